This design comes from an exercise in tuning for a short achievable clock period and few clock cycles on the open sky130 flow, not from production work.
Only simulation tests tie the RTL to the original design; equivalence was not proved.
The runs stand in the order in which they began. Some may have run side by side, so a run need not build on the results above it, and the first need not be the original design.
Not every run is shown, and edits may drop behaviour that the tests do not exercise.
Power figures rest on the tool's default switching activity, not on a simulated workload.

==> flow/run.sh <==
#!/bin/bash
# synth_recipe.tcl (not shown) runs the flow's synth.tcl, then flattens the netlist and writes it again
# the make line also repeats each setting of config.mk as NAME=value (left out here)
make -C /OpenROAD-flow-scripts/flow DESIGN_CONFIG=/design/flow/config.mk WORK_HOME=/design/flow/orfs CLKGATE_MAP_FILE= SYNTH_SCRIPT=/design/flow/synth_recipe.tcl finish
==> flow/config.mk <==
export PLATFORM = sky130hd
export DESIGN_NAME = int_ex_unit
export DESIGN_NICKNAME = int_ex_unit
export VERILOG_FILES = /design/flow/design.v
export SDC_FILE = /design/flow/constraint.sdc
export NUM_CORES = 4
export LEC_CHECK = 0
export CAP_MARGIN = 20
export CORE_MARGIN = 2
export CORE_UTILIZATION = 40
export SLEW_MARGIN = 20
==> flow/constraint.sdc <==
create_clock -name core_clock -period 8.0 [get_ports {clk}]
set_input_delay 1.6000 -clock core_clock [delete_from_list [all_inputs] [get_ports {clk}]]
set_output_delay 1.6000 -clock core_clock [all_outputs]
set_load 0.01 [all_outputs]
==> flow/design.v <==
package rv_isa_pkg;
	localparam int xlen = 32;
	localparam int alu_func_w = 5;
	localparam logic [alu_func_w-1:0] alu_add  = 5'h00;
	localparam logic [alu_func_w-1:0] alu_sub  = 5'h01;
	localparam logic [alu_func_w-1:0] alu_and  = 5'h02;
	localparam logic [alu_func_w-1:0] alu_or   = 5'h03;
	localparam logic [alu_func_w-1:0] alu_xor  = 5'h04;
	localparam logic [alu_func_w-1:0] alu_sll  = 5'h05;
	localparam logic [alu_func_w-1:0] alu_srl  = 5'h06;
	localparam logic [alu_func_w-1:0] alu_sra  = 5'h07;
	localparam logic [alu_func_w-1:0] alu_slt  = 5'h08;
	localparam logic [alu_func_w-1:0] alu_sltu = 5'h09;
	localparam logic [alu_func_w-1:0] alu_div  = 5'h0a;
	localparam logic [alu_func_w-1:0] alu_rem  = 5'h0b;
	localparam logic [alu_func_w-1:0] alu_divu = 5'h0c;
	localparam logic [alu_func_w-1:0] alu_remu = 5'h0d;
endpackage
package ex_pkg;
	localparam int tag_w = 4;
	localparam logic [31:0] result_rst = '0;
	localparam logic st_idle = 1'b0;
	localparam logic st_pend = 1'b1;
endpackage
`timescale 1ns/1ps
import rv_isa_pkg::*;
module int_alu (
	input  logic [rv_isa_pkg::alu_func_w-1:0] func,
	input  logic [rv_isa_pkg::xlen-1:0]       opa,
	input  logic [rv_isa_pkg::xlen-1:0]       opb,
	output logic [rv_isa_pkg::xlen-1:0]       result
);
	logic [4:0] shamt;
	logic       lt_signed;
	logic       lt_unsigned;
	assign shamt       = opb[4:0];
	assign lt_signed   = $signed(opa) < $signed(opb);
	assign lt_unsigned = opa < opb;
	always_comb begin
		case (func)
			alu_add: begin
				result = opa + opb;
			end
			alu_sub: begin
				result = opa - opb;
			end
			alu_and: begin
				result = opa & opb;
			end
			alu_or: begin
				result = opa | opb;
			end
			alu_xor: begin
				result = opa ^ opb;
			end
			alu_sll: begin
				result = opa << shamt;
			end
			alu_srl: begin
				result = opa >> shamt;
			end
			alu_sra: begin
				result = $signed(opa) >>> shamt;
			end
			alu_slt: begin
				result = {{(xlen-1){1'b0}}, lt_signed};
			end
			alu_sltu: begin
				result = {{(xlen-1){1'b0}}, lt_unsigned};
			end
			default: begin
				result = '0;
			end
		endcase
	end
endmodule
`timescale 1ns/1ps
import rv_isa_pkg::*;
module divider (
	input  logic                              clk,
	input  logic                              rst,
	input  logic [rv_isa_pkg::xlen-1:0]       opa,
	input  logic [rv_isa_pkg::xlen-1:0]       opb,
	input  logic [rv_isa_pkg::alu_func_w-1:0] func,
	output logic [rv_isa_pkg::xlen-1:0]       quotient,
	output logic [rv_isa_pkg::xlen-1:0]       remainder,
	output logic                              busy,
	output logic                              div_sel
);
	logic            signed_op;
	logic [xlen-1:0] n_mag;
	logic [xlen-1:0] d_mag;
	logic [xlen-1:0] n_prev;
	logic [xlen-1:0] d_prev;
	logic            new_input;
	logic [4:0]      n_msb;
	logic [4:0]      d_msb;
	logic [xlen-1:0] q_mag;
	logic [xlen-1:0] r_mag;
	logic [xlen-1:0] sub;
	logic [5:0]      cnt;
	logic            done;
	logic            ec_flag;
	logic [xlen-1:0] q_ec;
	logic [xlen-1:0] r_ec;
	logic            q_neg;
	logic            r_neg;
	assign signed_op = (func == alu_div) || (func == alu_rem);
	assign div_sel   = signed_op || (func == alu_divu) || (func == alu_remu);
	assign n_mag = (signed_op && opa[xlen-1]) ? -opa : opa;
	assign d_mag = (signed_op && opb[xlen-1]) ? -opb : opb;
	assign new_input = (n_mag != n_prev) || (d_mag != d_prev);
	always_comb begin
		n_msb = '0;
		d_msb = '0;
		for (int i = 0; i < xlen; i++) begin
			if (n_mag[i]) begin
				n_msb = 5'(i);
			end
			if (d_mag[i]) begin
				d_msb = 5'(i);
			end
		end
	end
	always_comb begin
		if (opb == '0) begin
			q_ec    = '1;
			r_ec    = opa;
			ec_flag = 1'b1;
		end else if (signed_op && (opa == {1'b1, {(xlen-1){1'b0}}}) && (opb == '1)) begin
			q_ec    = opa;
			r_ec    = '0;
			ec_flag = 1'b1;
		end else begin
			q_ec    = '0;
			r_ec    = '0;
			ec_flag = 1'b0;
		end
	end
	assign done = (cnt == '0) && !new_input;
	always_ff @(posedge clk) begin
		if (rst) begin
			n_prev <= '0;
			d_prev <= '0;
			cnt    <= '0;
		end else if (new_input) begin
			n_prev <= n_mag;
			d_prev <= d_mag;
			if (n_msb >= d_msb) begin
				cnt <= {1'b0, n_msb} - {1'b0, d_msb} + 6'd1;
			end else begin
				cnt <= '0;
			end
		end else if (!done) begin
			cnt <= cnt - 6'd1;
		end
	end
	always_ff @(posedge clk) begin
		if (new_input) begin
			q_mag <= '0;
			r_mag <= n_mag;
			sub   <= d_mag << (n_msb - d_msb);
		end else if (!done) begin
			sub <= sub >> 1;
			if (r_mag >= sub) begin
				r_mag <= r_mag - sub;
				q_mag <= {q_mag[xlen-2:0], 1'b1};
			end else begin
				q_mag <= {q_mag[xlen-2:0], 1'b0};
			end
		end
	end
	assign q_neg = signed_op && (opa[xlen-1] ^ opb[xlen-1]);
	assign r_neg = signed_op && opa[xlen-1];
	assign quotient  = ec_flag ? q_ec : (q_neg ? -q_mag : q_mag);
	assign remainder = ec_flag ? r_ec : (r_neg ? -r_mag : r_mag);
	assign busy = ec_flag ? 1'b0 : (!done && div_sel);
endmodule
`timescale 1ns/1ps
import rv_isa_pkg::*;
import ex_pkg::*;
module ex_issue_ctrl (
	input  logic                              clk,
	input  logic                              rst,
	input  logic                              issue_valid,
	input  logic [rv_isa_pkg::alu_func_w-1:0] issue_func,
	input  logic [rv_isa_pkg::xlen-1:0]       issue_opa,
	input  logic [rv_isa_pkg::xlen-1:0]       issue_opb,
	input  logic [ex_pkg::tag_w-1:0]          issue_tag,
	input  logic [rv_isa_pkg::xlen-1:0]       alu_result,
	input  logic [rv_isa_pkg::xlen-1:0]       quotient,
	input  logic [rv_isa_pkg::xlen-1:0]       remainder,
	input  logic                              div_sel,
	input  logic                              div_busy,
	output logic [rv_isa_pkg::alu_func_w-1:0] op_func,
	output logic [rv_isa_pkg::xlen-1:0]       op_a,
	output logic [rv_isa_pkg::xlen-1:0]       op_b,
	output logic                              ex_busy,
	output logic                              result_valid,
	output logic [rv_isa_pkg::xlen-1:0]       result_data,
	output logic [ex_pkg::tag_w-1:0]          result_tag
);
	logic             state;
	logic [tag_w-1:0] op_tag;
	logic             op_done;
	logic [xlen-1:0]  op_result;
	assign ex_busy = (state == st_pend);
	assign op_done = (state == st_pend) && !(div_sel && div_busy);
	assign op_result = div_sel ? (op_func[0] ? remainder : quotient) : alu_result;
	always_ff @(posedge clk) begin
		if (rst) begin
			state        <= st_idle;
			op_func      <= '0;
			op_a         <= '0;
			op_b         <= '0;
			result_valid <= 1'b0;
			result_data  <= result_rst;
		end else begin
			result_valid <= 1'b0;
			case (state)
				st_idle: begin
					if (issue_valid) begin
						op_func <= issue_func;
						op_a    <= issue_opa;
						op_b    <= issue_opb;
						state   <= st_pend;
					end
				end
				st_pend: begin
					if (op_done) begin
						result_valid <= 1'b1;
						result_data  <= op_result;
						state        <= st_idle;
					end
				end
				default: begin
					state <= st_idle;
				end
			endcase
		end
	end
	always_ff @(posedge clk) begin
		if ((state == st_idle) && issue_valid) begin
			op_tag <= issue_tag;
		end
		if (op_done) begin
			result_tag <= op_tag;
		end
	end
endmodule
`timescale 1ns/1ps
import rv_isa_pkg::*;
module int_ex_unit (
	input  logic                              clk,
	input  logic                              rst,
	input  logic                              issue_valid,
	input  logic [rv_isa_pkg::alu_func_w-1:0] issue_func,
	input  logic [rv_isa_pkg::xlen-1:0]       issue_opa,
	input  logic [rv_isa_pkg::xlen-1:0]       issue_opb,
	input  logic [ex_pkg::tag_w-1:0]          issue_tag,
	output logic                              ex_busy,
	output logic                              result_valid,
	output logic [rv_isa_pkg::xlen-1:0]       result_data,
	output logic [ex_pkg::tag_w-1:0]          result_tag
);
	logic [alu_func_w-1:0] op_func;
	logic [xlen-1:0]       op_a;
	logic [xlen-1:0]       op_b;
	logic [xlen-1:0]       alu_result;
	logic [xlen-1:0]       quotient;
	logic [xlen-1:0]       remainder;
	logic                  div_busy;
	logic                  div_sel;
	ex_issue_ctrl ctrl_i (
		.clk          (clk),
		.rst          (rst),
		.issue_valid  (issue_valid),
		.issue_func   (issue_func),
		.issue_opa    (issue_opa),
		.issue_opb    (issue_opb),
		.issue_tag    (issue_tag),
		.alu_result   (alu_result),
		.quotient     (quotient),
		.remainder    (remainder),
		.div_sel      (div_sel),
		.div_busy     (div_busy),
		.op_func      (op_func),
		.op_a         (op_a),
		.op_b         (op_b),
		.ex_busy      (ex_busy),
		.result_valid (result_valid),
		.result_data  (result_data),
		.result_tag   (result_tag)
	);
	int_alu alu_i (
		.func   (op_func),
		.opa    (op_a),
		.opb    (op_b),
		.result (alu_result)
	);
	divider div_i (
		.clk       (clk),
		.rst       (rst),
		.opa       (op_a),
		.opb       (op_b),
		.func      (op_func),
		.quotient  (quotient),
		.remainder (remainder),
		.busy      (div_busy),
		.div_sel   (div_sel)
	);
endmodule
==> results of run 1 <==
==> worst paths after layout <==
kind                      from  slack [ns]  cells after the start                   end
max          ctrl_i.op_func[3]        1.01                     19         div_i.sub[19]
min           ctrl_i.op_tag[2]        0.42                      0  ctrl_i.result_tag[2]
max reg2reg  ctrl_i.op_func[3]        1.01                     19         div_i.sub[19]
min reg2reg   ctrl_i.op_tag[2]        0.42                      0  ctrl_i.result_tag[2]
==> metrics by stage <==
step                hold slack, ns  power (W)  std cells  util [%]  cell area [um2]
CTS                          0.422    0.00717       4667      44.8            31800
finish                       0.420    0.00728       4668      44.8            31800
detailed placement           0.408    0.00540       4602      43.0            30600
floorplan                    0.400    0.00423       3732         -            28600
global placement             0.401    0.00540       4602      43.0            30600
global route                 0.424    0.00761       4667      44.8            31800
==> sequential cells by signal, summed over array words and instances, names as in the netlist <==
name,cells
ctrl_i.op_a,32
ctrl_i.op_b,32
ctrl_i.op_func,5
ctrl_i.op_tag,4
ctrl_i.result_data,32
ctrl_i.result_tag,4
ctrl_i.result_valid,1
ctrl_i.state,1
div_i.cnt,6
div_i.d_prev,32
div_i.n_prev,32
div_i.q_mag,32
div_i.r_mag,32
div_i.sub,32
==> power breakdown <==
| part | internal (W) | switching [W] | total, W |
|---|---|---|---|
| registers | 0.00161 | 0.000175 | 0.00179 |
| logic | 0.00133 | 0.00239 | 0.00371 |
| clock network | 0.00103 | 0.000745 | 0.00177 |
| total | 0.00397 | 0.00331 | 0.00728 |
==> cells by family (layout without fill, tap and decap cells) <==
kind of cell	count (synthesis)	count (layout)	share of synthesized area, %
simple gates	1295	1295	21.7
flops	277	277	21.9
compound gates	1115	1115	25.7
buf+inv	481	466	6.77
mux	169	169	9.32
fa+ha+maj	153	153	6.86
other cells	0	1	0
xor+xnor	242	242	7.80
==> area by class of cell <==
class	count	area share (%)
Tap cell	950	3.73
Sequential cell	277	19.7
Timing Repair Buffer	229	6.29
Antenna cell	1	0.00786
Clock inverter	20	0.814
Clock buffer	45	3.14
Multi-Input combinational cell	2974	64.3
Inverter	172	2.03
==> cells in the final DEF (no fill, tap or decap), drive strengths merged, types with 24 or more instances in the layout <==
cell and instances:
nand2 448, nor2 355, a21oi 313, o21ai 245
dfxtp 205, xnor2 172, inv 170, ha 147
buf 117, clkdlybuf4s50 112, nor3 111, mux2i 76
mux4 76, nand3 74, edfxtp 72, xor2 64
a31oi 61, nor4 58, a211oi 55, nand4 55
clkbuf 45, o31ai 44, or3 38, a21boi 38
a21o 33, a221oi 31, nand2b 29, o22ai 25
a221o 24
==> worst max-delay path, delay by kind of cell, from the launching register on <==
family	cells	cell delay, ns
multiplexers	3	1.01
adder cells (fa/ha/maj)	2	0.46
AO/OA/AOI/OAI	6	1.52
XOR/XNOR	1	0.42
buffers and inverters	4	0.94
AND/OR/NAND/NOR	3	1.74
flip-flops	1	0.61
==> routing by layer <==
layer | vias to the layer above | wire (um) | GRT usage [%] | share of wire, %
met5 | - | 29 | 0 | 0.021
met4 | 4 | 11200 | 23.0 | 7.9
met3 | 566 | 18000 | 11.8 | 13
met2 | 2183 | 57600 | 53.9 | 41
met1 | 14800 | 53600 | 46.5 | 38
li1 | 13600 | - | - | -
==> results.yml, run 1 <==
timing:
  fmaxAchievable_mhz: 143
  setup_violations: 0
  finalSetupTns_ns: 0
  relSlewSlack_pct: 12.3
  final_max_slew_viol_count: 0
  rsz0062_at_grt: "no"
  fin_skew_ns: 0.0381
  post-route-period-util_pct: 87.4
  worst_pin_slew_ns: 1.28
  period_needed_ns: 6.99
  hold_viol_final: 0
  fin_ws_ns: 1.01
logic_synthesis:
  synthTopCellsByCount: "nand2_1 (447), nor2_1 (354), a21oi_1 (313)"
  async_flop_share_pct: 0
  synthCells: 3732
  syn_avg_cell_area_um2: 7.66
  ys_warn_count: 3
  synth_area_mm2: 0.0286
  ys_seq_area_share_pct: 21.9
  synthTopCellsByArea: "dfxtp_1 (14%), edfxtp_1 (7.6%), ha_1 (6.4%)"
  synth_edf_count: 72
  ys.flop_type: "dfxtp_1"
  synth_top_area_share_pct: 14.4
  synth_largest_area_cell: "dfxtp_1"
  yosysMostFrequentCell: "nand2_1"
  ys_types: 106
  ys_seq_elements: 277
finish:
  syn_to_final_growth_pct: 11.4
  final-seq-area_mm2: 0.00628
  layout.nets: 3919
  multi_input_area_mm2: 0.0205
  fill_cells: 7282
  layout-drive-gt1-share_pct: 9.63
critical_path:
  end_kind: "flip-flop"
  cp_max_fo: 15
  required_ns: 8.35
  start_kind: "flip-flop"
  crit_chain: "or4bb_1, nor2_1, o21ai_0, xnor2_1, o211ai_1, o41ai_1, o22a_1, ha_1, inv_1, ha_1, buf_4, inv_1, buf_4, mux4_2, mux2i_1, nor2_1, a31oi_1, o21ai_0, mux2_2"
  cp_slowest_stage_delay_ns: 0.85
  cpMaxStageDelayCell: "nor2_1"
  critPathKind: "reg2reg"
  crit_arrival_ns: 7.34
global_route:
  overflow: 0
  grt_max_degree: 74
  grt_usage_pct: 36.7
  grt_antenna_before_repair: 3
  first_global_vias: 28700
  grt_pass1_wl_um: 201000
clocking:
  cts_hold_repair.buffers: 0
  cts_resized: 0
  clock_path_buffers: 3
  clk_latency_ns: 0.62
  postCtsSetupRepairBufs: 0
  h-tree-depth: 2
  cts_root_buf: "clkbuf_16"
  cts_sinks: 277
  clk_pin_slew_ns: 0.06
  cts_buffers: 36
  tritoncts: "built"
floorplanning:
  core_area_mm2: 0.0711
  ioPinCount: 114
  initial_core_util_pct: 40.2
  dieWidth_um: 271
  die_h_um: 271
  dieArea_mm2: 0.0736
  rows: 98
route:
  num_vias: 31100
  wire_per_inst_um: 30.1
  antenna_left: 0
  drtIter0Drc: 4537
  routed_wl_um: 140000
  dr.pass1.iters: 10
  viasPerCell: 6.66
  drc: 0
power:
  p_leak_nw: 11.9
  power_density_mw_per_mm2: 229
  ir_drop_mv: 0.258
placement:
  dpl.hpwl_um: 105000
  pre_cts_ws_ns: 1.14
  portBuffers: 113
  place.gp.congestion: 1.09
run:
  max_cap_viol_count: 0
min_path:
  hp-class: "reg2reg"
status:
  status: "finished clean"
Testbench counts, summed over its fixed seeds: cycles 24,006.
==> run 2: changes to the inputs <==
==> flow/design.v (replaced) <==
package rv_isa_pkg;
	localparam int xlen = 32;
	localparam int alu_func_w = 5;
	localparam logic [alu_func_w-1:0] alu_add  = 5'h00;
	localparam logic [alu_func_w-1:0] alu_sub  = 5'h01;
	localparam logic [alu_func_w-1:0] alu_and  = 5'h02;
	localparam logic [alu_func_w-1:0] alu_or   = 5'h03;
	localparam logic [alu_func_w-1:0] alu_xor  = 5'h04;
	localparam logic [alu_func_w-1:0] alu_sll  = 5'h05;
	localparam logic [alu_func_w-1:0] alu_srl  = 5'h06;
	localparam logic [alu_func_w-1:0] alu_sra  = 5'h07;
	localparam logic [alu_func_w-1:0] alu_slt  = 5'h08;
	localparam logic [alu_func_w-1:0] alu_sltu = 5'h09;
	localparam logic [alu_func_w-1:0] alu_div  = 5'h0a;
	localparam logic [alu_func_w-1:0] alu_rem  = 5'h0b;
	localparam logic [alu_func_w-1:0] alu_divu = 5'h0c;
	localparam logic [alu_func_w-1:0] alu_remu = 5'h0d;
endpackage
package ex_pkg;
	localparam int tag_w = 4;
	localparam logic [31:0] result_rst = '0;
	localparam int div_b = 2;
	localparam int div_s = (32 + div_b - 1) / div_b;
	localparam int div_nw = div_s * div_b;
	localparam int div_mw   = 32 + div_b;
	localparam int div_mulw = div_mw * ((1 << div_b) - 1);
endpackage
`timescale 1ns/1ps
import rv_isa_pkg::*;
module int_alu (
	input  logic [rv_isa_pkg::alu_func_w-1:0] func,
	input  logic [rv_isa_pkg::xlen-1:0]       opa,
	input  logic [rv_isa_pkg::xlen-1:0]       opb,
	output logic [rv_isa_pkg::xlen-1:0]       result
);
	logic [4:0] shamt;
	logic       lt_signed;
	logic       lt_unsigned;
	assign shamt       = opb[4:0];
	assign lt_signed   = $signed(opa) < $signed(opb);
	assign lt_unsigned = opa < opb;
	always_comb begin
		case (func)
			alu_add: begin
				result = opa + opb;
			end
			alu_sub: begin
				result = opa - opb;
			end
			alu_and: begin
				result = opa & opb;
			end
			alu_or: begin
				result = opa | opb;
			end
			alu_xor: begin
				result = opa ^ opb;
			end
			alu_sll: begin
				result = opa << shamt;
			end
			alu_srl: begin
				result = opa >> shamt;
			end
			alu_sra: begin
				result = $signed(opa) >>> shamt;
			end
			alu_slt: begin
				result = {{(xlen-1){1'b0}}, lt_signed};
			end
			alu_sltu: begin
				result = {{(xlen-1){1'b0}}, lt_unsigned};
			end
			default: begin
				result = '0;
			end
		endcase
	end
endmodule
`timescale 1ns/1ps
import rv_isa_pkg::*;
import ex_pkg::*;
module div_stage (
	input  logic                             clk,
	input  logic [rv_isa_pkg::xlen-1:0]      r_in,
	input  logic [ex_pkg::div_nw-1:0]        nq_in,
	input  logic [ex_pkg::div_mulw-1:0]      mul_in,
	output logic [rv_isa_pkg::xlen-1:0]      r_out,
	output logic [ex_pkg::div_nw-1:0]        nq_out,
	output logic [ex_pkg::div_mulw-1:0]      mul_out
);
	localparam int mw = div_mw;
	localparam int nk = 1 << div_b;
	logic [mw-1:0]     rs;
	logic [mw:0]       diff [0:nk-1];
	logic [nk:0]       ge;
	logic [div_b-1:0]  digit;
	logic [xlen-1:0]   r_next;
	assign rs = {r_in, nq_in[div_nw-1 -: div_b]};
	always_comb begin
		diff[0] = {1'b0, rs};
		ge[0]   = 1'b1;
		ge[nk]  = 1'b0;
		for (int k = 1; k < nk; k++) begin
			diff[k] = {1'b0, rs} - {1'b0, mul_in[(k-1)*mw +: mw]};
			ge[k]   = !diff[k][mw];
		end
		digit  = '0;
		r_next = '0;
		for (int k = 0; k < nk; k++) begin
			if (ge[k] && !ge[k+1]) begin
				digit  = digit | div_b'(k);
				r_next = r_next | diff[k][xlen-1:0];
			end
		end
	end
	always_ff @(posedge clk) begin
		r_out   <= r_next;
		nq_out  <= {nq_in[div_nw-div_b-1:0], digit};
		mul_out <= mul_in;
	end
endmodule
module div_multiples (
	input  logic [rv_isa_pkg::xlen-1:0]      d,
	output logic [ex_pkg::div_mulw-1:0]      mul
);
	localparam int mw = div_mw;
	localparam int nk = 1 << div_b;
	always_comb begin
		for (int k = 1; k < nk; k++) begin
			mul[(k-1)*mw +: mw] = mw'(d) * mw'(k);
		end
	end
endmodule
module divider (
	input  logic                             clk,
	input  logic [rv_isa_pkg::xlen-1:0]      n_in,
	input  logic [ex_pkg::div_mulw-1:0]      mul_in,
	output logic [rv_isa_pkg::xlen-1:0]      quotient,
	output logic [rv_isa_pkg::xlen-1:0]      remainder
);
	logic [xlen-1:0]     r_p   [0:div_s];
	logic [div_nw-1:0]   nq_p  [0:div_s];
	logic [div_mulw-1:0] mul_p [0:div_s];
	assign r_p[0]   = '0;
	assign nq_p[0]  = div_nw'(n_in);
	assign mul_p[0] = mul_in;
	for (genvar s = 0; s < div_s; s++) begin : g_st
		div_stage st_i (
			.clk     (clk),
			.r_in    (r_p[s]),
			.nq_in   (nq_p[s]),
			.mul_in  (mul_p[s]),
			.r_out   (r_p[s+1]),
			.nq_out  (nq_p[s+1]),
			.mul_out (mul_p[s+1])
		);
	end
	assign quotient  = nq_p[div_s][xlen-1:0];
	assign remainder = r_p[div_s];
endmodule
`timescale 1ns/1ps
import rv_isa_pkg::*;
import ex_pkg::*;
module ex_issue_ctrl (
	input  logic                              clk,
	input  logic                              rst,
	input  logic                              issue_valid,
	input  logic [rv_isa_pkg::alu_func_w-1:0] issue_func,
	input  logic [rv_isa_pkg::xlen-1:0]       issue_opa,
	input  logic [rv_isa_pkg::xlen-1:0]       issue_opb,
	input  logic [ex_pkg::tag_w-1:0]          issue_tag,
	input  logic [rv_isa_pkg::xlen-1:0]       alu_result,
	input  logic [rv_isa_pkg::xlen-1:0]       quotient,
	input  logic [rv_isa_pkg::xlen-1:0]       remainder,
	output logic [rv_isa_pkg::alu_func_w-1:0] op_func,
	output logic [rv_isa_pkg::xlen-1:0]       op_a,
	output logic [rv_isa_pkg::xlen-1:0]       op_b,
	output logic [rv_isa_pkg::xlen-1:0]       div_n,
	output logic [ex_pkg::div_mulw-1:0]       div_mul,
	output logic                              ex_busy,
	output logic                              result_valid,
	output logic [rv_isa_pkg::xlen-1:0]       result_data,
	output logic [ex_pkg::tag_w-1:0]          result_tag
);
	localparam int meta_w = tag_w + 4;
	logic              v0;
	logic [tag_w-1:0]  t0;
	logic              is_div;
	logic              signed_op;
	logic [xlen-1:0]   a_mag;
	logic [xlen-1:0]   b_mag;
	logic              v1;
	logic [tag_w-1:0]  t1;
	logic              div1;
	logic              sel_r1;
	logic              qneg1;
	logic              rneg1;
	logic [xlen-1:0]   alu1;
	logic [xlen-1:0]   n1;
	logic [xlen-1:0]   d1;
	logic [meta_w-1:0] meta [0:div_s+1];
	logic [xlen-1:0]   q_fix;
	logic [xlen-1:0]   r_fix;
	assign ex_busy = 1'b0;
	always_ff @(posedge clk) begin
		if (rst) begin
			v0 <= 1'b0;
		end else begin
			v0 <= issue_valid;
		end
		op_func <= issue_func;
		op_a    <= issue_opa;
		op_b    <= issue_opb;
		t0      <= issue_tag;
	end
	assign is_div    = op_func[3] && (op_func[2] || op_func[1]);
	assign signed_op = op_func[3] && !op_func[2] && op_func[1];
	assign a_mag     = (signed_op && op_a[xlen-1]) ? -op_a : op_a;
	assign b_mag     = (signed_op && op_b[xlen-1]) ? -op_b : op_b;
	always_ff @(posedge clk) begin
		if (rst) begin
			v1 <= 1'b0;
		end else begin
			v1 <= v0;
		end
		t1     <= t0;
		div1   <= is_div;
		sel_r1 <= !is_div || op_func[0];
		qneg1  <= is_div && signed_op && (op_a[xlen-1] ^ op_b[xlen-1]) && (op_b != '0);
		rneg1  <= is_div && signed_op && op_a[xlen-1];
		alu1   <= alu_result;
		n1     <= a_mag;
		d1     <= is_div ? b_mag : '0;
	end
	logic [div_mulw-1:0] mul1;
	div_multiples mul_i (
		.d   (d1),
		.mul (mul1)
	);
	always_ff @(posedge clk) begin
		div_n   <= div1 ? n1 : alu1;
		div_mul <= mul1;
	end
	assign meta[0] = {v1, t1, sel_r1, qneg1, rneg1};
	always_ff @(posedge clk) begin
		for (int s = 0; s <= div_s; s++) begin
			if (rst) begin
				meta[s+1][meta_w-1] <= 1'b0;
			end else begin
				meta[s+1][meta_w-1] <= meta[s][meta_w-1];
			end
			meta[s+1][meta_w-2:0] <= meta[s][meta_w-2:0];
		end
	end
	assign q_fix = meta[div_s+1][1] ? -quotient : quotient;
	assign r_fix = meta[div_s+1][0] ? -remainder : remainder;
	always_ff @(posedge clk) begin
		if (rst) begin
			result_valid <= 1'b0;
		end else begin
			result_valid <= meta[div_s+1][meta_w-1];
		end
		result_tag  <= meta[div_s+1][meta_w-2 -: tag_w];
		result_data <= meta[div_s+1][2] ? r_fix : q_fix;
	end
endmodule
`timescale 1ns/1ps
import rv_isa_pkg::*;
import ex_pkg::*;
module int_ex_unit (
	input  logic                              clk,
	input  logic                              rst,
	input  logic                              issue_valid,
	input  logic [rv_isa_pkg::alu_func_w-1:0] issue_func,
	input  logic [rv_isa_pkg::xlen-1:0]       issue_opa,
	input  logic [rv_isa_pkg::xlen-1:0]       issue_opb,
	input  logic [ex_pkg::tag_w-1:0]          issue_tag,
	output logic                              ex_busy,
	output logic                              result_valid,
	output logic [rv_isa_pkg::xlen-1:0]       result_data,
	output logic [ex_pkg::tag_w-1:0]          result_tag
);
	logic [alu_func_w-1:0] op_func;
	logic [xlen-1:0]       op_a;
	logic [xlen-1:0]       op_b;
	logic [xlen-1:0]       alu_result;
	logic [xlen-1:0]       div_n;
	logic [div_mulw-1:0]   div_mul;
	logic [xlen-1:0]       quotient;
	logic [xlen-1:0]       remainder;
	ex_issue_ctrl ctrl_i (
		.clk          (clk),
		.rst          (rst),
		.issue_valid  (issue_valid),
		.issue_func   (issue_func),
		.issue_opa    (issue_opa),
		.issue_opb    (issue_opb),
		.issue_tag    (issue_tag),
		.alu_result   (alu_result),
		.quotient     (quotient),
		.remainder    (remainder),
		.op_func      (op_func),
		.op_a         (op_a),
		.op_b         (op_b),
		.div_n        (div_n),
		.div_mul      (div_mul),
		.ex_busy      (ex_busy),
		.result_valid (result_valid),
		.result_data  (result_data),
		.result_tag   (result_tag)
	);
	int_alu alu_i (
		.func   (op_func),
		.opa    (op_a),
		.opb    (op_b),
		.result (alu_result)
	);
	divider div_i (
		.clk       (clk),
		.n_in      (div_n),
		.mul_in    (div_mul),
		.quotient  (quotient),
		.remainder (remainder)
	);
endmodule
==> run 2 against run 1 <==
  * Still clean on timing, DRC and antenna
  * Non-clock buffer count fell by 20
  * Utilization is 0.11 points higher
  * Global-route usage down 9.8 points
  * Sequential power rose to 11 times the previous value
  * Hold slack got worse by 0.12 ns
  * Total power grew to 11 times the previous value
  * Critical path type unchanged
  * Largest cell class unchanged
==> results.yml, run 2 <==
clocking:
  cts_sinks: 2448
  cts_resized: 0
  clk_latency_ns: 0.94
  clk_pin_slew_ns: 0.06
  clock_path_buffers: 4
  cts_buffers: 281
  tritoncts: "built"
  cts_root_buf: "clkbuf_16"
  postCtsSetupRepairBufs: 0
  cts_hold_repair.buffers: 0
  h-tree-depth: 5
critical_path:
  cp_slowest_stage_delay_ns: 0.76
  cp_max_fo: 19
  crit_chain: "ha_1, inv_1, fa_1, a211oi_1, o21ai_0, a2111oi_0, o31ai_1, o21ai_0, nand3_1, and4_1, o32a_1, nor2_1, a22oi_1, o311ai_0"
  cp.depth: 14
  end_kind: "flip-flop"
  start_kind: "flip-flop"
  crit_arrival_ns: 6.21
  cpMaxStageDelayCell: "a2111oi_0"
  required_ns: 8.82
  r2r-start: "div_i.g_st[12].st_i.mul_out[68]"
  critPathMostFrequentCell: "o21ai_0"
  critPathKind: "reg2reg"
  path_buf_inv: 1
  cpLargestDelayFamily: "compound AO/OA/AOI/OAI gates"
  ff2ff_setup_slack_ns: 2.61
  reg2reg_to: "div_i.g_st[13].st_i.r_out[26]"
  r2r_cells: 14
global_route:
  grt_antenna_before_repair: 47
  overflow: 0
  first_global_vias: 118000
  grt_use_met2_pct: 44.8
  grt_pass1_wl_um: 745000
  use_met3_pct: 3.26
  grt_usage_pct: 26.9
  grt_max_degree: 69
  busiest_layer: "met2"
  use_met1_pct: 31.8
logic_synthesis:
  ys_seq_elements: 2448
  synth_top_area_share_pct: 34.2
  synth_area_mm2: 0.143
  ys_types: 110
  ys_seq_area_share_pct: 34.2
  synthTopCellsByCount: "dfxtp_1 (2448), ha_1 (1594), inv_1 (1403)"
  synthTopCellsByArea: "dfxtp_1 (34%), ha_1 (14%), xnor2_1 (5.1%)"
  synth_compound_area_share_pct: 25.0
  ys_warn_count: 13
  synthMuxAreaShare_pct: 1.18
  syn_avg_cell_area_um2: 8.79
  yosysMostFrequentCell: "dfxtp_1"
  synth_largest_area_cell: "dfxtp_1"
  synthCells: 16300
  async_flop_share_pct: 0
  synth_edf_count: 0
  ys.flop_type: "dfxtp_1"
  synthXorXnorAreaFrac_pct: 8.15
  synth-simple-area-share_pct: 12.1
  synthAdderAreaFrac_pct: 14.6
  synth_comb_area_leader: "compound AO/OA/AOI/OAI gates"
power:
  p_leak_nw: 68.5
  seq_power_share_pct: 24.6
  p_sw_w: 0.0357
  p_sw_share_pct: 46.0
  clockPowerShare_pct: 17.7
  p_comb_share_pct: 57.7
  ir_drop_mv: 0.206
  p_int_w: 0.0419
  power_density_mw_per_mm2: 485
  total_power_w: 0.0776
finish:
  syn_to_final_growth_pct: 11.5
  fill_cells: 35100
  layout_common_cells: "dfxtp_1 (2441), ha_1 (1594), inv_1 (1402)"
  final_cells: 21500
  mostFrequentLayoutCell: "dfxtp_1"
  final-seq-area_mm2: 0.0490
  multi_input_area_mm2: 0.0877
  layout.nets: 18100
  top_regs: "div_i.g_st.st_i.mul_out (975), div_i.g_st.st_i.nq_out (512), div_i.g_st.st_i.r_out (512)"
  regMostFlops: "div_i.g_st.st_i.mul_out"
  layout-drive-gt1-share_pct: 4.99
  largest_reg_flops: 975
floorplanning:
  ioPinCount: 114
  rows: 219
  dieArea_mm2: 0.363
  die_h_um: 603
  core_area_mm2: 0.356
  initial_core_util_pct: 40.2
  dieWidth_um: 603
route:
  viasPerCell: 5.72
  drtIter0Drc: 10500
  routed_wl_um: 507000
  antenna_left: 0
  drc: 0
  num_vias: 123000
  dr.pass1.iters: 10
  wire_per_inst_um: 23.6
timing:
  rsz0062_at_grt: "no"
  worst_pin_slew_ns: 1.19
  post-route-period-util_pct: 67.3
  relSlewSlack_pct: 20.8
  fin_skew_ns: 0.0623
  setup_violations: 0
  hold_viol_final: 0
  finalSetupTns_ns: 0
  period_needed_ns: 5.39
  fmaxAchievable_mhz: 186
  final_max_slew_viol_count: 0
min_path:
  hold_depth: 0
  hold_path_end: "div_i.g_st[5].st_i.nq_out[6]"
  hp-class: "reg2reg"
  worstHoldStart: "div_i.g_st[4].st_i.nq_out[4]"
placement:
  placedCellCount: 20900
  place.gp.congestion: 0.996
  dpl.hpwl_um: 413000
  portBuffers: 112
run:
  max_cap_viol_count: 0
status:
  status: "finished clean"
==> run 2: cell types whose count changed in the layout (fill, tap and decap cells not counted), moves of 245 or more <==
| cell | change |
|---|---|
| clkbuf_16 | +247 |
| xor2_1 | +435 |
| nor2_1 | +554 |
| nand3_1 | +245 |
| o21ai_0 | +740 |
| a21o_1 | +722 |
| xnor2_1 | +667 |
| a21oi_1 | +1072 |
| inv_1 | +1236 |
| nand2_1 | +487 |
| dfxtp_1 | +2242 |
| ha_1 | +1447 |
==> run 2: per-layer routing <==
layer | routed length [um] | vias to the layer above
met5 | 125 | -
met4 | 43100 | 18
met3 | 28900 | 1366
met2 | 232000 | 4471
met1 | 203000 | 57600
li1 | - | 59500
==> run 2: power groups by stage <==
stage	Clock (W)	Combinational, W	Sequential (W)
after floorplan	0	0.0336	0.0168
after global placement	0	0.0437	0.0193
after detailed placement	0	0.0437	0.0193
after CTS	0.0140	0.0440	0.0191
after global routing	0.0145	0.0493	0.0192
final	0.0137	0.0448	0.0191
==> run 2: kinds of logic after synthesis <==
family / count (synthesis)
and+or+nand+nor: 3573
adders and majority gates: 1644
buffers and inverters: 1806
other: 1
xor gates and xnor gates: 1335
muxes: 125
DFF: 2448
AOI/OAI and AO/OA: 5376
==> run 2: worst max-delay path by stage <==
stage                                    start                       endpoint  slack, ns
2_1_floorplan                   ctrl_i.op_b[2]                ctrl_i.alu1[30]       3.92
3_5_place_dp   div_i.g_st[12].st_i.mul_out[68]  div_i.g_st[13].st_i.r_out[26]       2.66
5_1_grt        div_i.g_st[12].st_i.mul_out[68]  div_i.g_st[13].st_i.r_out[31]       2.23
6_report       div_i.g_st[12].st_i.mul_out[68]  div_i.g_st[13].st_i.r_out[26]       2.61
4_1_cts        div_i.g_st[12].st_i.mul_out[68]  div_i.g_st[13].st_i.r_out[31]       2.64
3_3_place_gp   div_i.g_st[12].st_i.mul_out[68]  div_i.g_st[13].st_i.r_out[26]       2.71
==> run 2: through the flow <==
step,hold slack (ns),cell area (um2),setup slack (ns),util (%)
3_5_place_dp,0.312,150000,2.66,42.0
6_report,0.301,160000,2.61,44.9
3_3_place_gp,0.310,150000,2.71,42.0
2_1_floorplan,0.310,143000,3.92,-
5_1_grt,0.289,160000,2.23,44.8
4_1_cts,0.292,160000,2.64,44.8
==> run 2: final cells by class <==
cell class / count / share of cell area [%]
Multi-Input combinational cell: 12100 / 54.8
Sequential cell: 2448 / 30.6
Clock buffer: 366 / 4.97
Tap cell: 4751 / 3.72
Inverter: 1406 / 3.30
Clock inverter: 144 / 1.21
Timing Repair Buffer: 209 / 1.16
Antenna cell: 109 / 0.171
Testbench counts for the RTL of run 2, summed over its fixed seeds: cycles 4,960.
==> run 3: changes to the inputs <==
--- a/flow/config.mk
+++ b/flow/config.mk
@@ -8,4 +8,6 @@
 export CAP_MARGIN = 20
 export CORE_MARGIN = 2
 export CORE_UTILIZATION = 40
+export SETUP_SLACK_MARGIN = 5.0
 export SLEW_MARGIN = 20
+export TNS_END_PERCENT = 100
==> run 3 against run 2 <==
  * Still clean on timing, DRC and antenna
  * Total power grew 22%
  * Via count increased by 7.1%
  * Combinational power increased by 39%
  * Count of clock-buffer cells in the layout shrank 13
  * Cell count rose by 5.1%
  * Flip-flop and latch count unchanged
  * Worst setup slack better by 1.5 ns
  * Non-clock buffer count increased by 1138
  * First-iteration DRC count is 20% higher
  * Clock skew is 0.034 ns higher
  * Final area is 16% higher
==> results.yml, run 3 <==
status:
  status: "finished clean"
finish:
  mostFrequentLayoutCell: "dfxtp_1"
  fill_cells: 32200
  regMostFlops: "div_i.g_st.st_i.mul_out"
  top_regs: "div_i.g_st.st_i.mul_out (975), div_i.g_st.st_i.nq_out (512), div_i.g_st.st_i.r_out (512)"
  multi_input_area_mm2: 0.0993
  layout_common_cells: "dfxtp_1 (2040), ha_1 (1380), inv_1 (1285)"
  layout.nets: 19300
  syn_to_final_growth_pct: 29.8
  largest_reg_flops: 975
  final-seq-area_mm2: 0.0499
  post-route-util_pct: 52.2
  layout-drive-gt1-share_pct: 22.4
timing:
  relSlewSlack_pct: 24.9
  fmaxAchievable_mhz: 259
  finalSetupTns_ns: 0
  setup_violations: 0
  hold_viol_final: 0
  worst_pin_slew_ns: 1.12
  final_max_slew_viol_count: 0
  period_needed_ns: 3.86
  post-route-period-util_pct: 48.3
  fin_skew_ns: 0.0958
  fin_ws_ns: 4.14
  rsz0062_at_grt: "yes"
logic_synthesis:
  ys.flop_type: "dfxtp_1"
  ys_warn_count: 13
  synthCells: 16300
  synthTopCellsByArea: "dfxtp_1 (34%), ha_1 (14%), xnor2_1 (5.1%)"
  ys_seq_area_share_pct: 34.2
  synth_area_mm2: 0.143
  yosysMostFrequentCell: "dfxtp_1"
  syn_avg_cell_area_um2: 8.79
  synth_top_area_share_pct: 34.2
  ys_seq_elements: 2448
  async_flop_share_pct: 0
  ys_types: 110
  synthTopCellsByCount: "dfxtp_1 (2448), ha_1 (1594), inv_1 (1403)"
  synth_largest_area_cell: "dfxtp_1"
  synth_edf_count: 0
floorplanning:
  dieWidth_um: 603
  initial_core_util_pct: 40.2
  dieArea_mm2: 0.363
  die_h_um: 603
  rows: 219
  ioPinCount: 114
  core_area_mm2: 0.356
critical_path:
  cp_slowest_stage_delay_ns: 0.40
  cp_max_fo: 5
  crit_arrival_ns: 4.69
  required_ns: 8.83
  crit_chain: "inv_2, ha_4, inv_4, fa_2, a211oi_2, o21ai_1, a31oi_2, o31ai_2, a221o_1, a41o_4, a31o_4, a221o_1, buf_12, nor2_4, buf_12, a222oi_1, o21ai_1"
  cpMaxStageDelayCell: "a221o_1"
  end_kind: "flip-flop"
  ff2ff_setup_slack_ns: 4.14
  critPathKind: "reg2reg"
  start_kind: "flip-flop"
clocking:
  h-tree-depth: 5
  cts_root_buf: "clkbuf_16"
  cts_sinks: 2448
  tritoncts: "built"
  clock_path_buffers: 4
  cts_hold_repair.buffers: 0
  cts_buffers: 272
  clk_latency_ns: 0.98
  clk_pin_slew_ns: 0.06
placement:
  pre_cts_ws_ns: 3.17
  portBuffers: 112
  dpl.hpwl_um: 387000
  place.gp.congestion: 0.967
run:
  max_cap_viol_count: 0
global_route:
  use_met3_pct: 4.71
  grt_pass1_wl_um: 786000
  first_global_vias: 125000
  overflow: 0
  grt_max_degree: 79
  grt_use_met2_pct: 44.4
  use_met1_pct: 36.4
  grt_usage_pct: 28.2
  grt_antenna_before_repair: 33
  busiest_layer: "met2"
route:
  viasPerCell: 5.83
  drtIter0Drc: 12600
  routed_wl_um: 545000
  dr.pass1.iters: 8
  wire_per_inst_um: 24.1
  antenna_left: 0
  num_vias: 132000
  drc: 0
min_path:
  hp-class: "reg2reg"
power:
  total_power_w: 0.0948
  ir_drop_mv: 0.256
  p_leak_nw: 78.0
  power_density_mw_per_mm2: 509
[run 3: cell counts after synthesis]
No cell type changed its count.
[run 3: path summary, 6_finish.rpt]
path / start / end / depth (start not counted)
worst max-delay path: div_i.g_st[10].st_i.nq_out[30] / div_i.g_st[11].st_i.r_out[25] / 17
worst min-delay path: div_i.g_st[11].st_i.nq_out[13] / div_i.g_st[12].st_i.nq_out[15] / 0
worst max register to register: div_i.g_st[10].st_i.nq_out[30] / div_i.g_st[11].st_i.r_out[25] / 17
worst min register to register: div_i.g_st[11].st_i.nq_out[13] / div_i.g_st[12].st_i.nq_out[15] / 0
[run 3: timing repair]
action | in CTS | in global routing
cloned | 132 | 11
setup endpoints to repair | 642 | 598
pin swaps | 739 | 647
resized for setup | 2393 | 883
setup buffers | 728 | 294
[run 3: kinds of logic (layout without fill, tap and decap cells)]
| group | Yosys count | count (layout) | synth area share, % |
|---|---|---|---|
| and+or+nand+nor | 3573 | 3594 | 12.1 |
| AOI/OAI and AO/OA | 5376 | 5377 | 25.0 |
| adders and majority gates | 1644 | 1644 | 14.6 |
| DFF | 2448 | 2448 | 34.2 |
| buffers and inverters | 1806 | 3248 | 4.79 |
| muxes | 125 | 125 | 1.18 |
| other | 1 | 54 | 0.00261 |
| xor gates and xnor gates | 1335 | 1335 | 8.15 |
[run 3: cell type report]
class / count / share of cell area [%]
Multi-Input combinational cell: 12100 / 53.3
Sequential cell: 2448 / 26.8
Timing Repair Buffer: 1347 / 8.58
Clock buffer: 353 / 4.11
Tap cell: 4751 / 3.19
Inverter: 1406 / 2.94
Clock inverter: 142 / 0.992
Antenna cell: 53 / 0.0712
[run 3: layer usage]
metal,vias up,share of wire [%]
li1,61800,-
met1,62600,42
met4,8,6.8
met5,-,0.0083
met3,1487,7.9
met2,5666,44
[run 3: power by group]
part	internal [W]	switching [W]	leakage, nW
registers	0.0152	0.00397	20.5
logic	0.0287	0.0336	52.8
clock network	0.00785	0.00543	4.64
[run 3: stage by stage]
stage	area, um2	hold slack, ns	instances
2_1_floorplan	146000	0.309	16300
6_report	186000	0.285	22600
3_3_place_gp	152000	0.310	20900
5_1_grt	186000	0.294	22600
3_5_place_dp	152000	0.312	20900
4_1_cts	179000	0.279	22200
[run 3: critical path, delay by kind of cell (launching register included)]
kind,cells,cell delay [ns]
adder cells (fa/ha/maj),2,0.49
flip-flops,1,0.33
AO/OA/AOI/OAI,10,2.27
buffers and inverters,4,0.44
AND/OR/NAND/NOR,1,0.23
==> run 4: changes to the inputs <==
--- a/flow/design.v
+++ b/flow/design.v
@@ -80,6 +80,34 @@
 `timescale 1ns/1ps
 import rv_isa_pkg::*;
 import ex_pkg::*;
+module ks_add #(
+	parameter int w = 32
+) (
+	input  logic [w-1:0] a,
+	input  logic [w-1:0] b,
+	input  logic         cin,
+	output logic [w-1:0] sum,
+	output logic         cout
+);
+	localparam int lv = (w < 2) ? 1 : (w < 4) ? 2 : (w < 8) ? 3 : (w < 16) ? 4 : (w < 32) ? 5 : (w < 64) ? 6 : 7;
+	logic [w:0] g [0:lv];
+	logic [w:0] p [0:lv];
+	assign g[0] = {a & b, cin};
+	assign p[0] = {a ^ b, 1'b0};
+	for (genvar l = 0; l < lv; l++) begin : g_lv
+		for (genvar i = 0; i <= w; i++) begin : g_bit
+			if (i >= (1 << l)) begin : g_op
+				assign g[l+1][i] = g[l][i] | (p[l][i] & g[l][i-(1<<l)]);
+				assign p[l+1][i] = p[l][i] & p[l][i-(1<<l)];
+			end else begin : g_pass
+				assign g[l+1][i] = g[l][i];
+				assign p[l+1][i] = p[l][i];
+			end
+		end
+	end
+	assign sum  = p[0][w:1] ^ g[lv][w-1:0];
+	assign cout = g[lv][w];
+endmodule
 module div_stage (
 	input  logic                             clk,
 	input  logic [rv_isa_pkg::xlen-1:0]      r_in,
@@ -92,19 +120,24 @@
 	localparam int mw = div_mw;
 	localparam int nk = 1 << div_b;
 	logic [mw-1:0]     rs;
-	logic [mw:0]       diff [0:nk-1];
+	logic [mw-1:0]     diff [0:nk-1];
 	logic [nk:0]       ge;
 	logic [div_b-1:0]  digit;
 	logic [xlen-1:0]   r_next;
 	assign rs = {r_in, nq_in[div_nw-1 -: div_b]};
+	assign diff[0] = rs;
+	assign ge[0]   = 1'b1;
+	assign ge[nk]  = 1'b0;
+	for (genvar k = 1; k < nk; k++) begin : g_sub
+		ks_add #(.w(mw)) sub_i (
+			.a    (rs),
+			.b    (~mul_in[(k-1)*mw +: mw]),
+			.cin  (1'b1),
+			.sum  (diff[k]),
+			.cout (ge[k])
+		);
+	end
 	always_comb begin
-		diff[0] = {1'b0, rs};
-		ge[0]   = 1'b1;
-		ge[nk]  = 1'b0;
-		for (int k = 1; k < nk; k++) begin
-			diff[k] = {1'b0, rs} - {1'b0, mul_in[(k-1)*mw +: mw]};
-			ge[k]   = !diff[k][mw];
-		end
 		digit  = '0;
 		r_next = '0;
 		for (int k = 0; k < nk; k++) begin
--- a/flow/config.mk
+++ b/flow/config.mk
@@ -7,7 +7,7 @@
 export LEC_CHECK = 0
 export CAP_MARGIN = 20
 export CORE_MARGIN = 2
-export CORE_UTILIZATION = 40
+export CORE_UTILIZATION = 60
 export SETUP_SLACK_MARGIN = 5.0
 export SLEW_MARGIN = 20
 export TNS_END_PERCENT = 100
==> run 4 against run 3 <==
  * Sequential power grew 2%
  * Total power grew 3.9%
  * Non-clock buffer count rose by 147
  * Synthesized cell count is 3.2% lower
  * Clock skew rose by 0.0033 ns
==> results.yml, run 4 <==
status:
  status: "finished clean"
clocking:
  tritoncts: "built"
  cts_hold_repair.buffers: 0
  clk_pin_slew_ns: 0.07
  cts_root_buf: "clkbuf_16"
  h-tree-depth: 4
  clock_path_buffers: 3
  cts_buffers: 241
  cts_sinks: 2448
  clk_latency_ns: 0.97
critical_path:
  ff2ff_setup_slack_ns: 4.38
  r2r-start: "div_i.g_st[4].st_i.mul_out[48]"
  path_buf_inv: 4
  crit_arrival_ns: 4.44
  end_kind: "flip-flop"
  start_kind: "flip-flop"
  cp_slowest_stage_delay_ns: 0.41
  cp_max_fo: 7
  reg2reg_to: "div_i.g_st[5].st_i.r_out[8]"
  required_ns: 8.82
  r2r_cells: 15
  cpMaxStageDelayCell: "dfxtp_2"
  critPathKind: "reg2reg"
  cpLargestDelayFamily: "compound AO/OA/AOI/OAI gates"
  crit_chain: "inv_1, ha_1, a21oi_4, nor2b_1, o211a_1, o31ai_2, nand2_1, a21o_1, a2111oi_4, clkbuf_16, nor2_4, buf_12, clkbuf_4, a222oi_1, o21ai_1"
finish:
  multi_input_area_mm2: 0.0987
  final-seq-area_mm2: 0.0501
  layout-drive-gt1-share_pct: 26.0
  layout_common_cells: "dfxtp_1 (1933), inv_1 (1255), ha_1 (1195)"
  syn_to_final_growth_pct: 31.2
  top_regs: "div_i.g_st.st_i.mul_out (975), div_i.g_st.st_i.nq_out (512), div_i.g_st.st_i.r_out (512)"
  mostFrequentLayoutCell: "dfxtp_1"
  layout.nets: 18900
  fill_cells: 14500
  largest_reg_flops: 975
  regMostFlops: "div_i.g_st.st_i.mul_out"
floorplanning:
  dieWidth_um: 487
  dieArea_mm2: 0.237
  core_area_mm2: 0.232
  rows: 177
  ioPinCount: 114
  die_h_um: 487
  initial_core_util_pct: 60.3
timing:
  fin_ws_ns: 4.38
  hold_viol_final: 0
  worst_pin_slew_ns: 1.27
  fmaxAchievable_mhz: 276
  fin_skew_ns: 0.0991
  period_needed_ns: 3.62
  setup_violations: 0
  final_max_slew_viol_count: 0
  finalSetupTns_ns: 0
  rsz0062_at_grt: "yes"
  relSlewSlack_pct: 14.4
  post-route-period-util_pct: 45.3
route:
  antenna_left: 0
  met1_length_um: 198000
  wire_per_inst_um: 27.1
  num_vias: 136000
  wl_met2_um: 240000
  dr.pass1.iters: 11
  viasPerCell: 6.64
  top_layer: "met5"
  routed_wl_um: 555000
  dr_wl_met3_um: 60700
  drtIter0Drc: 15900
  drc: 0
min_path:
  hold_depth: 0
  hold_path_end: "ctrl_i.meta[5][2]"
  worstHoldStart: "ctrl_i.meta[4][2]"
  hp-class: "reg2reg"
logic_synthesis:
  synth_area_mm2: 0.140
  ys_seq_area_share_pct: 35.0
  synthTopCellsByCount: "dfxtp_1 (2448), ha_1 (1609), inv_1 (1386)"
  ys.flop_type: "dfxtp_1"
  synthTopCellsByArea: "dfxtp_1 (35%), ha_1 (14%), xnor2_1 (5.3%)"
  ys_seq_elements: 2448
  synth_top_area_share_pct: 35.0
  synthCells: 15800
  synth_edf_count: 0
  yosysMostFrequentCell: "dfxtp_1"
  synth_largest_area_cell: "dfxtp_1"
  syn_avg_cell_area_um2: 8.87
  async_flop_share_pct: 0
  ys_warn_count: 17
  ys_types: 116
global_route:
  grt_antenna_before_repair: 40
  grt_max_degree: 68
  grt_usage_pct: 42.9
  overflow: 0
  first_global_vias: 130000
  grt_pass1_wl_um: 786000
placement:
  place.gp.congestion: 1.05
  pre_cts_ws_ns: 3.14
  portBuffers: 112
  dpl.hpwl_um: 365000
power:
  clockPowerShare_pct: 12.6
  p_comb_share_pct: 67.4
  p_sw_w: 0.0454
  ir_drop_mv: 0.362
  p_sw_share_pct: 46.1
  power_density_mw_per_mm2: 536
  seq_power_share_pct: 19.9
  p_leak_nw: 77.0
  p_int_w: 0.0531
  total_power_w: 0.0985
run:
  max_cap_viol_count: 0
==> run 4: routing by layer <==
metal	global-route usage [%]	vias to the layer above
met3	9.97	3037
met4	35.1	18
li1	-	60000
met1	50.7	64000
met2	66.5	9062
met5	0	-
==> run 4: stage by stage <==
| step | cells | hold slack (ns) | util, % | instance area (um2) |
|---|---|---|---|---|
| 3_3_place_gp | 18700 | 0.310 | 62.5 | 145000 |
| 3_5_place_dp | 18700 | 0.312 | 62.5 | 145000 |
| 2_1_floorplan | 15800 | 0.310 | - | 141000 |
| 4_1_cts | 20100 | 0.263 | 75.7 | 176000 |
| 6_report | 20500 | 0.258 | 79.1 | 184000 |
| 5_1_grt | 20500 | 0.267 | 79.1 | 184000 |
==> run 4: what timing repair did <==
action / 4_1_cts / 5_1_grt
cloned: 133 / 10
setup buffers: 810 / 366
pin swaps: 974 / 801
resized for setup: 3030 / 1041
setup endpoints to repair: 611 / 591
==> run 4: worst max path at each step <==
stage	from	endpoint	slack, ns	depth (start not counted)
detailed placement	div_i.g_st[0].st_i.mul_out[43]	div_i.g_st[1].st_i.r_out[17]	3.14	15
floorplan	ctrl_i.op_b[2]	ctrl_i.alu1[30]	4.79	17
global route	div_i.g_st[4].st_i.mul_out[50]	div_i.g_st[5].st_i.r_out[2]	4.22	15
finish	div_i.g_st[4].st_i.mul_out[48]	div_i.g_st[5].st_i.r_out[8]	4.38	15
CTS	div_i.g_st[12].st_i.mul_out[37]	div_i.g_st[13].st_i.r_out[18]	4.48	16
global placement	div_i.g_st[0].st_i.mul_out[43]	div_i.g_st[1].st_i.r_out[17]	3.21	15
==> run 4: cells by family (layout without fill, tap and decap cells) <==
logic type / count (synthesis) / count (layout) / share of synthesized area [%]
AOI/OAI and AO/OA: 5012 / 5016 / 24.1
xor gates and xnor gates: 1359 / 1359 / 8.50
adders and majority gates: 1612 / 1612 / 14.4
buffers and inverters: 1767 / 3342 / 4.81
DFF: 2448 / 2448 / 35.0
muxes: 140 / 140 / 1.30
other: 1 / 57 / 0.00268
and+or+nand+nor: 3452 / 3473 / 11.9
==> run 4: power groups by stage <==
stage,logic [W],clock network [W],registers (W)
5_1_grt,0.0699,0.0130,0.0196
6_report,0.0664,0.0124,0.0196
3_3_place_gp,0.0432,0,0.0190
4_1_cts,0.0580,0.0125,0.0192
3_5_place_dp,0.0442,0,0.0191
2_1_floorplan,0.0344,0,0.0170
==> run 4: cell type report <==
type	count	area share (%)
inverter	1387	2.91
sequential	2448	27.2
tap	3043	2.07
clock buffer	314	3.72
clock inverter	144	1.11
antenna	41	0.0558
timing repair buffer	1494	9.15
multi-input combinational	11600	53.7
timing repair inverter	3	0.0143
Testbench counts for the RTL of run 4, summed over its fixed seeds: cycles 4,960.
==> run 5: changes to the inputs <==
--- a/flow/design.v
+++ b/flow/design.v
@@ -19,7 +19,7 @@
 package ex_pkg;
 	localparam int tag_w = 4;
 	localparam logic [31:0] result_rst = '0;
-	localparam int div_b = 2;
+	localparam int div_b = 1;
 	localparam int div_s = (32 + div_b - 1) / div_b;
 	localparam int div_nw = div_s * div_b;
 	localparam int div_mw   = 32 + div_b;
@@ -31,52 +31,93 @@
 	input  logic [rv_isa_pkg::alu_func_w-1:0] func,
 	input  logic [rv_isa_pkg::xlen-1:0]       opa,
 	input  logic [rv_isa_pkg::xlen-1:0]       opb,
-	output logic [rv_isa_pkg::xlen-1:0]       result
+	output logic [rv_isa_pkg::xlen-1:0]       sum,
+	output logic [rv_isa_pkg::xlen-1:0]       diff,
+	output logic [rv_isa_pkg::xlen-1:0]       misc,
+	output logic                              lt,
+	output logic [3:0]                        pick
 );
 	logic [4:0] shamt;
 	logic       lt_signed;
 	logic       lt_unsigned;
-	assign shamt       = opb[4:0];
-	assign lt_signed   = $signed(opa) < $signed(opb);
-	assign lt_unsigned = opa < opb;
+	logic       sum_co;
+	logic       diff_co;
+	assign shamt = opb[4:0];
+	ks_add #(.w(xlen)) add_i (
+		.a    (opa),
+		.b    (opb),
+		.cin  (1'b0),
+		.sum  (sum),
+		.cout (sum_co)
+	);
+	ks_add #(.w(xlen)) sub_i (
+		.a    (opa),
+		.b    (~opb),
+		.cin  (1'b1),
+		.sum  (diff),
+		.cout (diff_co)
+	);
+	assign lt_unsigned = !diff_co;
+	assign lt_signed   = (opa[xlen-1] ^ opb[xlen-1]) ? opa[xlen-1] : lt_unsigned;
+	assign lt          = (func == alu_slt) ? lt_signed : lt_unsigned;
 	always_comb begin
 		case (func)
-			alu_add: begin
-				result = opa + opb;
-			end
-			alu_sub: begin
-				result = opa - opb;
-			end
 			alu_and: begin
-				result = opa & opb;
+				misc = opa & opb;
 			end
 			alu_or: begin
-				result = opa | opb;
+				misc = opa | opb;
 			end
 			alu_xor: begin
-				result = opa ^ opb;
+				misc = opa ^ opb;
 			end
 			alu_sll: begin
-				result = opa << shamt;
+				misc = opa << shamt;
 			end
 			alu_srl: begin
-				result = opa >> shamt;
+				misc = opa >> shamt;
 			end
 			alu_sra: begin
-				result = $signed(opa) >>> shamt;
+				misc = $signed(opa) >>> shamt;
+			end
+			default: begin
+				misc = '0;
 			end
-			alu_slt: begin
-				result = {{(xlen-1){1'b0}}, lt_signed};
+		endcase
+	end
+	always_comb begin
+		case (func)
+			alu_add: begin
+				pick = 4'b0001;
 			end
-			alu_sltu: begin
-				result = {{(xlen-1){1'b0}}, lt_unsigned};
+			alu_sub: begin
+				pick = 4'b0010;
+			end
+			alu_and, alu_or, alu_xor, alu_sll, alu_srl, alu_sra: begin
+				pick = 4'b0100;
+			end
+			alu_slt, alu_sltu: begin
+				pick = 4'b1000;
 			end
 			default: begin
-				result = '0;
+				pick = 4'b0000;
 			end
 		endcase
 	end
 endmodule
+module int_alu_pick (
+	input  logic [rv_isa_pkg::xlen-1:0] sum,
+	input  logic [rv_isa_pkg::xlen-1:0] diff,
+	input  logic [rv_isa_pkg::xlen-1:0] misc,
+	input  logic                        lt,
+	input  logic [3:0]                  pick,
+	output logic [rv_isa_pkg::xlen-1:0] result
+);
+	assign result = ({xlen{pick[0]}} & sum)
+	              | ({xlen{pick[1]}} & diff)
+	              | ({xlen{pick[2]}} & misc)
+	              | {{(xlen-1){1'b0}}, pick[3] & lt};
+endmodule
 `timescale 1ns/1ps
 import rv_isa_pkg::*;
 import ex_pkg::*;
@@ -159,9 +200,24 @@
 );
 	localparam int mw = div_mw;
 	localparam int nk = 1 << div_b;
-	always_comb begin
-		for (int k = 1; k < nk; k++) begin
-			mul[(k-1)*mw +: mw] = mw'(d) * mw'(k);
+	for (genvar k = 1; k < nk; k++) begin : g_mul
+		if (k == 1) begin : g_one
+			assign mul[(k-1)*mw +: mw] = mw'(d);
+		end else if ((k % 2) == 0) begin : g_even
+			assign mul[(k-1)*mw +: mw] = {mul[(k/2-1)*mw +: mw-1], 1'b0};
+		end else begin : g_odd
+			logic [mw-1:0] lo;
+			logic [mw-1:0] hi;
+			logic          co;
+			assign lo = mw'(d);
+			assign hi = mw'(d) * mw'(k - 1);
+			ks_add #(.w(mw)) add_i (
+				.a    (lo),
+				.b    (hi),
+				.cin  (1'b0),
+				.sum  (mul[(k-1)*mw +: mw]),
+				.cout (co)
+			);
 		end
 	end
 endmodule
@@ -173,6 +229,7 @@
 	output logic [rv_isa_pkg::xlen-1:0]      remainder
 );
 	logic [xlen-1:0]     r_p   [0:div_s];
+	logic [xlen-1:0]     r_st  [1:div_s];
 	logic [div_nw-1:0]   nq_p  [0:div_s];
 	logic [div_mulw-1:0] mul_p [0:div_s];
 	assign r_p[0]   = '0;
@@ -184,10 +241,15 @@
 			.r_in    (r_p[s]),
 			.nq_in   (nq_p[s]),
 			.mul_in  (mul_p[s]),
-			.r_out   (r_p[s+1]),
+			.r_out   (r_st[s+1]),
 			.nq_out  (nq_p[s+1]),
 			.mul_out (mul_p[s+1])
 		);
+		if ((s + 1) * div_b < xlen) begin : g_nar
+			assign r_p[s+1] = {{(xlen-(s+1)*div_b){1'b0}}, r_st[s+1][(s+1)*div_b-1:0]};
+		end else begin : g_full
+			assign r_p[s+1] = r_st[s+1];
+		end
 	end
 	assign quotient  = nq_p[div_s][xlen-1:0];
 	assign remainder = r_p[div_s];
@@ -203,7 +265,11 @@
 	input  logic [rv_isa_pkg::xlen-1:0]       issue_opa,
 	input  logic [rv_isa_pkg::xlen-1:0]       issue_opb,
 	input  logic [ex_pkg::tag_w-1:0]          issue_tag,
-	input  logic [rv_isa_pkg::xlen-1:0]       alu_result,
+	input  logic [rv_isa_pkg::xlen-1:0]       alu_sum,
+	input  logic [rv_isa_pkg::xlen-1:0]       alu_diff,
+	input  logic [rv_isa_pkg::xlen-1:0]       alu_misc,
+	input  logic                              alu_lt,
+	input  logic [3:0]                        alu_pick,
 	input  logic [rv_isa_pkg::xlen-1:0]       quotient,
 	input  logic [rv_isa_pkg::xlen-1:0]       remainder,
 	output logic [rv_isa_pkg::alu_func_w-1:0] op_func,
@@ -225,14 +291,18 @@
 	logic [xlen-1:0]   b_mag;
 	logic              v1;
 	logic [tag_w-1:0]  t1;
-	logic              div1;
 	logic              sel_r1;
 	logic              qneg1;
 	logic              rneg1;
+	logic [xlen-1:0]   sum1;
+	logic [xlen-1:0]   diff1;
+	logic [xlen-1:0]   misc1;
+	logic              lt1;
+	logic [3:0]        pick1;
 	logic [xlen-1:0]   alu1;
 	logic [xlen-1:0]   n1;
 	logic [xlen-1:0]   d1;
-	logic [meta_w-1:0] meta [0:div_s+1];
+	logic [meta_w-1:0] meta [0:div_s];
 	logic [xlen-1:0]   q_fix;
 	logic [xlen-1:0]   r_fix;
 	assign ex_busy = 1'b0;
@@ -249,8 +319,26 @@
 	end
 	assign is_div    = op_func[3] && (op_func[2] || op_func[1]);
 	assign signed_op = op_func[3] && !op_func[2] && op_func[1];
-	assign a_mag     = (signed_op && op_a[xlen-1]) ? -op_a : op_a;
-	assign b_mag     = (signed_op && op_b[xlen-1]) ? -op_b : op_b;
+	logic [xlen-1:0] a_inv;
+	logic [xlen-1:0] b_inv;
+	logic            a_co;
+	logic            b_co;
+	ks_add #(.w(xlen)) a_inv_i (
+		.a    (~op_a),
+		.b    ('0),
+		.cin  (1'b1),
+		.sum  (a_inv),
+		.cout (a_co)
+	);
+	ks_add #(.w(xlen)) b_inv_i (
+		.a    (~op_b),
+		.b    ('0),
+		.cin  (1'b1),
+		.sum  (b_inv),
+		.cout (b_co)
+	);
+	assign a_mag = (signed_op && op_a[xlen-1]) ? a_inv : op_a;
+	assign b_mag = (signed_op && op_b[xlen-1]) ? b_inv : op_b;
 	always_ff @(posedge clk) begin
 		if (rst) begin
 			v1 <= 1'b0;
@@ -258,26 +346,33 @@
 			v1 <= v0;
 		end
 		t1     <= t0;
-		div1   <= is_div;
 		sel_r1 <= !is_div || op_func[0];
 		qneg1  <= is_div && signed_op && (op_a[xlen-1] ^ op_b[xlen-1]) && (op_b != '0);
 		rneg1  <= is_div && signed_op && op_a[xlen-1];
-		alu1   <= alu_result;
-		n1     <= a_mag;
+		sum1   <= alu_sum;
+		diff1  <= alu_diff;
+		misc1  <= alu_misc;
+		lt1    <= alu_lt;
+		pick1  <= alu_pick;
+		n1     <= is_div ? a_mag : '0;
 		d1     <= is_div ? b_mag : '0;
 	end
-	logic [div_mulw-1:0] mul1;
+	int_alu_pick pick_i (
+		.sum    (sum1),
+		.diff   (diff1),
+		.misc   (misc1),
+		.lt     (lt1),
+		.pick   (pick1),
+		.result (alu1)
+	);
+	assign div_n = n1 | alu1;
 	div_multiples mul_i (
 		.d   (d1),
-		.mul (mul1)
+		.mul (div_mul)
 	);
-	always_ff @(posedge clk) begin
-		div_n   <= div1 ? n1 : alu1;
-		div_mul <= mul1;
-	end
 	assign meta[0] = {v1, t1, sel_r1, qneg1, rneg1};
 	always_ff @(posedge clk) begin
-		for (int s = 0; s <= div_s; s++) begin
+		for (int s = 0; s < div_s; s++) begin
 			if (rst) begin
 				meta[s+1][meta_w-1] <= 1'b0;
 			end else begin
@@ -286,16 +381,34 @@
 			meta[s+1][meta_w-2:0] <= meta[s][meta_w-2:0];
 		end
 	end
-	assign q_fix = meta[div_s+1][1] ? -quotient : quotient;
-	assign r_fix = meta[div_s+1][0] ? -remainder : remainder;
+	logic [xlen-1:0] q_inv;
+	logic [xlen-1:0] r_inv;
+	logic            q_co;
+	logic            r_co;
+	ks_add #(.w(xlen)) q_inv_i (
+		.a    (~quotient),
+		.b    ('0),
+		.cin  (1'b1),
+		.sum  (q_inv),
+		.cout (q_co)
+	);
+	ks_add #(.w(xlen)) r_inv_i (
+		.a    (~remainder),
+		.b    ('0),
+		.cin  (1'b1),
+		.sum  (r_inv),
+		.cout (r_co)
+	);
+	assign q_fix = meta[div_s][1] ? q_inv : quotient;
+	assign r_fix = meta[div_s][0] ? r_inv : remainder;
 	always_ff @(posedge clk) begin
 		if (rst) begin
 			result_valid <= 1'b0;
 		end else begin
-			result_valid <= meta[div_s+1][meta_w-1];
+			result_valid <= meta[div_s][meta_w-1];
 		end
-		result_tag  <= meta[div_s+1][meta_w-2 -: tag_w];
-		result_data <= meta[div_s+1][2] ? r_fix : q_fix;
+		result_tag  <= meta[div_s][meta_w-2 -: tag_w];
+		result_data <= meta[div_s][2] ? r_fix : q_fix;
 	end
 endmodule
 `timescale 1ns/1ps
@@ -317,7 +430,11 @@
 	logic [alu_func_w-1:0] op_func;
 	logic [xlen-1:0]       op_a;
 	logic [xlen-1:0]       op_b;
-	logic [xlen-1:0]       alu_result;
+	logic [xlen-1:0]       alu_sum;
+	logic [xlen-1:0]       alu_diff;
+	logic [xlen-1:0]       alu_misc;
+	logic                  alu_lt;
+	logic [3:0]            alu_pick;
 	logic [xlen-1:0]       div_n;
 	logic [div_mulw-1:0]   div_mul;
 	logic [xlen-1:0]       quotient;
@@ -330,7 +447,11 @@
 		.issue_opa    (issue_opa),
 		.issue_opb    (issue_opb),
 		.issue_tag    (issue_tag),
-		.alu_result   (alu_result),
+		.alu_sum      (alu_sum),
+		.alu_diff     (alu_diff),
+		.alu_misc     (alu_misc),
+		.alu_lt       (alu_lt),
+		.alu_pick     (alu_pick),
 		.quotient     (quotient),
 		.remainder    (remainder),
 		.op_func      (op_func),
@@ -347,7 +468,11 @@
 		.func   (op_func),
 		.opa    (op_a),
 		.opb    (op_b),
-		.result (alu_result)
+		.sum    (alu_sum),
+		.diff   (alu_diff),
+		.misc   (alu_misc),
+		.lt     (alu_lt),
+		.pick   (alu_pick)
 	);
 	divider div_i (
 		.clk       (clk),
--- a/flow/config.mk
+++ b/flow/config.mk
@@ -5,6 +5,7 @@
 export SDC_FILE = /design/flow/constraint.sdc
 export NUM_CORES = 4
 export LEC_CHECK = 0
+export ABC_AREA = 1
 export CAP_MARGIN = 20
 export CORE_MARGIN = 2
 export CORE_UTILIZATION = 60
==> run 5 against run 4 <==
  * Fmax is 14% higher
  * Synthesized area is 15% lower
  * Utilization is 12 points lower
  * Worst setup slack better by 0.44 ns
  * Routed wire length is 33% lower
  * Clock skew is 0.0027 ns lower
  * Total power is 48% lower
  * Final area is 28% lower
  * Hold slack worse by 0.0034 ns
  * Synthesized cell count is 8.2% lower
  * Critical path type unchanged
==> results.yml, run 5 <==
status:
  status: "finished clean"
timing:
  period_needed_ns: 3.19
  fmaxAchievable_mhz: 314
  rsz0062_at_grt: "yes"
  finalSetupTns_ns: 0
  fin_skew_ns: 0.0964
  post-route-period-util_pct: 39.8
  worst_pin_slew_ns: 1.15
  relSlewSlack_pct: 23.7
  setup_violations: 0
  final_max_slew_viol_count: 0
  hold_viol_final: 0
clocking:
  cts_root_buf: "clkbuf_16"
  h-tree-depth: 5
  cts_sinks: 3083
  cts_buffers: 309
  clock_path_buffers: 4
  tritoncts: "built"
  clk_pin_slew_ns: 0.06
  clk_latency_ns: 0.99
  cts_hold_repair.buffers: 0
finish:
  mostFrequentLayoutCell: "nand2_1"
  layout_common_cells: "nand2_1 (3749), dfxtp_1 (3048), inv_1 (1864)"
  final-seq-area_mm2: 0.0618
  top_regs: "div_i.g_st.st_i.nq_out (1024), div_i.g_st.st_i.mul_out (992), div_i.g_st.st_i.r_out (528)"
  regMostFlops: "div_i.g_st.st_i.nq_out"
  syn_to_final_growth_pct: 12.0
  layout-drive-gt1-share_pct: 5.47
  design_area_mm2: 0.133
  multi_input_area_mm2: 0.0492
  layout.nets: 15500
  post-route-util_pct: 67.5
  fill_cells: 15600
  largest_reg_flops: 1024
global_route:
  grt_pass1_wl_um: 561000
  grt_antenna_before_repair: 9
  overflow: 0
  grt_max_degree: 73
  first_global_vias: 97000
  grt_usage_pct: 35.6
power:
  ir_drop_mv: 0.275
  power_density_mw_per_mm2: 383
  p_leak_nw: 63.4
logic_synthesis:
  ys_seq_area_share_pct: 51.9
  ys_warn_count: 21
  synthTopCellsByCount: "nand2_1 (3754), dfxtp_1 (3083), inv_1 (1865)"
  ys_seq_elements: 3083
  ys_types: 67
  syn_avg_cell_area_um2: 8.20
  synth_top_area_share_pct: 51.9
  synth_largest_area_cell: "dfxtp_1"
  synth_area_mm2: 0.119
  synth_edf_count: 0
  synthTopCellsByArea: "dfxtp_1 (52%), nand2_1 (12%), ha_1 (6.9%)"
  yosysMostFrequentCell: "nand2_1"
  async_flop_share_pct: 0
  synthCells: 14500
  ys.flop_type: "dfxtp_1"
floorplanning:
  dieWidth_um: 449
  core_area_mm2: 0.197
  die_h_um: 449
  initial_core_util_pct: 60.3
  ioPinCount: 114
  rows: 163
  dieArea_mm2: 0.202
critical_path:
  cp_max_fo: 27
  required_ns: 8.68
  cp-endpoint: "ctrl_i.misc1[29]"
  ff2ff_setup_slack_ns: 4.81
  startpoint: "ctrl_i.op_func[0]"
  end_kind: "flip-flop"
  start_kind: "flip-flop"
  critPathKind: "reg2reg"
  crit_arrival_ns: 3.86
  reg2reg_to: "ctrl_i.misc1[29]"
  r2r_cells: 5
  r2r-start: "ctrl_i.op_func[0]"
route:
  routed_wl_um: 372000
  wl_met2_um: 170000
  num_vias: 99600
  antenna_left: 0
  dr_wl_met3_um: 28300
  dr.pass1.iters: 10
  wire_per_inst_um: 21.1
  met1_length_um: 148000
  drc: 0
  viasPerCell: 5.66
  drtIter0Drc: 11100
  top_layer: "met5"
run:
  max_cap_viol_count: 0
placement:
  place.gp.congestion: 1.05
  dpl_cell_area_mm2: 0.122
  dpl.hpwl_um: 272000
  portBuffers: 112
min_path:
  hp-class: "reg2reg"
[run 5: cell type report]
class                   instances  area share (%)
repair buffers                150            1.06
clock buffers                 398            6.49
multi-input cells            9304            37.0
flip-flops and latches       3083            46.4
clock inverters               138            1.26
diodes                          9          0.0169
well taps                    2640            2.48
inverters                    1882            5.31
[run 5: logic make-up after synthesis]
family | synth area share [%]
muxes | 0.0253
buffers and inverters | 6.94
DFF | 51.9
adders and majority gates | 6.95
and+or+nand+nor | 24.1
AOI/OAI and AO/OA | 7.30
other | 0.00315
xor gates and xnor gates | 2.77
[run 5: layer usage]
metal,vias to the layer above,track usage [%]
met1,46000,44.1
met5,-,0
met4,2,21.4
li1,47100,-
met2,5154,58.6
met3,1349,5.38
[run 5: worst max-delay path, stage by stage, from the launching register on]
cell      delay [ns]
dfxtp_1         0.48
inv_1           0.18
nand3_1         0.51
inv_2           0.45
a211oi_1        0.94
nand4_1         0.34
[run 5: stage by stage]
| step | hold slack, ns | worst slack, ns | power (W) | instances |
|---|---|---|---|---|
| finish | 0.254 | 4.81 | 0.0510 | 17600 |
| global route | 0.264 | 4.89 | 0.0537 | 17600 |
| CTS | 0.256 | 4.96 | 0.0505 | 17600 |
| detailed placement | 0.312 | 4.39 | 0.0356 | 17000 |
| global placement | 0.309 | 4.43 | 0.0354 | 17000 |
| floorplan | 0.310 | 5.54 | 0.0308 | 14500 |
[run 5: repair_timing]
| action | 4_1_cts | 5_1_grt |
|---|---|---|
| pin swaps | 2 | 5 |
| setup buffers | 0 | 3 |
| endpoints found under the hold margin | 0 | 0 |
| resized for setup | 223 | 58 |
| cloned | 2 | 5 |
| endpoints found under the setup margin | 340 | 306 |
[run 5: where the power goes]
part | switching [W] | internal [W]
Clock | 0.00611 | 0.00863
Sequential | 0.00149 | 0.0173
Combinational | 0.0117 | 0.00572
[run 5: worst min-delay path by stage]
stage / slack (ns) / end / start / depth (start not counted)
after global placement: 0.31 / div_i.g_st[11].st_i.nq_out[10] / div_i.g_st[10].st_i.nq_out[9] / 0
final: 0.25 / div_i.g_st[26].st_i.nq_out[13] / div_i.g_st[25].st_i.nq_out[12] / 0
after CTS: 0.26 / div_i.g_st[26].st_i.nq_out[13] / div_i.g_st[25].st_i.nq_out[12] / 0
after floorplan: 0.31 / ctrl_i.meta[10][0] / ctrl_i.meta[9][0] / 0
after detailed placement: 0.31 / div_i.g_st[22].st_i.nq_out[11] / div_i.g_st[21].st_i.nq_out[10] / 0
after global routing: 0.26 / div_i.g_st[26].st_i.nq_out[13] / div_i.g_st[25].st_i.nq_out[12] / 0
Testbench counts for the RTL of run 5, summed over its fixed seeds: cycles 5,080.
==> run 6: changes to the inputs <==
--- a/flow/design.v
+++ b/flow/design.v
@@ -19,7 +19,7 @@
 package ex_pkg;
 	localparam int tag_w = 4;
 	localparam logic [31:0] result_rst = '0;
-	localparam int div_b = 1;
+	localparam int div_b = 2;
 	localparam int div_s = (32 + div_b - 1) / div_b;
 	localparam int div_nw = div_s * div_b;
 	localparam int div_mw   = 32 + div_b;
@@ -302,7 +302,7 @@
 	logic [xlen-1:0]   alu1;
 	logic [xlen-1:0]   n1;
 	logic [xlen-1:0]   d1;
-	logic [meta_w-1:0] meta [0:div_s];
+	logic [meta_w-1:0] meta [0:div_s+1];
 	logic [xlen-1:0]   q_fix;
 	logic [xlen-1:0]   r_fix;
 	assign ex_busy = 1'b0;
@@ -357,6 +357,7 @@
 		n1     <= is_div ? a_mag : '0;
 		d1     <= is_div ? b_mag : '0;
 	end
+	logic [div_mulw-1:0] mul1;
 	int_alu_pick pick_i (
 		.sum    (sum1),
 		.diff   (diff1),
@@ -365,14 +366,17 @@
 		.pick   (pick1),
 		.result (alu1)
 	);
-	assign div_n = n1 | alu1;
 	div_multiples mul_i (
 		.d   (d1),
-		.mul (div_mul)
+		.mul (mul1)
 	);
+	always_ff @(posedge clk) begin
+		div_n   <= n1 | alu1;
+		div_mul <= mul1;
+	end
 	assign meta[0] = {v1, t1, sel_r1, qneg1, rneg1};
 	always_ff @(posedge clk) begin
-		for (int s = 0; s < div_s; s++) begin
+		for (int s = 0; s <= div_s; s++) begin
 			if (rst) begin
 				meta[s+1][meta_w-1] <= 1'b0;
 			end else begin
@@ -399,16 +403,16 @@
 		.sum  (r_inv),
 		.cout (r_co)
 	);
-	assign q_fix = meta[div_s][1] ? q_inv : quotient;
-	assign r_fix = meta[div_s][0] ? r_inv : remainder;
+	assign q_fix = meta[div_s+1][1] ? q_inv : quotient;
+	assign r_fix = meta[div_s+1][0] ? r_inv : remainder;
 	always_ff @(posedge clk) begin
 		if (rst) begin
 			result_valid <= 1'b0;
 		end else begin
-			result_valid <= meta[div_s][meta_w-1];
+			result_valid <= meta[div_s+1][meta_w-1];
 		end
-		result_tag  <= meta[div_s][meta_w-2 -: tag_w];
-		result_data <= meta[div_s][2] ? r_fix : q_fix;
+		result_tag  <= meta[div_s+1][meta_w-2 -: tag_w];
+		result_data <= meta[div_s+1][2] ? r_fix : q_fix;
 	end
 endmodule
 `timescale 1ns/1ps
==> run 6 against run 5 <==
  * Largest power group is now combinational cells
  * Routed wire length up 20%
  * Via count up 16%
  * Sequential power down 19%
  * Critical path type unchanged
  * Die area up 1.7%
  * Still clean on timing, DRC and antenna
  * Count of clock-buffer cells in the layout down 109
  * Utilization down 0.93 points
  * Final area about the same
  * First-iteration DRC count up 15%
  * Hold slack better by 0.014 ns
==> results.yml, run 6 <==
floorplanning:
  dieWidth_um: 453
  dieArea_mm2: 0.205
  ioPinCount: 114
  core_area_mm2: 0.200
  rows: 164
  initial_core_util_pct: 60.5
  die_h_um: 453
timing:
  period_needed_ns: 3.03
  fin_ws_ns: 4.97
  final_max_slew_viol_count: 0
  hold_viol_final: 0
  post-route-period-util_pct: 37.9
  setup_violations: 0
  rsz0062_at_grt: "yes"
  fmaxAchievable_mhz: 330
  relSlewSlack_pct: 16.1
  worst_pin_slew_ns: 1.25
  fin_skew_ns: 0.0860
  finalSetupTns_ns: 0
critical_path:
  end_kind: "flip-flop"
  crit_arrival_ns: 3.76
  required_ns: 8.73
  cp_max_fo: 25
  start_kind: "flip-flop"
  critPathKind: "reg2reg"
clocking:
  tritoncts: "built"
  cts_buffers: 216
  clock_path_buffers: 3
  clk_pin_slew_ns: 0.07
  cts_hold_repair.buffers: 0
  clk_latency_ns: 0.93
  cts_sinks: 2275
  h-tree-depth: 4
  cts_root_buf: "clkbuf_16"
power:
  seq_power_share_pct: 29.9
  clockPowerShare_pct: 21.9
  p_comb_share_pct: 48.2
  ir_drop_mv: 0.282
  power_density_mw_per_mm2: 382
  p_sw_share_pct: 46.3
  total_power_w: 0.0509
  p_leak_nw: 66.5
  p_sw_w: 0.0236
  p_int_w: 0.0273
finish:
  largest_reg_flops: 975
  syn_to_final_growth_pct: 10.1
  layout.nets: 18400
  layout_common_cells: "nand2_1 (5021), inv_1 (2552), dfxtp_1 (2235)"
  top_regs: "div_i.g_st.st_i.mul_out (975), div_i.g_st.st_i.nq_out (512), div_i.g_st.st_i.r_out (272)"
  regMostFlops: "div_i.g_st.st_i.mul_out"
  layout-drive-gt1-share_pct: 4.51
  final_cells: 20300
  design_area_mm2: 0.133
  mostFrequentLayoutCell: "nand2_1"
logic_synthesis:
  ys_types: 76
  synth_top_area_share_pct: 37.7
  async_flop_share_pct: 0
  ys_seq_elements: 2275
  synth_area_mm2: 0.121
  synthTopCellsByArea: "dfxtp_1 (38%), nand2_1 (16%), ha_1 (9.7%)"
  ys_warn_count: 21
  syn_avg_cell_area_um2: 7.02
  synthCells: 17200
  synth_edf_count: 0
  synth_largest_area_cell: "dfxtp_1"
  ys_seq_area_share_pct: 37.7
  yosysMostFrequentCell: "nand2_1"
  ys.flop_type: "dfxtp_1"
  synthTopCellsByCount: "nand2_1 (5028), inv_1 (2558), dfxtp_1 (2275)"
route:
  viasPerCell: 5.72
  antenna_left: 0
  routed_wl_um: 446000
  drtIter0Drc: 12800
  dr.pass1.iters: 9
  num_vias: 116000
  wire_per_inst_um: 22.0
  drc: 0
min_path:
  hp-class: "reg2reg"
global_route:
  grt_pass1_wl_um: 655000
  first_global_vias: 110000
  grt_usage_pct: 42.0
  grt_max_degree: 70
  overflow: 0
  grt_antenna_before_repair: 20
placement:
  placedCellCount: 19800
  dpl_cell_area_mm2: 0.125
  dpl.hpwl_um: 359000
  place.gp.congestion: 1.09
  pre_cts_ws_ns: 4.54
  portBuffers: 112
run:
  max_cap_viol_count: 0
status:
  status: "finished clean"
-- run 6: cell count changes in the layout (fill, tap and decap cells not counted), sizes merged, moves of 71 or more --
cell and change:
o21ai +96, a21oi +266, clkbuf -104, dfxtp -808
nand2 +1295, nand3 +77, xnor2 +71, ha +275
xor2 +110, nor2 +370, inv +723
-- run 6: area by class of cell --
| type | count | area, um2 |
|---|---|---|
| Clock inverter | 113 | 1780 |
| Timing Repair inverter | 2 | 10.0 |
| Multi-Input combinational cell | 12200 | 64800 |
| Fill cell | 17600 | 66900 |
| Timing Repair Buffer | 163 | 1650 |
| Tap cell | 2656 | 3320 |
| Antenna cell | 10 | 25.0 |
| Sequential cell | 2275 | 45600 |
| Clock buffer | 289 | 6110 |
| Inverter | 2617 | 9870 |
-- run 6: critical path, cell delays in order (launching register included) --
cell	delay, ns
dfxtp_1	0.74
ha_1	0.35
nand2_1	0.12
nor3_1	0.21
nand2_1	0.08
a21oi_1	0.32
inv_1	0.18
nand2_8	0.23
nand3_1	0.28
nand4_1	0.36
-- run 6: cell families (layout without fill, tap and decap cells) --
family	after synthesis	count (layout)	share of synthesized area (%)
AO/OA/AOI/OAI	2065	2065	9.35
XOR/XNOR	557	557	4.03
adder cells (fa/ha/maj)	936	936	9.69
buffers and inverters	2806	3184	9.02
flip-flops	2275	2275	37.7
multiplexers	14	14	0.116
other	1	11	0.00310
AND/OR/NAND/NOR	8583	8588	30.1
-- run 6: path summary, 6_finish.rpt --
check | from | end | slack [ns] | depth (start not counted)
hold reg to reg | div_i.g_st[14].st_i.nq_out[15] | div_i.g_st[15].st_i.nq_out[17] | 0.27 | 0
hold / removal | div_i.g_st[14].st_i.nq_out[15] | div_i.g_st[15].st_i.nq_out[17] | 0.27 | 0
setup / recovery | div_i.g_st[11].st_i.r_out[20] | div_i.g_st[12].st_i.r_out[19] | 4.97 | 9
setup reg to reg | div_i.g_st[11].st_i.r_out[20] | div_i.g_st[12].st_i.r_out[19] | 4.97 | 9
-- run 6: timing repair --
| action | CTS | global route |
|---|---|---|
| endpoints found under the setup margin | 118 | 234 |
| pin swaps | 1 | 12 |
| setup buffers | 0 | 21 |
| cloned | 0 | 13 |
| hold endpoints to repair | 0 | 0 |
| gates resized for setup | 201 | 110 |
-- run 6: layer usage --
layer | wire length, um | GRT usage (%) | vias to the layer above
met5 | 86 | 0 | -
met4 | 38600 | 29.6 | 12
met3 | 42900 | 7.75 | 1678
met2 | 193000 | 66.6 | 6314
met1 | 171000 | 51.3 | 52400
li1 | - | - | 55600
-- run 6: per-stage QoR --
step | hold slack (ns) | util, %
floorplan | 0.310 | -
global placement | 0.309 | 62.2
detailed placement | 0.312 | 62.2
CTS | 0.265 | 66.2
global route | 0.270 | 66.6
finish | 0.268 | 66.6
-- run 6: power by group through the flow --
stage / Sequential (W) / Clock, W / Combinational (W)
floorplan: 0.0139 / 0 / 0.0174
global placement: 0.0152 / 0 / 0.0233
detailed placement: 0.0152 / 0 / 0.0234
CTS: 0.0150 / 0.0112 / 0.0235
global route: 0.0152 / 0.0117 / 0.0271
finish: 0.0152 / 0.0112 / 0.0245
Testbench counts for the RTL of run 6, summed over its fixed seeds: cycles 4,960.
==> run 7: changes to the inputs <==
--- a/flow/config.mk
+++ b/flow/config.mk
@@ -8,7 +8,7 @@
 export ABC_AREA = 1
 export CAP_MARGIN = 20
 export CORE_MARGIN = 2
-export CORE_UTILIZATION = 60
+export CORE_UTILIZATION = 40
 export SETUP_SLACK_MARGIN = 5.0
 export SLEW_MARGIN = 20
 export TNS_END_PERCENT = 100
==> run 7 against run 6 <==
  * Final area grew 1.7%
  * Combinational power up 3%
  * Synthesized cell count unchanged
  * Largest power group unchanged
  * Highest routed layer unchanged
==> results.yml, run 7 <==
critical_path:
  required_ns: 8.63
  start_kind: "flip-flop"
  crit_arrival_ns: 3.63
  critPathKind: "reg2reg"
  end_kind: "flip-flop"
  cp_max_fo: 12
logic_synthesis:
  ys_seq_elements: 2275
  synth_largest_area_cell: "dfxtp_1"
  async_flop_share_pct: 0
  syn_avg_cell_area_um2: 7.02
  synthTopCellsByCount: "nand2_1 (5028), inv_1 (2558), dfxtp_1 (2275)"
  yosysMostFrequentCell: "nand2_1"
  synthCells: 17200
  ys.flop_type: "dfxtp_1"
  ys_seq_area_share_pct: 37.7
  synth_area_mm2: 0.121
  synthTopCellsByArea: "dfxtp_1 (38%), nand2_1 (16%), ha_1 (9.7%)"
  ys_warn_count: 21
  ys_types: 76
  synth_edf_count: 0
  synth_top_area_share_pct: 37.7
route:
  drtIter0Drc: 9860
  routed_wl_um: 474000
  antenna_left: 0
  viasPerCell: 5.17
  num_vias: 112000
  drc: 0
  wire_per_inst_um: 21.9
  dr.pass1.iters: 7
floorplanning:
  rows: 201
  dieArea_mm2: 0.307
  ioPinCount: 114
  dieWidth_um: 554
  initial_core_util_pct: 40.3
  core_area_mm2: 0.300
  die_h_um: 554
run:
  max_cap_viol_count: 0
clocking:
  clk_pin_slew_ns: 0.07
  clock_path_buffers: 4
  cts_root_buf: "clkbuf_16"
  cts_buffers: 240
  h-tree-depth: 4
  tritoncts: "built"
  cts_sinks: 2275
  clk_latency_ns: 0.97
finish:
  multi_input_area_mm2: 0.0649
  top_regs: "div_i.g_st.st_i.mul_out (975), div_i.g_st.st_i.nq_out (512), div_i.g_st.st_i.r_out (272)"
  syn_to_final_growth_pct: 12.0
  fill_cells: 31300
  layout.nets: 18500
  largest_reg_flops: 975
  regMostFlops: "div_i.g_st.st_i.mul_out"
  post-route-util_pct: 45.1
  mostFrequentLayoutCell: "nand2_1"
  layout_common_cells: "nand2_1 (5020), inv_1 (2557), dfxtp_1 (2200)"
  layout-drive-gt1-share_pct: 4.97
  final-seq-area_mm2: 0.0456
power:
  power_density_mw_per_mm2: 387
  p_leak_nw: 66.9
  ir_drop_mv: 0.230
timing:
  post-route-period-util_pct: 37.5
  hold_viol_final: 0
  fin_ws_ns: 5.00
  period_needed_ns: 3.00
  finalSetupTns_ns: 0
  relSlewSlack_pct: 6.62
  setup_violations: 0
  rsz0062_at_grt: "yes"
  final_max_slew_viol_count: 0
  fmaxAchievable_mhz: 333
  worst_pin_slew_ns: 1.39
  fin_skew_ns: 0.107
min_path:
  hp-class: "reg2reg"
global_route:
  grt_max_degree: 82
  first_global_vias: 107000
  overflow: 0
  grt_pass1_wl_um: 685000
  grt_antenna_before_repair: 17
  grt_usage_pct: 29.8
placement:
  portBuffers: 112
  pre_cts_ws_ns: 4.45
  dpl.hpwl_um: 396000
  place.gp.congestion: 1.06
status:
  status: "finished clean"
[run 7: cell counts after synthesis]
No cell type changed its count.
[run 7: logic make-up (layout without fill, tap and decap cells)]
logic type      after synthesis  after routing  share of synthesized area, %
fa+ha+maj                   936            936                          9.69
buf+inv                    2806           3222                          9.02
xor+xnor                    557            557                          4.03
other cells                   1             18                       0.00310
simple gates               8583           8592                          30.1
mux                          14             14                         0.116
flops                      2275           2275                          37.7
compound gates             2065           2065                          9.35
[run 7: layout make-up]
cell class	instances	area share (%)
antenna	17	0.0314
tap	3958	3.65
sequential	2275	33.7
multi-input combinational	12200	47.9
timing repair buffer	159	1.16
inverter	2617	7.28
clock inverter	130	1.21
clock buffer	316	5.08
[run 7: final timing paths]
| kind | startpoint | to | slack [ns] | cells after the start |
|---|---|---|---|---|
| worst max-delay path | div_i.g_st[8].st_i.mul_out[42] | div_i.g_st[9].st_i.r_out[15] | 5.00 | 13 |
| worst min-delay path | div_i.g_st[12].st_i.nq_out[11] | div_i.g_st[13].st_i.nq_out[13] | 0.24 | 0 |
| worst min register to register | div_i.g_st[12].st_i.nq_out[11] | div_i.g_st[13].st_i.nq_out[13] | 0.24 | 0 |
| worst max register to register | div_i.g_st[8].st_i.mul_out[42] | div_i.g_st[9].st_i.r_out[15] | 5.00 | 13 |
[run 7: worst max-delay path, cell delays in order, from the launching register on]
cell	delay (ns)
dfxtp_1	0.45
inv_1	0.15
ha_1	0.39
nand2_1	0.13
nor2_1	0.16
nand3_1	0.08
nand3_1	0.19
nand2_1	0.08
nand2_1	0.17
nand2_1	0.12
nand2_4	0.16
clkinvlp_4	0.16
nand3_1	0.16
nand4_1	0.32
[run 7: repair_timing]
item / in CTS / in global routing
setup endpoints to repair: 186 / 269
hold buffers: 0 / 0
resized for setup: 222 / 132
pin swaps: 5 / 11
gates cloned: 3 / 6
setup buffers: 5 / 8
[run 7: power breakdown]
group / switching [W] / leakage (nW) / internal, W
sequential: 0.00228 / 18.9 / 0.0129
clock: 0.00493 / 4.12 / 0.00692
combinational: 0.0172 / 43.8 / 0.00809
[run 7: per-stage QoR]
stage / power, W / hold slack [ns] / cells / instance area (um2)
after floorplan: 0.0313 / 0.310 / 17200 / 121000
after global placement: 0.0399 / 0.310 / 21200 / 126000
after detailed placement: 0.0397 / 0.312 / 21200 / 126000
after CTS: 0.0518 / 0.230 / 21600 / 135000
after global routing: 0.0557 / 0.252 / 21600 / 135000
final: 0.0524 / 0.244 / 21600 / 136000
[run 7: metal layers]
layer / track usage [%] / share of wire, % / up-vias / routed length (um)
met5: 0 / 0.0061 / - / 29
met4: 19.6 / 7.6 / 6 / 36100
met3: 3.51 / 5.6 / 1062 / 26700
met2: 49.9 / 46 / 3783 / 217000
met1: 36.0 / 41 / 51200 / 195000
li1: - / - / 55800 / -
==> run 8: changes to the inputs <==
--- a/flow/design.v
+++ b/flow/design.v
@@ -34,7 +34,7 @@
 	output logic [rv_isa_pkg::xlen-1:0]       sum,
 	output logic [rv_isa_pkg::xlen-1:0]       diff,
 	output logic [rv_isa_pkg::xlen-1:0]       misc,
-	output logic                              lt,
+	output logic [2:0]                        lt,
 	output logic [3:0]                        pick
 );
 	logic [4:0] shamt;
@@ -58,8 +58,8 @@
 		.cout (diff_co)
 	);
 	assign lt_unsigned = !diff_co;
-	assign lt_signed   = (opa[xlen-1] ^ opb[xlen-1]) ? opa[xlen-1] : lt_unsigned;
-	assign lt          = (func == alu_slt) ? lt_signed : lt_unsigned;
+	assign lt_signed   = (func == alu_slt) && (opa[xlen-1] ^ opb[xlen-1]);
+	assign lt          = {lt_signed, opa[xlen-1], lt_unsigned};
 	always_comb begin
 		case (func)
 			alu_and: begin
@@ -109,14 +109,14 @@
 	input  logic [rv_isa_pkg::xlen-1:0] sum,
 	input  logic [rv_isa_pkg::xlen-1:0] diff,
 	input  logic [rv_isa_pkg::xlen-1:0] misc,
-	input  logic                        lt,
+	input  logic [2:0]                  lt,
 	input  logic [3:0]                  pick,
 	output logic [rv_isa_pkg::xlen-1:0] result
 );
 	assign result = ({xlen{pick[0]}} & sum)
 	              | ({xlen{pick[1]}} & diff)
 	              | ({xlen{pick[2]}} & misc)
-	              | {{(xlen-1){1'b0}}, pick[3] & lt};
+	              | {{(xlen-1){1'b0}}, pick[3] & (lt[2] ? lt[1] : lt[0])};
 endmodule
 `timescale 1ns/1ps
 import rv_isa_pkg::*;
@@ -268,7 +268,7 @@
 	input  logic [rv_isa_pkg::xlen-1:0]       alu_sum,
 	input  logic [rv_isa_pkg::xlen-1:0]       alu_diff,
 	input  logic [rv_isa_pkg::xlen-1:0]       alu_misc,
-	input  logic                              alu_lt,
+	input  logic [2:0]                        alu_lt,
 	input  logic [3:0]                        alu_pick,
 	input  logic [rv_isa_pkg::xlen-1:0]       quotient,
 	input  logic [rv_isa_pkg::xlen-1:0]       remainder,
@@ -297,7 +297,7 @@
 	logic [xlen-1:0]   sum1;
 	logic [xlen-1:0]   diff1;
 	logic [xlen-1:0]   misc1;
-	logic              lt1;
+	logic [2:0]        lt1;
 	logic [3:0]        pick1;
 	logic [xlen-1:0]   alu1;
 	logic [xlen-1:0]   n1;
@@ -437,7 +437,7 @@
 	logic [xlen-1:0]       alu_sum;
 	logic [xlen-1:0]       alu_diff;
 	logic [xlen-1:0]       alu_misc;
-	logic                  alu_lt;
+	logic [2:0]            alu_lt;
 	logic [3:0]            alu_pick;
 	logic [xlen-1:0]       div_n;
 	logic [div_mulw-1:0]   div_mul;
--- a/flow/config.mk
+++ b/flow/config.mk
@@ -8,7 +8,7 @@
 export ABC_AREA = 1
 export CAP_MARGIN = 20
 export CORE_MARGIN = 2
-export CORE_UTILIZATION = 40
+export CORE_UTILIZATION = 50
 export SETUP_SLACK_MARGIN = 5.0
 export SLEW_MARGIN = 20
 export TNS_END_PERCENT = 100
==> run 8 against run 7 <==
  * Non-clock buffer count down 2
  * Sequential power about the same
  * Synthesized cell count rose by 0.13%
  * Total power down 1.8%
  * Die area is 20% lower
==> results.yml, run 8 <==
critical_path:
  cpMaxStageDelayCell: "dfxtp_4"
  cpLargestDelayFamily: "flip-flops"
  critPathKind: "reg2out"
  end_kind: "output port"
  crit_arrival_ns: 1.45
  path_buf_inv: 1
  cp_slowest_stage_delay_ns: 0.36
  required_ns: 6.40
  crit_chain: "buf_12"
  start_kind: "flip-flop"
  cp_max_fo: 1
timing:
  fmaxAchievable_mhz: 328
  relSlewSlack_pct: 12.4
  rsz0062_at_grt: "yes"
  setup_violations: 0
  period_needed_ns: 3.05
  hold_viol_final: 0
  finalSetupTns_ns: 0
  final_max_slew_viol_count: 0
  post-route-period-util_pct: 38.1
  fin_skew_ns: 0.0791
  worst_pin_slew_ns: 1.30
route:
  antenna_left: 0
  drtIter0Drc: 9718
  num_vias: 112000
  viasPerCell: 5.34
  routed_wl_um: 455000
  wire_per_inst_um: 21.8
  dr.pass1.iters: 9
  drc: 0
floorplanning:
  initial_core_util_pct: 50.4
  ioPinCount: 114
  rows: 180
  die_h_um: 496
  dieArea_mm2: 0.246
  core_area_mm2: 0.241
  dieWidth_um: 496
finish:
  layout_common_cells: "nand2_1 (5019), inv_1 (2541), dfxtp_1 (2246)"
  syn_to_final_growth_pct: 10.8
  layout.nets: 18500
  post-route-util_pct: 55.8
  mostFrequentLayoutCell: "nand2_1"
  top_regs: "div_i.g_st.st_i.mul_out (975), div_i.g_st.st_i.nq_out (512), div_i.g_st.st_i.r_out (272)"
  layout-drive-gt1-share_pct: 4.60
  fill_cells: 24000
  largest_reg_flops: 975
  regMostFlops: "div_i.g_st.st_i.mul_out"
logic_synthesis:
  syn_avg_cell_area_um2: 7.03
  synth_compound_area_share_pct: 9.47
  synth_largest_area_cell: "dfxtp_1"
  ys_warn_count: 21
  synthCells: 17300
  synthTopCellsByCount: "nand2_1 (5021), inv_1 (2544), dfxtp_1 (2277)"
  ys_types: 75
  synth_top_area_share_pct: 37.6
  synthMuxAreaShare_pct: 0.0991
  async_flop_share_pct: 0
  synthXorXnorAreaFrac_pct: 3.99
  synthAdderAreaFrac_pct: 9.67
  synth-simple-area-share_pct: 30.2
  ys_seq_area_share_pct: 37.6
  ys.flop_type: "dfxtp_1"
  ys_seq_elements: 2277
  synth_comb_area_leader: "simple AND/OR/NAND/NOR gates"
  synth_edf_count: 0
  synth_area_mm2: 0.121
  yosysMostFrequentCell: "nand2_1"
  synthTopCellsByArea: "dfxtp_1 (38%), nand2_1 (16%), ha_1 (9.6%)"
power:
  ir_drop_mv: 0.228
  power_density_mw_per_mm2: 383
  p_leak_nw: 66.8
  total_power_w: 0.0515
clocking:
  clock_path_buffers: 3
  clk_pin_slew_ns: 0.07
  cts_buffers: 228
  cts_root_buf: "clkbuf_16"
  clk_latency_ns: 0.92
  tritoncts: "built"
  h-tree-depth: 4
  cts_sinks: 2277
global_route:
  grt_antenna_before_repair: 28
  grt_max_degree: 78
  overflow: 0
  first_global_vias: 107000
  grt_usage_pct: 35.9
  grt_pass1_wl_um: 661000
min_path:
  hp-class: "reg2reg"
run:
  max_cap_viol_count: 0
placement:
  portBuffers: 112
  place.gp.congestion: 1.07
  dpl.hpwl_um: 377000
status:
  status: "finished clean"
## run 8: cell count changes in the layout (fill, tap and decap cells not counted), moves of 13 or more
cell	change
buf_6	-14
clkbuf_16	-13
clkbuf_8	-27
dfxtp_1	+46
dfxtp_2	-44
diode_2	+19
inv_1	-16
nand3_1	+14
nand4_1	-38
nor2_1	+37
## run 8: metrics by stage
stage          cell area [um2]  setup slack [ns]  hold slack, ns  std cells
2_1_floorplan           121000              5.44           0.310      17300
3_3_place_gp            125000              4.37           0.310      20400
3_5_place_dp            125000              4.32           0.312      20400
4_1_cts                 134000              4.86           0.318      20800
5_1_grt                 134000              4.90           0.320      20900
6_report                134000              4.95           0.316      20900
## run 8: worst paths after layout
| check | from | to | slack [ns] | cells past startpoint |
|---|---|---|---|---|
| max | ctrl_i.result_tag[3] | result_tag[3] | 4.95 | 1 |
| min | ctrl_i.meta[17][4] | ctrl_i.result_tag[1] | 0.32 | 0 |
| max reg2reg | ctrl_i.op_b[18] | ctrl_i.diff1[31] | 4.99 | 10 |
| min reg2reg | ctrl_i.meta[17][4] | ctrl_i.result_tag[1] | 0.32 | 0 |
## run 8: layer usage
layer | up-vias | track usage, % | part of all wire [%]
li1 | 55700 | - | -
met1 | 50500 | 41.8 | 39
met2 | 4044 | 59.6 | 46
met3 | 1324 | 5.06 | 6.0
met4 | 14 | 27.5 | 8.9
met5 | - | 0 | 0.022
## run 8: cell type report
type                            count  area, um2  share of cell area (%)
Multi-Input combinational cell  12200      65100                    48.4
Sequential cell                  2277      45600                    34.0
Inverter                         2591       9770                    7.27
Clock buffer                      285       6240                    4.65
Tap cell                         3185       3990                    2.97
Clock inverter                    138       1960                    1.46
Timing Repair Buffer              157       1580                    1.17
Antenna cell                       36       90.1                  0.0671
Timing Repair inverter              1       7.51                 0.00559
## run 8: cells by family (layout without fill, tap and decap cells)
| logic type | Yosys count | count (layout) |
|---|---|---|
| AND/OR/NAND/NOR | 8620 | 8626 |
| buffers and inverters | 2780 | 3172 |
| flip-flops | 2277 | 2277 |
| AO/OA/AOI/OAI | 2082 | 2083 |
| adder cells (fa/ha/maj) | 936 | 936 |
| XOR/XNOR | 552 | 552 |
| multiplexers | 12 | 12 |
| other | 1 | 37 |
## run 8: power breakdown
part / switching [W] / internal, W / leakage (nW)
Clock: 0.00488 / 0.00662 / 3.97
Combinational: 0.0166 / 0.00808 / 43.9
Sequential: 0.00232 / 0.0129 / 18.9
## run 8: what timing repair did
action | CTS | global route
resized for setup | 197 | 77
pin swaps | 4 | 12
gates cloned | 4 | 4
setup endpoints to repair | 166 | 255
hold buffers | 0 | 0
setup buffers | 5 | 17
Testbench counts for the RTL of run 8, summed over its fixed seeds: cycles 4,960.
==> run 9: changes to the inputs <==
==> flow/flow/run.sh (new file) <==
#!/bin/bash
set -euo pipefail
bash standard.sh SETUP_SLACK_MARGIN=5.5 finish > standard_flow.log 2>&1
==> flow/standard.sh (new file) <==
#!/bin/bash
# synth_recipe.tcl (not shown) runs the flow's synth.tcl, then flattens the netlist and writes it again
# the make line also repeats each setting of config.mk as NAME=value (left out here)
make -C /OpenROAD-flow-scripts/flow DESIGN_CONFIG=/design/flow/config.mk WORK_HOME=/design/flow/orfs CLKGATE_MAP_FILE= SYNTH_SCRIPT=/design/flow/synth_recipe.tcl "${@:-finish}"
--- a/flow/config.mk
+++ b/flow/config.mk
@@ -8,7 +8,6 @@
 export ABC_AREA = 1
 export CAP_MARGIN = 20
 export CORE_MARGIN = 2
-export CORE_UTILIZATION = 50
-export SETUP_SLACK_MARGIN = 5.0
+export CORE_UTILIZATION = 60
 export SLEW_MARGIN = 20
 export TNS_END_PERCENT = 100
removed: flow/run.sh
==> run 9 against run 8 <==
  * Sequential share of layout area decreased by 1.3 points
  * Still clean on timing, DRC and antenna
  * Critical path type unchanged
  * Non-clock buffer count up 208
  * Utilization is 15 points higher
  * Largest power group unchanged
  * Synthesized cell count unchanged
==> results.yml, run 9 <==
critical_path:
  cpMaxStageDelayCell: "dfxtp_1"
  cp.depth: 1
  critPathKind: "reg2out"
  path_buf_inv: 1
  cp_slowest_stage_delay_ns: 0.29
  crit_chain: "buf_2"
  required_ns: 6.40
  crit_arrival_ns: 1.37
  cp_max_fo: 1
  r2r_cells: 8
  cpLargestDelayFamily: "flip-flops"
  end_kind: "output port"
  start_kind: "flip-flop"
clocking:
  cts_buffers: 218
  cts_root_buf: "clkbuf_16"
  cts_hold_repair.buffers: 0
  tritoncts: "built"
  clk_latency_ns: 0.95
  clk_pin_slew_ns: 0.07
  cts_sinks: 2277
  clock_path_buffers: 3
  h-tree-depth: 4
power:
  ir_drop_mv: 0.261
  power_density_mw_per_mm2: 384
  p_leak_nw: 68.6
global_route:
  overflow: 0
  grt_pass1_wl_um: 675000
  first_global_vias: 112000
  grt_antenna_before_repair: 28
  grt_max_degree: 53
  grt_usage_pct: 43.4
logic_synthesis:
  syn_avg_cell_area_um2: 7.03
  ys_seq_area_share_pct: 37.6
  ys_warn_count: 21
  yosysMostFrequentCell: "nand2_1"
  ys_types: 75
  synthTopCellsByArea: "dfxtp_1 (38%), nand2_1 (16%), ha_1 (9.6%)"
  ys_seq_elements: 2277
  synth_edf_count: 0
  synthTopCellsByCount: "nand2_1 (5021), inv_1 (2544), dfxtp_1 (2277)"
  synth_area_mm2: 0.121
  synthCells: 17300
  synth_largest_area_cell: "dfxtp_1"
  synth_top_area_share_pct: 37.6
  ys.flop_type: "dfxtp_1"
  async_flop_share_pct: 0
placement:
  placedCellCount: 19900
  pre_cts_ws_ns: 4.59
  dpl.hpwl_um: 363000
  place.gp.congestion: 1.08
  portBuffers: 112
timing:
  period_needed_ns: 2.97
  hold_viol_final: 0
  post-route-period-util_pct: 37.2
  relSlewSlack_pct: 28.0
  finalSetupTns_ns: 0
  rsz0062_at_grt: "yes"
  fmaxAchievable_mhz: 336
  fin_skew_ns: 0.0965
  fin_ws_ns: 5.03
  worst_pin_slew_ns: 1.07
  final_max_slew_viol_count: 0
  setup_violations: 0
min_path:
  hp-class: "reg2reg"
  hold_depth: 0
floorplanning:
  rows: 165
  dieWidth_um: 454
  dieArea_mm2: 0.206
  die_h_um: 454
  ioPinCount: 114
  initial_core_util_pct: 60.2
  core_area_mm2: 0.201
route:
  drc: 0
  dr.pass1.iters: 10
  num_vias: 120000
  wire_per_inst_um: 23.0
  drtIter0Drc: 14100
  antenna_left: 0
  viasPerCell: 5.83
  routed_wl_um: 473000
run:
  max_cap_viol_count: 0
finish:
  layout_common_cells: "nand2_1 (4898), inv_1 (2461), dfxtp_1 (1899)"
  final_cells: 20600
  mostFrequentLayoutCell: "nand2_1"
  largest_reg_flops: 975
  regMostFlops: "div_i.g_st.st_i.mul_out"
  layout.nets: 18700
  syn_to_final_growth_pct: 17.0
  top_regs: "div_i.g_st.st_i.mul_out (975), div_i.g_st.st_i.nq_out (512), div_i.g_st.st_i.r_out (272)"
  layout-drive-gt1-share_pct: 12.2
status:
  status: "finished clean"
==> run 9: logic make-up after synthesis <==
kind of cell | after synthesis | share of synthesized area (%)
flops | 2277 | 37.6
simple gates | 8620 | 30.2
compound gates | 2082 | 9.47
other cells | 1 | 0.00309
mux | 12 | 0.0991
buf+inv | 2780 | 8.95
xor+xnor | 552 | 3.99
fa+ha+maj | 936 | 9.67
==> run 9: power breakdown <==
part	total, W	switching [W]	internal, W
registers	0.0155	0.00245	0.0131
logic	0.0279	0.0180	0.00987
clock network	0.0111	0.00485	0.00627
total	0.0546	0.0253	0.0292
==> run 9: final cells by class <==
type	instances	area (um2)
Multi-Input combinational cell	12200	70600
Fill cell	16500	59600
Sequential cell	2277	46400
Inverter	2591	9910
Clock buffer	286	6110
Timing Repair Buffer	365	3790
Tap cell	2672	3340
Clock inverter	121	1720
Antenna cell	34	85.1
Timing Repair inverter	3	22.5
==> run 9: per-layer routing <==
metal,up-vias,routed length [um],track usage [%]
met1,54700,176000,52.0
met3,1934,48600,9.35
li1,56200,-,-
met5,-,123,0.233
met4,20,43200,33.6
met2,7003,205000,67.8
==> run 9: per-stage QoR <==
stage          cell area, um2  total power [W]  util [%]  hold slack (ns)
2_1_floorplan          121000           0.0314         -            0.310
3_3_place_gp           125000           0.0388      61.9            0.310
3_5_place_dp           125000           0.0389      61.9            0.312
4_1_cts                136000           0.0511      67.4            0.292
5_1_grt                142000           0.0574      70.4            0.294
6_report               142000           0.0546      70.4            0.290
==> run 9: path summary, 6_finish.rpt <==
check / start / end / slack, ns
hold / removal: div_i.g_st[8].st_i.nq_out[27] / div_i.g_st[9].st_i.nq_out[29] / 0.29
setup reg to reg: ctrl_i.op_func[3] / ctrl_i.misc1[24] / 5.26
setup / recovery: ctrl_i.result_valid / result_valid / 5.03
hold reg to reg: div_i.g_st[8].st_i.nq_out[27] / div_i.g_st[9].st_i.nq_out[29] / 0.29
==> run 9: repair_timing <==
action | CTS | global route
gates resized for setup | 788 | 1099
pin swaps | 54 | 119
endpoints found under the setup margin | 419 | 399
setup buffers | 76 | 138
gates cloned | 24 | 16

-- static timing again, ports no longer ideal --
How much do the figures lean on ideal ports? The routed layouts below were timed once more, with nothing changed but the port constraints.
Step 1, drivers: a clkbuf_16 drives clk and a buf_2 each remaining input, both assumed.
Step 2 also shifts input and output timing later by t, the mid clock arrival at the registers, as if the neighbouring blocks saw the same clock.
Slacks: no drivers / after step 1 / after step 2; pairs: no drivers / after step 1.
run	t, ns	setup slack, ns	slew at the worst register clock pin (ns)	worst slew at a driven data input, ns
run 1	0.669	1.010 / 1.010 / 1.010	0.07 / 0.07	0.07
run 2	1.022	2.612 / 2.612 / 2.612	0.07 / 0.07	0.07
run 3	1.034	4.140 / 4.140 / 4.140	0.07 / 0.07	0.11
run 4	1.030	4.377 / 4.377 / 4.377	0.08 / 0.08	0.07
run 5	1.032	4.815 / 4.815 / 4.815	0.09 / 0.09	0.05
run 6	0.986	4.967 / 4.886 / 4.872	0.08 / 0.08	0.21
run 7	1.025	4.998 / 4.889 / 4.998	0.07 / 0.07	0.07
run 8	0.983	4.951 / 4.853 / 4.986	0.07 / 0.07	0.32
run 9	1.008	5.026 / 4.922 / 5.217	0.08 / 0.08	0.14
After both steps every run listed still meets setup and hold. For run 6, which loses most, drivers alone change the setup slack by -0.081 ns; drivers and shift together by -0.095 ns.
